Context: an optimization exercise on an open-source flow, tuned for small area. The choices shown serve that exercise and are no tape-out recipe.
The RTL was checked by simulation tests, not by an equivalence proof against the original design.
Order is by start time. A run may have started before the one above it ended, and the first run may already hold edits.
The series may have gaps, and a smaller design here may also do less where the tests do not look.
No driver is modelled on the clock port, so clocking that relies on it looks cheaper here than on a real chip.

==> design/flow/design.v <==
module attn_input_loader #(
    parameter int unsigned TIMEOUT_CYCLES = 1024
) (
    input  logic         clk,
    input  logic         rst,
    input  logic [15:0]  in_data,
    input  logic         in_valid,
    input  logic         in_last,
    output logic         in_ready,
    output logic [511:0] key,
    output logic [511:0] query,
    output logic [511:0] value,
    output logic         en,
    input  logic         all_done,
    output logic         busy,
    output logic [6:0]   word_cnt,
    output logic         frame_done,
    output logic         frame_err,
    output logic         timeout
);
    typedef enum logic [1:0] {LOAD, RUN, RELEASE} state_t;
    state_t      state;
    logic [31:0] wd_cnt;
    logic [8:0]  slot;
    assign in_ready = (state == LOAD);
    assign slot = {word_cnt[4:0], 4'b0000};
    always_ff @(posedge clk) begin
        if (rst) begin
            state      <= LOAD;
            key        <= '0;
            query      <= '0;
            value      <= '0;
            en         <= 1'b0;
            busy       <= 1'b0;
            word_cnt   <= '0;
            wd_cnt     <= '0;
            frame_done <= 1'b0;
            frame_err  <= 1'b0;
            timeout    <= 1'b0;
        end else begin
            frame_done <= 1'b0;
            frame_err  <= 1'b0;
            timeout    <= 1'b0;
            case (state)
                LOAD: begin
                    if (in_valid) begin
                        case (word_cnt[6:5])
                            2'd0:    key[slot +: 16]   <= in_data;
                            2'd1:    query[slot +: 16] <= in_data;
                            default: value[slot +: 16] <= in_data;
                        endcase
                        if (in_last && word_cnt == 7'd95) begin
                            state    <= RUN;
                            en       <= 1'b1;
                            busy     <= 1'b1;
                            word_cnt <= '0;
                            wd_cnt   <= '0;
                        end else if (in_last || word_cnt == 7'd95) begin
                            frame_err <= 1'b1;
                            word_cnt  <= '0;
                        end else begin
                            word_cnt <= word_cnt + 7'd1;
                        end
                    end
                end
                RUN: begin
                    if (all_done) begin
                        frame_done <= 1'b1;
                        en         <= 1'b0;
                        state      <= RELEASE;
                    end else if (TIMEOUT_CYCLES != 0 && wd_cnt == TIMEOUT_CYCLES - 1) begin
                        timeout <= 1'b1;
                        en      <= 1'b0;
                        state   <= RELEASE;
                    end else begin
                        wd_cnt <= wd_cnt + 32'd1;
                    end
                end
                RELEASE: begin
                    state <= LOAD;
                    busy  <= 1'b0;
                end
                default: begin
                    state <= LOAD;
                    busy  <= 1'b0;
                    en    <= 1'b0;
                end
            endcase
        end
    end
endmodule
==> design/flow/run.sh <==
#!/bin/bash
# synth_recipe.tcl (not shown) runs the flow's synth.tcl, then flattens the netlist and writes it again
# the make line also repeats each setting of config.mk as NAME=value (left out here)
make -C /OpenROAD-flow-scripts/flow DESIGN_CONFIG=/design/flow/config.mk WORK_HOME=/design/flow/orfs CLKGATE_MAP_FILE= SYNTH_SCRIPT=/design/flow/synth_recipe.tcl finish
==> design/flow/config.mk <==
export PLATFORM = sky130hd
export DESIGN_NAME = attn_input_loader
export DESIGN_NICKNAME = attn_input_loader
export VERILOG_FILES = /design/flow/design.v
export SDC_FILE = /design/flow/constraint.sdc
export NUM_CORES = 4
export LEC_CHECK = 0
export CAP_MARGIN = 20
export CORE_AREA = 5 5 595 595
export DIE_AREA = 0 0 600 600
export SLEW_MARGIN = 20
==> design/flow/constraint.sdc <==
create_clock -name core_clock -period 5.0 [get_ports {clk}]
set_input_delay 1.0000 -clock core_clock [delete_from_list [all_inputs] [get_ports {clk}]]
set_output_delay 1.0000 -clock core_clock [all_outputs]
set_load 0.01 [all_outputs]
==> impl_metrics.env, run 1 <==
export IMPL_die_y_um=600
export IMPL_cts_buffer_depth=4
export IMPL_yosysMostFrequentCell="nand2_1"
export IMPL_drt_vias_per_instance=4.15
export IMPL_synth_area_mm2=0.0568
export IMPL_syn_area_per_cell_um2=8.17
export IMPL_yosys_top_cells_count="2404 x nand2_1, 1582 x dfxtp_1, 1270 x a21oi_1, 446 x clkbuf_1, 377 x nor2_1"
export IMPL_ioPinCount=1570
export IMPL_synth_edff_count=0
export IMPL_syn_nets=6969
export IMPL_drt_wl_total_mm=306
export IMPL_num_vias=53996
export IMPL_routedWlPerCell_um=23.5
export IMPL_ys_seq_area_share_pct=55.8
export IMPL_crit_fanout=16
export IMPL_initial_utilization_pct=16.4
export IMPL_critPathCaptureType="flip-flop"
export IMPL_hold_violations=0
export IMPL_cts_setup_buffers=0
export IMPL_syn_to_final_growth_pct=47.9
export IMPL_hpwl_mm=215
export IMPL_max_cap_violations=0
export IMPL_grt_max_degree=218
export IMPL_tritoncts="built"
export IMPL_cts_buffers=182
export IMPL_max_freq_mhz=243
export IMPL_synth_distinct_cells=53
export IMPL_netlist_instances=6944
export IMPL_portBuffers=1569
export IMPL_finalCritPeriodShare_pct=82.3
export IMPL_gp_congestion=0.797
export IMPL_finalSetupViolCount=0
export IMPL_rows=216
export IMPL_synth_area_leaders="dfxtp_1 56%, nand2_1 16%, a21oi_1 11%"
export IMPL_path_clk_slew_ns=0.06
export IMPL_status="finished clean"
export IMPL_firstDrtPassIters=6
export IMPL_skew_ns=0.0855
export IMPL_cp_arrival_ns=4.77
export IMPL_period_needed_ns=4.11
export IMPL_synth_main_ff_cell="dfxtp_1"
export IMPL_grt_pass1_vias=50017
export IMPL_slew_viol_final=0
export IMPL_antenna_found_initial=15
export IMPL_cts_htree_levels=4
export IMPL_grt_ovfl_total=0
export IMPL_grt_pass1_wl_mm=410
export IMPL_maxSlewHeadroom_pct=23.7
export IMPL_nNetsFinal=8323
export IMPL_design_area_mm2=0.0839
export IMPL_drtAntennaViolNets=0
export IMPL_dr_first_iter_drc_count=4701
export IMPL_dieArea_mm2=0.360
export IMPL_dp_cells=12692
export IMPL_clk_latency_ns=0.86
export IMPL_clock_sinks=1582
export IMPL_coreArea_mm2=0.346
export IMPL_path_class="reg2reg"
export IMPL_hp_class="reg2reg"
export IMPL_crit_path_start_kind="flip-flop"
export IMPL_drive_gt1_share_pct=7.13
export IMPL_drc=0
export IMPL_seqCellArea_mm2=0.0317
export IMPL_rsz0062_at_grt="no"
export IMPL_place_area_mm2=0.0778
export IMPL_final_fill_count=37636
export IMPL_synth_largest_area_cell="dfxtp_1"
export IMPL_ys_ff_latch=1582
export IMPL_synth_async_reset_ratio_pct=0
export IMPL_synth_top_area_share_pct=55.8
export IMPL_stdcell_count=13024
export IMPL_worstPathRequired_ns=5.65
export IMPL_die_x_um=600
export IMPL_root_buffer="clkbuf_16"
export IMPL_tightest_slew_ns=1.14
export IMPL_cts_resized=0
export IMPL_multiInputGateArea_mm2=0.0227
export IMPL_yosysWarnings=1
export IMPL_postCtsHoldBufs=0
export IMPL_grt_usage_pct=15.9
-- logic make-up (layout without fill, tap and decap cells) --
| group | count (synthesis) | after routing | share of synthesized area (%) |
|---|---|---|---|
| AOI/OAI and AO/OA | 1291 | 1291 | 11.5 |
| xor gates and xnor gates | 33 | 33 | 0.509 |
| adders and majority gates | 4 | 4 | 0.0882 |
| buffers and inverters | 606 | 2102 | 4.44 |
| DFF | 1582 | 1582 | 55.8 |
| muxes | 289 | 289 | 5.10 |
| other | 0 | 6 | 0 |
| and+or+nand+nor | 3139 | 3139 | 22.6 |
-- sequential cells by signal (all words and copies together) (netlist names), 2 cells and up --
| name | flops |
|---|---|
| key | 512 |
| query | 512 |
| value | 512 |
| wd_cnt | 32 |
| word_cnt | 7 |
| state | 2 |
-- final cells by class --
| cell class | instances | share of cell area [%] |
|---|---|---|
| multi-input combinational | 4756 | 27.1 |
| tap | 4578 | 6.82 |
| inverter | 6 | 0.0268 |
| antenna | 6 | 0.0179 |
| clock inverter | 58 | 0.875 |
| timing repair buffer | 1770 | 21.1 |
| sequential | 1582 | 37.7 |
| clock buffer | 268 | 6.38 |
-- per-stage QoR --
step / setup TNS [ns] / util, % / worst slack, ns / hold slack [ns]
6_report: 0 / 24.2 / 0.886 / 0.447
5_1_grt: 0 / 24.2 / 0.481 / 0.412
4_1_cts: 0 / 24.2 / 0.589 / 0.369
3_5_place_dp: 0 / 22.5 / 0.0418 / 0.442
3_3_place_gp: -2.91 / 22.5 / -0.149 / 0.437
2_1_floorplan: 0 / - / 1.66 / 0.456
-- layout by cell type, fill, tap and decap left out, types with 5 or more instances in the layout --
cell             instances
clkinv_2                24
xor2_1                  10
a211oi_1                 5
nor2_2                  17
xnor2_1                 23
clkbuf_16              183
nor3_1                   7
nor2_1                 363
inv_1                    5
dfxtp_1               1582
nor2_4                   9
nand3_2                  8
nor3_4                  30
nand2_1               2398
a21oi_1               1270
clkdlybuf4s50_1       1552
nand4_1                 15
nand3_1                211
inv_6                    6
buf_4                  166
nor3b_1                  5
buf_6                   16
nor3_2                   6
mux2i_1                289
diode_2                  6
nor4_1                   7
nand2b_1                11
bufinv_16                9
clkinvlp_4               5
clkbuf_8                46
nand2_2                  7
clkbuf_1                39
buf_12                  34
and4_1                   5
and3_1                  10
-- final timing paths --
path / from / end / slack [ns] / cells after the start
max reg2reg: word_cnt[0] / query[117] / 0.89 / 12
max: word_cnt[0] / query[117] / 0.89 / 12
min: value[497] / value[497] / 0.45 / 2
min reg2reg: value[497] / value[497] / 0.45 / 2
-- worst max-delay path, stage by stage, from the launching register on --
cell and delay (ns):
dfxtp_1 0.33, inv_1 0.07, ha_1 0.26, nand2b_1 0.15, nor2_1 0.06, ha_1 0.52
inv_1 0.25, or3_1 0.60, nor4_4 0.58, buf_12 0.20, nand2_1 0.52, nand2_1 0.25
a21oi_1 0.08
-- metal layers --
layer	vias to the layer above	global-route usage, %	routed length, um
met5	-	0	0
met4	0	6.09	12600
met3	500	3.40	21700
met2	2155	27.2	148000
met1	26097	19.4	124000
li1	25244	-	-
Power of run 1 is not shown: the default activity estimate is doubtful for this run.
==> inputs of run 2 (changes only) <==
==> design/flow/design.v (replaced) <==
module attn_input_loader #(
    parameter int unsigned TIMEOUT_CYCLES = 1024
) (
    input  logic         clk,
    input  logic         rst,
    input  logic [15:0]  in_data,
    input  logic         in_valid,
    input  logic         in_last,
    output logic         in_ready,
    output logic [511:0] key,
    output logic [511:0] query,
    output logic [511:0] value,
    output logic         en,
    input  logic         all_done,
    output logic         busy,
    output logic [6:0]   word_cnt,
    output logic         frame_done,
    output logic         frame_err,
    output logic         timeout
);
    logic [1535:0] frame;
    logic [9:0]    wd_cnt;
    logic          last_idx, wd_expire;
    assign in_ready = ~busy;
    assign {value, query, key} = frame;
    assign last_idx  = (word_cnt == 7'd95);
    assign wd_expire = (wd_cnt == 10'(TIMEOUT_CYCLES - 1));
    always_ff @(posedge clk) begin
        if (in_valid && !en)
            frame <= {in_data, frame[1535:16]};
    end
    always_ff @(posedge clk) begin
        if (!en) wd_cnt <= '0;
        else     wd_cnt <= wd_cnt + 10'd1;
    end
    always_ff @(posedge clk) begin
        if (rst) begin
            en         <= 1'b0;
            busy       <= 1'b0;
            word_cnt   <= '0;
            frame_done <= 1'b0;
            frame_err  <= 1'b0;
            timeout    <= 1'b0;
        end else begin
            frame_done <= en && all_done;
            timeout    <= en && !all_done && wd_expire;
            frame_err  <= !busy && in_valid && (in_last != last_idx);
            if (!busy) begin
                if (in_valid) begin
                    en       <= in_last && last_idx;
                    busy     <= in_last && last_idx;
                    word_cnt <= (in_last || last_idx) ? 7'd0 : word_cnt + 7'd1;
                end
            end else if (en) begin
                if (all_done || wd_expire) en <= 1'b0;
            end else begin
                busy <= 1'b0;
            end
        end
    end
endmodule
==> impl_metrics.env, run 2 <==
export IMPL_grt_pass1_wl_mm=221
export IMPL_synth_distinct_cells=32
export IMPL_path_depth=1
export IMPL_syn_nets=1667
export IMPL_drc=0
export IMPL_grt_pass1_vias=25152
export IMPL_initial_utilization_pct=13.6
export IMPL_slew_viol_final=0
export IMPL_tns_ns=0
export IMPL_hp_class="reg2reg"
export IMPL_drt_wl_total_mm=171
export IMPL_cp_top_family="flip-flops"
export IMPL_ioPinCount=1570
export IMPL_synth_async_reset_ratio_pct=0
export IMPL_tightest_slew_ns=1.07
export IMPL_drive_gt1_share_pct=8.37
export IMPL_min_path_cells=0
export IMPL_reg2regPathDepth=6
export IMPL_antenna_found_initial=16
export IMPL_crit_path_start_kind="flip-flop"
export IMPL_ys_ff_latch=1558
export IMPL_layout_common_cells="1569 x clkdlybuf4s50_1, 1536 x edfxtp_1, 179 x clkbuf_16"
export IMPL_synth_main_ff_cell="edfxtp_1"
export IMPL_cts_buffers=176
export IMPL_finalSetupViolCount=0
export IMPL_drt_vias_per_instance=3.00
export IMPL_hpwl_mm=130
export IMPL_crit_chain="clkdlybuf4s50_1"
export IMPL_die_x_um=600
export IMPL_yosysWarnings=1
export IMPL_worst_slack_ns=1.74
export IMPL_postCtsHoldBufs=0
export IMPL_dr_first_iter_drc_count=1949
export IMPL_portBuffers=1569
export IMPL_cts_htree_levels=4
export IMPL_cts_buffer_depth=4
export IMPL_skew_ns=0.0540
export IMPL_yosys_top_cells_count="1536 x edfxtp_1, 22 x dfxtp_1, 10 x a21oi_1, 8 x inv_1"
export IMPL_cts_resized=0
export IMPL_netlist_instances=1642
export IMPL_rsz0062_at_grt="no"
export IMPL_status="finished clean"
export IMPL_preCtsSetupSlack_ns=1.37
export IMPL_critPathCaptureType="output pin"
export IMPL_gp_congestion=0.923
export IMPL_clock_sinks=1558
export IMPL_routedWlPerCell_um=21.0
export IMPL_mostFrequentLayoutCell="clkdlybuf4s50_1"
export IMPL_synth_area_mm2=0.0471
export IMPL_synth_area_leaders="edfxtp_1 98%, dfxtp_1 0.94%, a21oi_1 0.11%"
export IMPL_synth_largest_area_cell="edfxtp_1"
export IMPL_num_vias=24414
export IMPL_grt_ovfl_total=0
export IMPL_cp_arrival_ns=2.26
export IMPL_path_clk_slew_ns=0.06
export IMPL_finalCritPeriodShare_pct=65.3
export IMPL_tritoncts="built"
export IMPL_top_regs="frame x1536, wd_cnt x10, word_cnt x7"
export IMPL_root_buffer="clkbuf_16"
export IMPL_grt_max_degree=148
export IMPL_largest_register="frame"
export IMPL_hold_violations=0
export IMPL_path_class="reg2out"
export IMPL_cts_setup_buffers=0
export IMPL_worstPathRequired_ns=4.00
export IMPL_synth_edff_count=1536
export IMPL_largest_reg_flops=1536
export IMPL_syn_to_final_growth_pct=58.4
export IMPL_die_y_um=600
export IMPL_crit_path_top_delay_cell="edfxtp_1"
export IMPL_yosysMostFrequentCell="edfxtp_1"
export IMPL_syn_area_per_cell_um2=28.7
export IMPL_dieArea_mm2=0.360
export IMPL_maxSlewHeadroom_pct=28.8
export IMPL_rows=216
export IMPL_worst_path_buf_inv=1
export IMPL_synth_top_area_share_pct=98.0
export IMPL_firstDrtPassIters=5
export IMPL_ys_seq_area_share_pct=98.9
export IMPL_coreArea_mm2=0.346
export IMPL_period_needed_ns=3.26
export IMPL_cpPeakStageDelay_ns=0.78
export IMPL_grt_usage_pct=8.76
export IMPL_max_cap_violations=0
export IMPL_clk_latency_ns=0.84
export IMPL_nNetsFinal=3441
export IMPL_crit_fanout=2
export IMPL_drtAntennaViolNets=0
export IMPL_max_freq_mhz=306
run 2: cell count changes after synthesis, moves of 25 or more:
cell / previous run / this run
a21oi_1: 1270 / 10
buf_1: 25 / 0
buf_2: 107 / 1
clkbuf_1: 446 / 1
dfxtp_1: 1582 / 22
edfxtp_1: 0 / 1536
mux2i_1: 289 / 1
nand2_1: 2404 / 5
nand3_1: 214 / 7
nor2_1: 377 / 7
run 2: layout make-up:
class                           count  area (um^2)
Antenna cell                        5         12.5
Tap cell                         4578         5730
Inverter                            8         30.0
Multi-Input combinational cell     74          484
Clock inverter                    113         1100
Sequential cell                  1558        46600
Fill cell                       35929       272000
Timing Repair Buffer             1598        16000
Clock buffer                      209         4600
run 2: routing by layer:
layer / part of all wire (%) / GRT usage (%) / routed length, um
met5: 0 / 0 / 0
met3: 9.1 / 3.13 / 15600
met2: 56 / 17.3 / 95300
met1: 30 / 7.80 / 52200
met4: 4.8 / 4.08 / 8240
run 2: final timing paths:
check | from | endpoint | slack, ns
max reg2reg | word_cnt[0] | word_cnt[1] | 2.71
max | frame[394] | key[394] | 1.74
min reg2reg | frame[873] | frame[857] | 0.41
min | frame[873] | frame[857] | 0.41
run 2: kinds of logic after synthesis:
group,after synthesis,share of synthesized area [%]
and+or+nand+nor,42,0.516
xor gates and xnor gates,5,0.0930
muxes,2,0.0452
DFF,1558,98.9
AOI/OAI and AO/OA,21,0.252
buffers and inverters,10,0.0824
adders and majority gates,4,0.106
run 2: stage by stage:
step / util, % / hold WS [ns] / instances / area [um^2]
floorplan: - / 0.414 / 1642 / 47100
global placement: 19.9 / 0.430 / 7816 / 68800
detailed placement: 19.9 / 0.431 / 7816 / 68800
CTS: 21.5 / 0.401 / 8138 / 74500
global route: 21.5 / 0.416 / 8142 / 74600
finish: 21.5 / 0.406 / 8143 / 74600
Power of run 2 is not shown: the default activity estimate is doubtful for this run.
==> inputs of run 3 (changes only) <==
==> design/flow/flow/run.sh (new file) <==
#!/bin/bash
# The standard layout, with two changes: each port gets a buf_1 (the smallest buffer) instead of
# buffer_ports' default cell, and the IO placer may put pins on every routing track, which a
# small die needs for the 1570 ports.
set -euo pipefail
bash standard.sh \
  "BUFFER_PORTS_ARGS=-buffer_cell sky130_fd_sc_hd__buf_1" \
  "PLACE_PINS_ARGS=-min_distance 1 -min_distance_in_tracks" \
  finish > make_finish.log 2>&1
==> design/flow/standard.sh (new file) <==
#!/bin/bash
# synth_recipe.tcl (not shown) runs the flow's synth.tcl, then flattens the netlist and writes it again
# the make line also repeats each setting of config.mk as NAME=value (left out here)
make -C /OpenROAD-flow-scripts/flow DESIGN_CONFIG=/design/flow/config.mk WORK_HOME=/design/flow/orfs CLKGATE_MAP_FILE= SYNTH_SCRIPT=/design/flow/synth_recipe.tcl "${@:-finish}"
--- a/design/flow/config.mk
+++ b/design/flow/config.mk
@@ -6,6 +6,6 @@
 export NUM_CORES = 4
 export LEC_CHECK = 0
 export CAP_MARGIN = 20
-export CORE_AREA = 5 5 595 595
-export DIE_AREA = 0 0 600 600
+export CORE_AREA = 5 5 305 305
+export DIE_AREA = 0 0 310 310
 export SLEW_MARGIN = 20
removed: design/flow/run.sh
==> impl_metrics.env, run 3 <==
export IMPL_yosysWarnings=1
export IMPL_synth_edff_count=1536
export IMPL_highest_layer="met4"
export IMPL_largest_reg_flops=1536
export IMPL_synth_top_area_share_pct=98.0
export IMPL_crit_path_top_delay_cell="buf_1"
export IMPL_hold_violations=0
export IMPL_synth_distinct_cells=32
export IMPL_hpwl_mm=106
export IMPL_crit_chain="inv_1 -> buf_1"
export IMPL_r2r_setup_slack_ns=2.68
export IMPL_wl_met2_mm=61.1
export IMPL_top_regs="frame x1536, wd_cnt x10, word_cnt x7"
export IMPL_die_y_um=310
export IMPL_layout_common_cells="1569 x buf_1, 1536 x edfxtp_1, 152 x clkbuf_16"
export IMPL_root_buffer="clkbuf_16"
export IMPL_portBuffers=1569
export IMPL_drive_gt1_share_pct=6.84
export IMPL_ioPinCount=1570
export IMPL_dr_first_iter_drc_count=2865
export IMPL_synth_area_mm2=0.0471
export IMPL_drtAntennaViolNets=0
export IMPL_rsz0062_at_grt="no"
export IMPL_cts_buffer_depth=3
export IMPL_met3WireLength_mm=19.1
export IMPL_skew_ns=0.0301
export IMPL_postCtsHoldBufs=0
export IMPL_rows=110
export IMPL_largest_register="frame"
export IMPL_drt_vias_per_instance=5.44
export IMPL_syn_area_per_cell_um2=28.7
export IMPL_finalCritPeriodShare_pct=53.4
export IMPL_die_x_um=310
export IMPL_synth_main_ff_cell="edfxtp_1"
export IMPL_worstPathRequired_ns=4.00
export IMPL_synth_async_reset_ratio_pct=0
export IMPL_syn_nets=1667
export IMPL_initial_utilization_pct=52.5
export IMPL_clock_sinks=1558
export IMPL_grt_usage_pct=27.9
export IMPL_tns_ns=0
export IMPL_maxSlewHeadroom_pct=36.9
export IMPL_ys_seq_area_share_pct=98.9
export IMPL_finalSetupViolCount=0
export IMPL_tritoncts="built"
export IMPL_num_vias=25489
export IMPL_cts_htree_levels=4
export IMPL_gp_congestion=0.974
export IMPL_critPathCaptureType="output pin"
export IMPL_grt_pass1_wl_mm=187
export IMPL_mostFrequentLayoutCell="buf_1"
export IMPL_cpPeakStageDelay_ns=0.48
export IMPL_synth_area_leaders="edfxtp_1 98%, dfxtp_1 0.94%, a21oi_1 0.11%"
export IMPL_period_needed_ns=2.67
export IMPL_dieArea_mm2=0.0961
export IMPL_cp_arrival_ns=1.67
export IMPL_path_clk_slew_ns=0.06
export IMPL_cts_setup_buffers=0
export IMPL_max_cap_violations=0
export IMPL_grt_pass1_vias=24906
export IMPL_routedWlPerCell_um=30.3
export IMPL_synth_largest_area_cell="edfxtp_1"
export IMPL_firstDrtPassIters=5
export IMPL_grt_max_degree=142
export IMPL_crit_path_start_kind="flip-flop"
export IMPL_drc=0
export IMPL_ys_ff_latch=1558
export IMPL_drt_wl_total_mm=142
export IMPL_crit_fanout=7
export IMPL_yosysMostFrequentCell="edfxtp_1"
export IMPL_max_freq_mhz=375
export IMPL_antenna_found_initial=4
export IMPL_status="finished clean"
export IMPL_tightest_slew_ns=0.944
export IMPL_wl_met1_mm=43.2
export IMPL_slew_viol_final=0
export IMPL_path_class="reg2out"
export IMPL_coreArea_mm2=0.0897
export IMPL_clk_latency_ns=0.74
export IMPL_cts_buffers=149
export IMPL_syn_to_final_growth_pct=26.3
export IMPL_yosys_top_cells_count="1536 x edfxtp_1, 22 x dfxtp_1, 10 x a21oi_1, 8 x inv_1"
export IMPL_nNetsFinal=3418
export IMPL_cts_resized=0
export IMPL_grt_ovfl_total=0
export IMPL_netlist_instances=1642
export IMPL_hp_class="reg2reg"
==> run 3: worst paths after layout <==
| check | from | end | cells after the start |
|---|---|---|---|
| hold reg to reg | frame[1172] | frame[1156] | 0 |
| setup reg to reg | en | frame[1332] | 3 |
| setup / recovery | busy | in_ready | 2 |
| hold / removal | frame[1172] | frame[1156] | 0 |
==> run 3: worst max-delay path, delay by kind of cell, from the launching register on <==
| family | cells | cell delay, ns |
|---|---|---|
| buffers and inverters | 2 | 0.59 |
| DFF | 1 | 0.36 |
==> run 3: metal layers <==
layer	global-route usage, %	up-vias
li1	-	10211
met1	28.3	12717
met2	39.4	1947
met3	14.4	614
met4	29.9	0
met5	0.148	-
==> run 3: through the flow <==
step	util [%]	setup WS (ns)	hold slack (ns)	instance area, um^2	cells
after floorplan	-	-19.35	0.414	47100	1642
after global placement	61.2	1.76	0.428	54900	4418
after detailed placement	61.2	1.70	0.430	54900	4418
after CTS	66.2	2.42	0.374	59400	4684
after global routing	66.2	2.23	0.397	59400	4687
final	66.3	2.33	0.426	59500	4688
==> run 3: final cells by class <==
class / count / area, um^2
Multi-Input combinational cell: 74 / 484
Tap cell: 1176 / 1470
Sequential cell: 1558 / 46600
Fill cell: 6147 / 30300
Antenna cell: 4 / 10.0
Clock buffer: 189 / 3960
Clock inverter: 77 / 604
Inverter: 8 / 30.0
Timing Repair Buffer: 1602 / 6320
==> run 3: kinds of logic after synthesis <==
kind of cell | count (synthesis) | share of synthesized area (%)
compound gates | 21 | 0.252
fa+ha+maj | 4 | 0.106
mux | 2 | 0.0452
buf+inv | 10 | 0.0824
simple gates | 42 | 0.516
xor+xnor | 5 | 0.0930
flops | 1558 | 98.9
Power of run 3 is not shown: the default activity estimate is doubtful for this run.
==> inputs of run 4 (changes only) <==
--- a/design/flow/design.v
+++ b/design/flow/design.v
@@ -18,33 +18,44 @@
     output logic         frame_err,
     output logic         timeout
 );
+    function automatic logic [10:0] wd_step(input logic [10:0] s);
+        wd_step = {s[9:0], ~(s[10] ^ s[8])};
+    endfunction
+    function automatic logic [10:0] wd_state(input int unsigned steps);
+        logic [10:0] s;
+        s = '0;
+        for (int unsigned k = 0; k < steps; k++) s = wd_step(s);
+        wd_state = s;
+    endfunction
+    localparam logic [10:0] WD_EXPIRE = wd_state(TIMEOUT_CYCLES - 1);
     logic [1535:0] frame;
-    logic [9:0]    wd_cnt;
-    logic          last_idx, wd_expire;
+    logic [10:0]   wd;
+    logic [10:0]   wd_next;
+    logic          last_idx, wd_expire, wd_fb, done_seen;
     assign in_ready = ~busy;
     assign {value, query, key} = frame;
     assign last_idx  = (word_cnt == 7'd95);
-    assign wd_expire = (wd_cnt == 10'(TIMEOUT_CYCLES - 1));
+    assign wd_expire = (wd == WD_EXPIRE);
+    assign wd_next   = wd_step(wd);
+    assign wd_fb     = wd_next[0];
     always_ff @(posedge clk) begin
         if (in_valid && !en)
             frame <= {in_data, frame[1535:16]};
     end
     always_ff @(posedge clk) begin
-        if (!en) wd_cnt <= '0;
-        else     wd_cnt <= wd_cnt + 10'd1;
+        wd <= {wd[9:0], en & wd_fb};
     end
+    always_ff @(posedge clk) done_seen <= all_done;
+    assign frame_done = busy && !en && done_seen;
+    assign timeout    = busy && !en && !done_seen;
     always_ff @(posedge clk) begin
         if (rst) begin
-            en         <= 1'b0;
-            busy       <= 1'b0;
-            word_cnt   <= '0;
-            frame_done <= 1'b0;
-            frame_err  <= 1'b0;
-            timeout    <= 1'b0;
+            en        <= 1'b0;
+            busy      <= 1'b0;
+            word_cnt  <= '0;
+            frame_err <= 1'b0;
         end else begin
-            frame_done <= en && all_done;
-            timeout    <= en && !all_done && wd_expire;
-            frame_err  <= !busy && in_valid && (in_last != last_idx);
+            frame_err <= !busy && in_valid && (in_last != last_idx);
             if (!busy) begin
                 if (in_valid) begin
                     en       <= in_last && last_idx;
==> design/flow/flow/run.sh (replaced) <==
#!/bin/bash
# The standard layout, with these changes:
#  - each port gets a buf_1 (the smallest buffer) instead of buffer_ports' default cell;
#  - the IO placer may put pins on every routing track, which a small die needs for the
#    1570 ports;
#  - clock tree synthesis uses clkbuf_16 with larger sink clusters and no dummy loads.
set -euo pipefail
CTS="-sink_clustering_enable -repair_clock_nets -dont_use_dummy_load"
CTS+=" -buf_list sky130_fd_sc_hd__clkbuf_16 -sink_clustering_size 32 -sink_clustering_max_diameter 70"
bash standard.sh \
  "BUFFER_PORTS_ARGS=-buffer_cell sky130_fd_sc_hd__buf_1" \
  "PLACE_PINS_ARGS=-min_distance 1 -min_distance_in_tracks" \
  "CTS_ARGS=$CTS" \
  finish > make_finish.log 2>&1
==> impl_metrics.env, run 4 <==
export IMPL_status="finished clean"
export IMPL_portBuffers=1569
export IMPL_max_cap_violations=0
export IMPL_wl_met2_mm=58.3
export IMPL_netlist_instances=1608
export IMPL_syn_area_per_cell_um2=29.2
export IMPL_grt_ovfl_total=0
export IMPL_hpwl_mm=104
export IMPL_crit_chain="inv_1 -> nor3_1 -> buf_1"
export IMPL_period_needed_ns=2.67
export IMPL_hold_violations=0
export IMPL_die_y_um=310
export IMPL_tightest_slew_ns=0.939
export IMPL_skew_ns=0.0693
export IMPL_layout_common_cells="1569 x buf_1, 1536 x edfxtp_1, 67 x clkbuf_16"
export IMPL_synth_async_reset_ratio_pct=0
export IMPL_routedWlPerCell_um=30.5
export IMPL_synth_area_leaders="edfxtp_1 98%, dfxtp_1 0.94%, ha_1 0.080%"
export IMPL_cpPeakStageDelay_ns=0.47
export IMPL_cp_top_family="flip-flops"
export IMPL_crit_fanout=8
export IMPL_crit_path_top_delay_cell="dfxtp_1"
export IMPL_met3WireLength_mm=18.6
export IMPL_synth_main_ff_cell="edfxtp_1"
export IMPL_tritoncts="built"
export IMPL_mostFrequentLayoutCell="buf_1"
export IMPL_drt_wl_total_mm=136
export IMPL_syn_nets=1632
export IMPL_grt_pass1_vias=23669
export IMPL_stdcell_count=4452
export IMPL_cts_resized=0
export IMPL_nNetsFinal=3299
export IMPL_dr_first_iter_drc_count=2828
export IMPL_drive_gt1_share_pct=3.18
export IMPL_antenna_found_initial=3
export IMPL_finalCritPeriodShare_pct=53.3
export IMPL_drtAntennaViolNets=0
export IMPL_max_freq_mhz=375
export IMPL_ys_seq_area_share_pct=99.2
export IMPL_yosysWarnings=1
export IMPL_rows=110
export IMPL_clock_sinks=1558
export IMPL_synth_largest_area_cell="edfxtp_1"
export IMPL_top_regs="frame x1536, wd x11, word_cnt x7"
export IMPL_hp_class="reg2reg"
export IMPL_critPathCaptureType="output pin"
export IMPL_grt_max_degree=173
export IMPL_ys_ff_latch=1558
export IMPL_die_x_um=310
export IMPL_dp_cells=4382
export IMPL_drt_vias_per_instance=5.50
export IMPL_fin_util_pct=62.8
export IMPL_initial_utilization_pct=52.3
export IMPL_syn_to_final_growth_pct=20.2
export IMPL_largest_register="frame"
export IMPL_path_class="reg2out"
export IMPL_worstPathRequired_ns=4.00
export IMPL_grt_pass1_wl_mm=178
export IMPL_crit_path_start_kind="flip-flop"
export IMPL_cts_buffer_depth=3
export IMPL_cts_buffers=67
export IMPL_maxSlewHeadroom_pct=37.4
export IMPL_synth_top_area_share_pct=98.3
export IMPL_rsz0062_at_grt="no"
export IMPL_worst_path_buf_inv=2
export IMPL_cts_htree_levels=3
export IMPL_coreArea_mm2=0.0897
export IMPL_wl_met1_mm=41.2
export IMPL_gp_congestion=0.997
export IMPL_worst_slack_ns=2.33
export IMPL_path_clk_slew_ns=0.09
export IMPL_dieArea_mm2=0.0961
export IMPL_finalSetupViolCount=0
export IMPL_num_vias=24483
export IMPL_root_buffer="clkbuf_16"
export IMPL_yosysMostFrequentCell="edfxtp_1"
export IMPL_clk_latency_ns=0.64
export IMPL_slew_viol_final=0
export IMPL_largest_reg_flops=1536
export IMPL_tns_ns=0
export IMPL_synth_edff_count=1536
export IMPL_drc=0
export IMPL_firstDrtPassIters=5
export IMPL_ioPinCount=1570
export IMPL_cp_arrival_ns=1.67
export IMPL_cts_setup_buffers=0
export IMPL_yosys_top_cells_count="1536 x edfxtp_1, 22 x dfxtp_1, 5 x inv_1"
export IMPL_grt_usage_pct=26.2
export IMPL_preCtsSetupSlack_ns=1.85
export IMPL_synth_area_mm2=0.0469
export IMPL_synth_distinct_cells=29
export IMPL_postCtsHoldBufs=0
export IMPL_highest_layer="met5"
[run 4: per-layer routing]
layer,GRT usage [%],vias up
met3,13.1,574
met1,27.2,12257
met4,27.1,2
li1,-,9775
met2,37.3,1875
met5,0.396,-
[run 4: path summary, 6_finish.rpt]
check / start / endpoint / slack (ns) / cells after the start
min: wd[4] / wd[5] / 0.35 / 0
max reg2reg: en / frame[316] / 2.71 / 2
max: busy / timeout / 2.33 / 3
min reg2reg: wd[4] / wd[5] / 0.35 / 0
[run 4: area by class of cell]
type                            count  area (um^2)
Fill cell                        6447        33400
Clock buffer                       67         1680
Timing Repair Buffer             1598         6290
Multi-Input combinational cell     45          345
Sequential cell                  1558        46600
Tap cell                         1176         1470
Antenna cell                        3         7.51
Inverter                            5         18.8
[run 4: cells by family (layout without fill, tap and decap cells)]
family,Yosys count,in the layout,share of synthesized area [%]
buffers and inverters,5,1670,0.0400
DFF,1558,1558,99.2
adders and majority gates,3,3,0.0800
AOI/OAI and AO/OA,11,11,0.168
and+or+nand+nor,27,27,0.395
xor gates and xnor gates,3,3,0.0560
muxes,1,1,0.0213
other,0,3,0
[run 4: metrics by stage]
stage	cell area, um^2	hold WS (ns)
after floorplan	46900	0.322
after global placement	54700	0.331
after detailed placement	54700	0.334
after CTS	56400	0.354
after global routing	56400	0.364
final	56400	0.351
[run 4: worst register-to-register path: cells and delay by family, from the launching register on]
kind | cells | cell delay (ns)
buffers and inverters | 1 | 0.70
and+or+nand+nor | 1 | 0.62
DFF | 1 | 0.44
Power of run 4 is not shown: the default activity estimate is doubtful for this run.
==> inputs of run 5 (changes only) <==
==> design/flow/flow/run.sh (replaced) <==
#!/bin/bash
# The standard layout, with these changes:
#  - each port gets a buf_1 (the smallest buffer) instead of buffer_ports' default cell;
#  - the IO placer may put pins on every routing track, which a small die needs for the
#    1570 ports;
#  - clock tree synthesis drives sink clusters of up to 20 flip-flops with clkbuf_8, the
#    levels above with clkbuf_16, and adds no dummy loads.
set -euo pipefail
CTS="-sink_clustering_enable -repair_clock_nets -dont_use_dummy_load"
CTS+=" -buf_list {sky130_fd_sc_hd__clkbuf_8 sky130_fd_sc_hd__clkbuf_16}"
CTS+=" -root_buf sky130_fd_sc_hd__clkbuf_16 -sink_clustering_buffer sky130_fd_sc_hd__clkbuf_8"
CTS+=" -sink_clustering_size 20 -sink_clustering_max_diameter 60"
bash standard.sh \
  "BUFFER_PORTS_ARGS=-buffer_cell sky130_fd_sc_hd__buf_1" \
  "PLACE_PINS_ARGS=-min_distance 1 -min_distance_in_tracks" \
  "CTS_ARGS=$CTS" \
  finish > make_finish.log 2>&1
==> impl_metrics.env, run 5 <==
export IMPL_status="finished clean"
export IMPL_netlist_instances=1608
export IMPL_max_cap_violations=0
export IMPL_clk_latency_ns=0.64
export IMPL_rsz0062_at_grt="no"
export IMPL_synth_largest_area_cell="edfxtp_1"
export IMPL_hold_path_startpoint="wd[0]"
export IMPL_ioPinCount=1570
export IMPL_ys_ff_latch=1558
export IMPL_antenna_found_initial=3
export IMPL_r2r_start="en"
export IMPL_slew_viol_final=0
export IMPL_drc=0
export IMPL_finalSetupViolCount=0
export IMPL_cp_arrival_ns=1.68
export IMPL_grt_ovfl_total=0
export IMPL_min_path_cells=0
export IMPL_path_class="reg2out"
export IMPL_postCtsHoldBufs=0
export IMPL_grt_pass1_wl_mm=179
export IMPL_rows=110
export IMPL_die_y_um=310
export IMPL_drtAntennaViolNets=0
export IMPL_dieArea_mm2=0.0961
export IMPL_layout_common_cells="1569 x buf_1, 1536 x edfxtp_1, 96 x clkbuf_8"
export IMPL_nNetsFinal=3337
export IMPL_yosysWarnings=1
export IMPL_cts_resized=0
export IMPL_grt_max_degree=173
export IMPL_routedWlPerCell_um=30.5
export IMPL_path_clk_slew_ns=0.11
export IMPL_grt_pass1_vias=24021
export IMPL_root_buffer="clkbuf_16"
export IMPL_clock_sinks=1558
export IMPL_top_regs="frame x1536, wd x11, word_cnt x7"
export IMPL_dr_first_iter_drc_count=2893
export IMPL_portBuffers=1569
export IMPL_reg2regPathDepth=2
export IMPL_synth_main_ff_cell="edfxtp_1"
export IMPL_crit_path_start_kind="flip-flop"
export IMPL_syn_to_final_growth_pct=19.9
export IMPL_r2r_setup_slack_ns=2.65
export IMPL_period_needed_ns=2.68
export IMPL_synth_area_mm2=0.0469
export IMPL_die_x_um=310
export IMPL_drive_gt1_share_pct=4.29
export IMPL_syn_nets=1632
export IMPL_hpwl_mm=104
export IMPL_synth_async_reset_ratio_pct=0
export IMPL_syn_area_per_cell_um2=29.2
export IMPL_synth_distinct_cells=29
export IMPL_num_vias=24739
export IMPL_mostFrequentLayoutCell="buf_1"
export IMPL_largest_reg_flops=1536
export IMPL_cts_htree_levels=3
export IMPL_synth_area_leaders="edfxtp_1 98%, dfxtp_1 0.94%, ha_1 0.080%"
export IMPL_largest_register="frame"
export IMPL_yosys_top_cells_count="1536 x edfxtp_1, 22 x dfxtp_1, 5 x inv_1"
export IMPL_tightest_slew_ns=0.976
export IMPL_grt_usage_pct=26.5
export IMPL_cts_buffer_depth=3
export IMPL_initial_utilization_pct=52.3
export IMPL_regToRegEndpoint="frame[0]"
export IMPL_multiInputGateArea_um2=345
export IMPL_max_freq_mhz=373
export IMPL_firstDrtPassIters=5
export IMPL_tns_ns=0
export IMPL_hold_violations=0
export IMPL_hp_class="reg2reg"
export IMPL_maxSlewHeadroom_pct=34.9
export IMPL_synth_edff_count=1536
export IMPL_yosysMostFrequentCell="edfxtp_1"
export IMPL_worstPathRequired_ns=4.00
export IMPL_final_fill_count=6471
export IMPL_hold_path_end="wd[1]"
export IMPL_seqCellArea_mm2=0.0466
export IMPL_drt_vias_per_instance=5.51
export IMPL_tritoncts="built"
export IMPL_drt_wl_total_mm=137
export IMPL_critPathCaptureType="output pin"
export IMPL_cts_setup_buffers=0
export IMPL_coreArea_mm2=0.0897
export IMPL_skew_ns=0.0588
export IMPL_crit_fanout=8
export IMPL_cts_buffers=105
export IMPL_ys_seq_area_share_pct=99.2
export IMPL_finalCritPeriodShare_pct=53.6
export IMPL_synth_top_area_share_pct=98.3
export IMPL_gp_congestion=0.997
-- run 5: cell counts after synthesis --
No cell type changed its count.
-- run 5: metrics by stage --
stage	std cells	hold WS (ns)	setup WS (ns)	cell area (um^2)	util [%]
finish	4490	0.293	2.32	56200	62.7
CTS	4487	0.290	2.24	56200	62.7
global route	4490	0.280	2.20	56200	62.7
floorplan	1608	0.322	-19.35	46900	-
detailed placement	4382	0.334	1.85	54700	61.0
global placement	4382	0.331	1.86	54700	61.0
-- run 5: final cells by class --
class                           count  share of cell area, %
Multi-Input combinational cell     45                  0.614
Timing Repair Buffer             1598                   11.2
Inverter                            5                 0.0334
Clock buffer                      105                   2.75
Sequential cell                  1558                   82.8
Tap cell                         1176                   2.62
Antenna cell                        3                 0.0133
-- run 5: per-layer routing --
layer | wire [um] | global-route usage, % | vias to the layer above
met5 | 79 | 0.544 | -
met1 | 41900 | 27.7 | 12384
li1 | - | - | 9836
met2 | 58400 | 37.6 | 1947
met4 | 17700 | 27.5 | 2
met3 | 18800 | 12.9 | 570
-- run 5: how the worst max path moves through the flow --
stage / from / end / slack, ns / cells past startpoint
after floorplan: in_valid / frame[0] / -19.35 / 1
after detailed placement: in_valid / frame[1382] / 1.85 / 4
after global placement: in_valid / frame[722] / 1.86 / 4
after CTS: busy / timeout / 2.24 / 3
final: busy / timeout / 2.32 / 3
after global routing: busy / timeout / 2.20 / 3
-- run 5: kinds of logic (layout without fill, tap and decap cells) --
| family | after synthesis | count (layout) | share of synthesized area (%) |
|---|---|---|---|
| compound gates | 11 | 11 | 0.168 |
| xor+xnor | 3 | 3 | 0.0560 |
| fa+ha+maj | 3 | 3 | 0.0800 |
| buf+inv | 5 | 1708 | 0.0400 |
| flops | 1558 | 1558 | 99.2 |
| mux | 1 | 1 | 0.0213 |
| other cells | 0 | 3 | 0 |
| simple gates | 27 | 27 | 0.395 |
-- run 5: worst max-delay path, cell delays in order, from the launching register on --
cell and delay [ns]:
dfxtp_1 0.47, inv_1 0.19, nor3_1 0.22, buf_1 0.18
Power of run 5 is not shown: the default activity estimate is doubtful for this run.
==> inputs of run 6 (changes only) <==
--- a/design/flow/flow/run.sh
+++ b/design/flow/flow/run.sh
@@ -4,8 +4,10 @@
 #  - the IO placer may put pins on every routing track, which a small die needs for the
 #    1570 ports;
 #  - clock tree synthesis drives sink clusters of up to 20 flip-flops with clkbuf_8, the
-#    levels above with clkbuf_16, and adds no dummy loads.
+#    levels above with clkbuf_16, and adds no dummy loads;
+#  - repair steps buffer with buf_4 and smaller (flow/limit_bufs.tcl).
 set -euo pipefail
+L="$PWD/flow/limit_bufs.tcl"
 CTS="-sink_clustering_enable -repair_clock_nets -dont_use_dummy_load"
 CTS+=" -buf_list {sky130_fd_sc_hd__clkbuf_8 sky130_fd_sc_hd__clkbuf_16}"
 CTS+=" -root_buf sky130_fd_sc_hd__clkbuf_16 -sink_clustering_buffer sky130_fd_sc_hd__clkbuf_8"
@@ -14,4 +16,5 @@
   "BUFFER_PORTS_ARGS=-buffer_cell sky130_fd_sc_hd__buf_1" \
   "PLACE_PINS_ARGS=-min_distance 1 -min_distance_in_tracks" \
   "CTS_ARGS=$CTS" \
+  "PRE_GLOBAL_PLACE_TCL=$L" "PRE_RESIZE_TCL=$L" "PRE_CTS_TCL=$L" "PRE_GLOBAL_ROUTE_TCL=$L" \
   finish > make_finish.log 2>&1
==> design/flow/flow/limit_bufs.tcl (new file) <==
# Keeps the placement, resizing, CTS and global-route repairs from buffering with cells larger
# than buf_4: the enable net of the 1536 data flip-flops then gets a tree of small buffers.
set_dont_use {sky130_fd_sc_hd__buf_6 sky130_fd_sc_hd__buf_8 sky130_fd_sc_hd__buf_12 sky130_fd_sc_hd__buf_16 sky130_fd_sc_hd__bufinv_8 sky130_fd_sc_hd__bufinv_16 sky130_fd_sc_hd__bufbuf_8 sky130_fd_sc_hd__bufbuf_16}
==> impl_metrics.env, run 6 <==
export IMPL_status="finished clean"
export IMPL_initial_utilization_pct=52.3
export IMPL_hold_violations=0
export IMPL_antenna_found_initial=5
export IMPL_worst_path_buf_inv=4
export IMPL_path_class="in2reg"
export IMPL_syn_area_per_cell_um2=29.2
export IMPL_synth_edff_count=1536
export IMPL_drtAntennaViolNets=0
export IMPL_grt_pass1_vias=24353
export IMPL_fin_util_pct=62.6
export IMPL_cpPeakStageDelay_ns=0.66
export IMPL_largest_reg_flops=1536
export IMPL_synth_area_mm2=0.0469
export IMPL_dieArea_mm2=0.0961
export IMPL_worstPathRequired_ns=5.28
export IMPL_finalSetupViolCount=0
export IMPL_crit_path_start_kind="input port"
export IMPL_netlist_instances=1608
export IMPL_grt_max_degree=89
export IMPL_synth_async_reset_ratio_pct=0
export IMPL_firstDrtPassIters=6
export IMPL_drt_wl_total_mm=143
export IMPL_max_cap_violations=0
export IMPL_coreArea_mm2=0.0897
export IMPL_cp_arrival_ns=3.00
export IMPL_ioPinCount=1570
export IMPL_yosysWarnings=1
export IMPL_top_regs="frame x1536, wd x11, word_cnt x7"
export IMPL_portBuffers=1569
export IMPL_max_freq_mhz=368
export IMPL_synth_area_leaders="edfxtp_1 98%, dfxtp_1 0.94%, ha_1 0.080%"
export IMPL_ys_seq_area_share_pct=99.2
export IMPL_gp_congestion=0.986
export IMPL_drive_gt1_share_pct=4.59
export IMPL_syn_nets=1632
export IMPL_slew_viol_final=0
export IMPL_largest_register="frame"
export IMPL_grt_ovfl_total=0
export IMPL_tns_ns=0
export IMPL_clk_latency_ns=0.64
export IMPL_cp_top_family="buffers and inverters"
export IMPL_rows=110
export IMPL_startpoint="in_valid"
export IMPL_die_x_um=310
export IMPL_die_y_um=310
export IMPL_synth_main_ff_cell="edfxtp_1"
export IMPL_hpwl_mm=110
export IMPL_mostFrequentLayoutCell="buf_1"
export IMPL_num_vias=25124
export IMPL_ys_ff_latch=1558
export IMPL_postCtsHoldBufs=0
export IMPL_nNetsFinal=3361
export IMPL_yosysMostFrequentCell="edfxtp_1"
export IMPL_period_needed_ns=2.72
export IMPL_synth_largest_area_cell="edfxtp_1"
export IMPL_clock_sinks=1558
export IMPL_crit_chain="buf_1 -> nor2b_4 -> buf_4 -> buf_4 -> buf_4"
export IMPL_r2r_setup_slack_ns=2.52
export IMPL_final_fill_count=6443
export IMPL_r2r_start="en"
export IMPL_rsz0062_at_grt="no"
export IMPL_path_clk_slew_ns=0.12
export IMPL_yosys_top_cells_count="1536 x edfxtp_1, 22 x dfxtp_1, 5 x inv_1"
export IMPL_crit_fanout=35
export IMPL_tightest_slew_ns=1.08
export IMPL_cts_resized=0
export IMPL_hold_ws_ns=0.315
export IMPL_hp_class="reg2reg"
export IMPL_routedWlPerCell_um=31.7
export IMPL_hold_path_startpoint="wd[2]"
export IMPL_critPathCaptureType="flip-flop"
export IMPL_crit_path_top_delay_cell="nor2b_4"
export IMPL_synth_distinct_cells=29
export IMPL_syn_to_final_growth_pct=19.6
export IMPL_worst_path_most_repeated_cell="buf_4"
export IMPL_drc=0
export IMPL_layout_common_cells="1582 x buf_1, 1536 x edfxtp_1, 94 x clkbuf_8"
export IMPL_maxSlewHeadroom_pct=27.8
export IMPL_cts_buffers=103
export IMPL_finalCritPeriodShare_pct=54.4
export IMPL_cts_setup_buffers=0
export IMPL_dr_first_iter_drc_count=2911
export IMPL_grt_usage_pct=27.8
export IMPL_drt_vias_per_instance=5.57
export IMPL_tritoncts="built"
export IMPL_grt_pass1_wl_mm=186
export IMPL_skew_ns=0.0559
export IMPL_synth_top_area_share_pct=98.3
run 6: metrics by stage:
step	area (um^2)	worst slack, ns	instances
after floorplan	46900	-19.35	1608
after global placement	54600	1.65	4408
after detailed placement	54600	1.61	4408
after CTS	56100	2.23	4511
after global routing	56100	2.10	4514
final	56100	2.28	4514
run 6: final timing paths:
kind                end  depth (start not counted)
min reg2reg       wd[3]                          0
max          frame[205]                          5
min               wd[3]                          0
max reg2reg  frame[205]                          4
run 6: cells by family (layout without fill, tap and decap cells):
family / Yosys count / count (layout) / share of synthesized area (%)
compound gates: 11 / 11 / 0.168
xor+xnor: 3 / 3 / 0.0560
fa+ha+maj: 3 / 3 / 0.0800
buf+inv: 5 / 1732 / 0.0400
flops: 1558 / 1558 / 99.2
mux: 1 / 1 / 0.0213
other cells: 0 / 3 / 0
simple gates: 27 / 27 / 0.395
run 6: layout make-up:
cell class	instances	area (um^2)	share of cell area [%]
Antenna cell	3	7.51	0.0134
Multi-Input combinational cell	45	345	0.615
Tap cell	1176	1470	2.62
Timing Repair Buffer	1624	6210	11.1
Sequential cell	1558	46600	82.9
Inverter	5	18.8	0.0334
Clock buffer	103	1520	2.71
run 6: metal layers:
| metal | up-vias | global-route usage, % | part of all wire (%) |
|---|---|---|---|
| met5 | - | 0.742 | 0.054 |
| met4 | 4 | 26.3 | 12 |
| met3 | 591 | 14.1 | 14 |
| met2 | 2076 | 40.5 | 44 |
| met1 | 12557 | 28.8 | 30 |
| li1 | 9896 | - | - |
Power of run 6 is not shown: the default activity estimate is doubtful for this run.
==> inputs of run 7 (changes only) <==
--- a/design/flow/design.v
+++ b/design/flow/design.v
@@ -31,7 +31,7 @@
     logic [1535:0] frame;
     logic [10:0]   wd;
     logic [10:0]   wd_next;
-    logic          last_idx, wd_expire, wd_fb, done_seen;
+    logic          last_idx, wd_expire, wd_fb, flag;
     assign in_ready = ~busy;
     assign {value, query, key} = frame;
     assign last_idx  = (word_cnt == 7'd95);
@@ -45,17 +45,17 @@
     always_ff @(posedge clk) begin
         wd <= {wd[9:0], en & wd_fb};
     end
-    always_ff @(posedge clk) done_seen <= all_done;
-    assign frame_done = busy && !en && done_seen;
-    assign timeout    = busy && !en && !done_seen;
+    assign frame_err  = flag && !busy;
+    assign frame_done = flag && busy && !en;
+    assign timeout    = !flag && busy && !en;
     always_ff @(posedge clk) begin
         if (rst) begin
             en        <= 1'b0;
             busy      <= 1'b0;
             word_cnt  <= '0;
-            frame_err <= 1'b0;
+            flag      <= 1'b0;
         end else begin
-            frame_err <= !busy && in_valid && (in_last != last_idx);
+            flag      <= en ? all_done : (!busy && in_valid && (in_last != last_idx));
             if (!busy) begin
                 if (in_valid) begin
                     en       <= in_last && last_idx;
==> impl_metrics.env, run 7 <==
export IMPL_syn_area_per_cell_um2=29.1
export IMPL_rsz0062_at_grt="no"
export IMPL_grt_util_met2_pct=40.8
export IMPL_tightest_slew_ns=0.985
export IMPL_antenna_found_initial=3
export IMPL_cts_buffers=102
export IMPL_netlist_instances=1612
export IMPL_hold_violations=0
export IMPL_ys_seq_area_share_pct=99.2
export IMPL_grt_ovfl_total=0
export IMPL_initial_utilization_pct=52.3
export IMPL_die_y_um=310
export IMPL_max_cap_violations=0
export IMPL_tritoncts="built"
export IMPL_reg2regPathDepth=4
export IMPL_synth_area_leaders="edfxtp_1 98%, dfxtp_1 0.90%, ha_1 0.080%"
export IMPL_tns_ns=0
export IMPL_finalSetupViolCount=0
export IMPL_hold_path_startpoint="wd[7]"
export IMPL_dieArea_mm2=0.0961
export IMPL_skew_ns=0.0652
export IMPL_top_regs="frame x1536, wd x11, word_cnt x7"
export IMPL_status="finished clean"
export IMPL_dr_first_iter_drc_count=2750
export IMPL_firstDrtPassIters=5
export IMPL_hold_path_end="wd[8]"
export IMPL_nNetsFinal=3387
export IMPL_synth_area_mm2=0.0469
export IMPL_worstPathRequired_ns=5.25
export IMPL_synth_largest_area_cell="edfxtp_1"
export IMPL_finalCritPeriodShare_pct=56.0
export IMPL_grt_max_degree=66
export IMPL_ys_ff_latch=1557
export IMPL_hp_class="reg2reg"
export IMPL_crit_path_start_kind="input port"
export IMPL_cts_resized=0
export IMPL_path_class="in2reg"
export IMPL_worst_slack_ns=2.20
export IMPL_yosys_top_cells_count="1536 x edfxtp_1, 21 x dfxtp_1, 8 x nand2_1, 6 x a21oi_1, 5 x inv_1"
export IMPL_drt_vias_per_instance=5.54
export IMPL_preCtsSetupSlack_ns=1.48
export IMPL_period_needed_ns=2.80
export IMPL_coreArea_mm2=0.0897
export IMPL_synth_edff_count=1536
export IMPL_clock_sinks=1557
export IMPL_yosysMostFrequentCell="edfxtp_1"
export IMPL_grt_usage_pct=28.1
export IMPL_yosysWarnings=1
export IMPL_drt_wl_total_mm=144
export IMPL_gp_congestion=1.01
export IMPL_grt_busiest_layer="met2"
export IMPL_path_clk_slew_ns=0.10
export IMPL_cp_arrival_ns=3.05
export IMPL_grt_pass1_wl_mm=188
export IMPL_postCtsHoldBufs=0
export IMPL_crit_fanout=21
export IMPL_maxSlewHeadroom_pct=34.3
export IMPL_drtAntennaViolNets=0
export IMPL_regToRegEndpoint="frame[1064]"
export IMPL_drive_gt1_share_pct=5.15
export IMPL_rows=110
export IMPL_clk_latency_ns=0.65
export IMPL_min_path_cells=0
export IMPL_max_freq_mhz=357
export IMPL_largest_reg_flops=1536
export IMPL_routedWlPerCell_um=31.6
export IMPL_synth_top_area_share_pct=98.3
export IMPL_die_x_um=310
export IMPL_grt_pass1_vias=24551
export IMPL_cts_setup_buffers=0
export IMPL_use_met1_pct=29.3
export IMPL_synth_distinct_cells=28
export IMPL_use_met3_pct=14.6
export IMPL_slew_viol_final=0
export IMPL_layout_common_cells="1582 x buf_1, 1536 x edfxtp_1, 93 x clkbuf_8"
export IMPL_mostFrequentLayoutCell="buf_1"
export IMPL_fin_util_pct=62.7
export IMPL_r2r_start="en"
export IMPL_portBuffers=1569
export IMPL_syn_nets=1636
export IMPL_ioPinCount=1570
export IMPL_syn_to_final_growth_pct=19.9
export IMPL_num_vias=25161
export IMPL_largest_register="frame"
export IMPL_drc=0
export IMPL_hold_ws_ns=0.352
export IMPL_synth_async_reset_ratio_pct=0
export IMPL_hpwl_mm=111
export IMPL_critPathCaptureType="flip-flop"
export IMPL_r2r_setup_slack_ns=2.36
export IMPL_synth_main_ff_cell="edfxtp_1"
[run 7: worst max-delay path by stage]
| stage | from | endpoint | slack, ns | depth (start not counted) |
|---|---|---|---|---|
| 5_1_grt | in_valid | frame[906] | 2.07 | 5 |
| 3_3_place_gp | in_valid | frame[637] | 1.42 | 4 |
| 4_1_cts | in_valid | frame[1064] | 2.16 | 5 |
| 2_1_floorplan | in_valid | frame[0] | -19.34 | 1 |
| 6_report | in_valid | frame[1064] | 2.20 | 5 |
| 3_5_place_dp | in_valid | frame[42] | 1.48 | 5 |
[run 7: kinds of logic after synthesis]
kind of cell,synth area share [%]
AND/OR/NAND/NOR,0.427
AO/OA/AOI/OAI,0.173
flip-flops,99.2
adder cells (fa/ha/maj),0.0800
XOR/XNOR,0.0560
buffers and inverters,0.0400
[run 7: metal layers]
layer	routed length (um)	share of wire, %	vias to the layer above
met1	43700	30	12579
met2	62700	44	2029
met5	13	0.0091	-
li1	-	-	9956
met4	16900	12	2
met3	20200	14	595
[run 7: layout make-up]
cell class | instances | area [um^2]
inverters | 5 | 18.8
flip-flops and latches | 1557 | 46500
fillers | 6468 | 33500
multi-input cells | 50 | 353
clock buffers | 102 | 1510
well taps | 1176 | 1470
repair buffers | 1647 | 6360
diodes | 1 | 2.50
[run 7: per-stage QoR]
stage	cell area [um^2]	cells
floorplan	46900	1612
global placement	54700	4434
detailed placement	54700	4435
CTS	56200	4537
global route	56300	4538
finish	56300	4538
[run 7: critical path, cell delays in order]
cell and delay (ns):
buf_1 0.23, nor2b_4 0.66, buf_4 0.39, buf_4 0.30
buf_2 0.44
Power of run 7 is not shown: the default activity estimate is doubtful for this run.
==> inputs of run 8 (changes only) <==
--- a/design/flow/design.v
+++ b/design/flow/design.v
@@ -31,7 +31,7 @@
     logic [1535:0] frame;
     logic [10:0]   wd;
     logic [10:0]   wd_next;
-    logic          last_idx, wd_expire, wd_fb, flag;
+    logic          last_idx, wd_expire, wd_fb, done_seen;
     assign in_ready = ~busy;
     assign {value, query, key} = frame;
     assign last_idx  = (word_cnt == 7'd95);
@@ -45,17 +45,17 @@
     always_ff @(posedge clk) begin
         wd <= {wd[9:0], en & wd_fb};
     end
-    assign frame_err  = flag && !busy;
-    assign frame_done = flag && busy && !en;
-    assign timeout    = !flag && busy && !en;
+    always_ff @(posedge clk) done_seen <= all_done;
+    assign frame_done = busy && !en && done_seen;
+    assign timeout    = busy && !en && !done_seen;
     always_ff @(posedge clk) begin
         if (rst) begin
             en        <= 1'b0;
             busy      <= 1'b0;
             word_cnt  <= '0;
-            flag      <= 1'b0;
+            frame_err <= 1'b0;
         end else begin
-            flag      <= en ? all_done : (!busy && in_valid && (in_last != last_idx));
+            frame_err <= !busy && in_valid && (in_last != last_idx);
             if (!busy) begin
                 if (in_valid) begin
                     en       <= in_last && last_idx;
--- a/design/flow/flow/run.sh
+++ b/design/flow/flow/run.sh
@@ -11,7 +11,7 @@
 CTS="-sink_clustering_enable -repair_clock_nets -dont_use_dummy_load"
 CTS+=" -buf_list {sky130_fd_sc_hd__clkbuf_8 sky130_fd_sc_hd__clkbuf_16}"
 CTS+=" -root_buf sky130_fd_sc_hd__clkbuf_16 -sink_clustering_buffer sky130_fd_sc_hd__clkbuf_8"
-CTS+=" -sink_clustering_size 20 -sink_clustering_max_diameter 60"
+CTS+=" -sink_clustering_size 20 -sink_clustering_max_diameter 100"
 bash standard.sh \
   "BUFFER_PORTS_ARGS=-buffer_cell sky130_fd_sc_hd__buf_1" \
   "PLACE_PINS_ARGS=-min_distance 1 -min_distance_in_tracks" \
==> impl_metrics.env, run 8 <==
export IMPL_status="finished clean"
export IMPL_syn_to_final_growth_pct=19.2
export IMPL_slew_viol_final=0
export IMPL_synth_edff_count=1536
export IMPL_synth_area_mm2=0.0469
export IMPL_ys_ff_latch=1558
export IMPL_path_class="in2reg"
export IMPL_mostFrequentLayoutCell="buf_1"
export IMPL_drt_vias_per_instance=5.55
export IMPL_ioPinCount=1570
export IMPL_largest_register="frame"
export IMPL_yosysWarnings=1
export IMPL_maxSlewHeadroom_pct=28.3
export IMPL_syn_area_per_cell_um2=29.2
export IMPL_finalCritPeriodShare_pct=54.1
export IMPL_grt_max_degree=89
export IMPL_rows=110
export IMPL_yosys_top_cells_count="1536 x edfxtp_1, 22 x dfxtp_1, 5 x inv_1"
export IMPL_worst_slack_ns=2.30
export IMPL_dieArea_mm2=0.0961
export IMPL_drt_wl_total_mm=143
export IMPL_preCtsSetupSlack_ns=1.61
export IMPL_drtAntennaViolNets=0
export IMPL_drive_gt1_share_pct=4.13
export IMPL_synth_area_leaders="edfxtp_1 98%, dfxtp_1 0.94%, ha_1 0.080%"
export IMPL_ys_seq_area_share_pct=99.2
export IMPL_die_x_um=310
export IMPL_max_freq_mhz=370
export IMPL_critPathCaptureType="flip-flop"
export IMPL_finalSetupViolCount=0
export IMPL_postCtsHoldBufs=0
export IMPL_hold_path_startpoint="wd[4]"
export IMPL_layout_common_cells="1582 x buf_1, 1536 x edfxtp_1, 78 x clkbuf_8"
export IMPL_syn_nets=1632
export IMPL_synth_top_area_share_pct=98.3
export IMPL_synth_main_ff_cell="edfxtp_1"
export IMPL_firstDrtPassIters=8
export IMPL_gp_congestion=0.986
export IMPL_crit_path_start_kind="input port"
export IMPL_antenna_found_initial=6
export IMPL_tightest_slew_ns=1.08
export IMPL_netlist_instances=1608
export IMPL_grt_pass1_vias=24177
export IMPL_muxShareOfSynthArea_pct=0.0213
export IMPL_r2r_start="en"
export IMPL_grt_ovfl_total=0
export IMPL_coreArea_mm2=0.0897
export IMPL_nNetsFinal=3345
export IMPL_synth_largest_area_cell="edfxtp_1"
export IMPL_largest_reg_flops=1536
export IMPL_max_cap_violations=0
export IMPL_grt_pass1_wl_mm=186
export IMPL_hpwl_mm=110
export IMPL_grt_usage_pct=27.7
export IMPL_cts_setup_buffers=0
export IMPL_initial_utilization_pct=52.3
export IMPL_top_regs="frame x1536, wd x11, word_cnt x7"
export IMPL_synth_distinct_cells=29
export IMPL_cp_arrival_ns=2.98
export IMPL_yosysMostFrequentCell="edfxtp_1"
export IMPL_clk_latency_ns=0.64
export IMPL_clock_sinks=1558
export IMPL_rsz0062_at_grt="no"
export IMPL_synth_xor_area_share_pct=0.0560
export IMPL_startpoint="in_valid"
export IMPL_synth_comb_area_leader="simple AND/OR/NAND/NOR gates"
export IMPL_skew_ns=0.0514
export IMPL_dr_first_iter_drc_count=2879
export IMPL_synthSimpleGateAreaFrac_pct=0.395
export IMPL_cts_resized=0
export IMPL_cts_buffers=87
export IMPL_path_clk_slew_ns=0.11
export IMPL_portBuffers=1569
export IMPL_drc=0
export IMPL_die_y_um=310
export IMPL_period_needed_ns=2.70
export IMPL_tritoncts="built"
export IMPL_hold_ws_ns=0.357
export IMPL_routedWlPerCell_um=31.8
export IMPL_synth_async_reset_ratio_pct=0
export IMPL_hp_class="reg2reg"
export IMPL_hold_violations=0
export IMPL_synth_compound_area_share_pct=0.168
export IMPL_tns_ns=0
export IMPL_crit_fanout=35
export IMPL_num_vias=24984
export IMPL_worstPathRequired_ns=5.28
export IMPL_synth_adder_area_share_pct=0.0800
run 8: cell type report:
class                           count  area (um^2)
Inverter                            5         18.8
Antenna cell                        3         7.51
Timing Repair Buffer             1624         6210
Multi-Input combinational cell     45          345
Tap cell                         1176         1470
Clock buffer                       87         1300
Sequential cell                  1558        46600
Fill cell                        6450        33800
run 8: worst max-delay path: stages:
cell     delay, ns
buf_1         0.23
nor2b_4       0.66
buf_4         0.35
buf_4         0.26
buf_4         0.43
run 8: final timing paths:
path	slack (ns)	to	cells after the start
max	2.30	frame[397]	5
min	0.36	wd[5]	0
max reg2reg	2.52	frame[397]	4
min reg2reg	0.36	wd[5]	0
run 8: cells by family after synthesis:
| group | count (synthesis) |
|---|---|
| buf+inv | 5 |
| mux | 1 |
| compound gates | 11 |
| simple gates | 27 |
| xor+xnor | 3 |
| flops | 1558 |
| fa+ha+maj | 3 |
run 8: metal layers:
layer | vias to the layer above | routed length [um] | track usage, %
met1 | 12524 | 43700 | 28.9
met3 | 581 | 20200 | 14.4
met5 | - | 15 | 0.247
met4 | 4 | 17000 | 26.2
li1 | 9855 | - | -
met2 | 2020 | 62300 | 40.3
run 8: per-stage QoR:
step / utilization, % / cell area [um^2] / cells
after floorplan: - / 46900 / 1608
after global placement: 60.9 / 54600 / 4408
after detailed placement: 60.9 / 54600 / 4408
after CTS: 62.3 / 55900 / 4495
after global routing: 62.3 / 55900 / 4498
final: 62.3 / 55900 / 4498
Power of run 8 is not shown: the default activity estimate is doubtful for this run.
==> inputs of run 9 (changes only) <==
==> design/flow/flow/run.sh (replaced) <==
#!/bin/bash
# The standard layout, with these changes:
#  - each port gets a buf_1 (the smallest buffer) instead of buffer_ports' default cell;
#  - the IO placer may put pins on every routing track, which a small die needs for the
#    1570 ports;
#  - clock tree synthesis drives sink clusters of up to 19 flip-flops with clkbuf_8, the
#    levels above with clkbuf_16, and adds no dummy loads;
#  - repair steps buffer with buf_4 and smaller (flow/limit_bufs.tcl).
set -euo pipefail
L="$PWD/flow/limit_bufs.tcl"
CTS="-sink_clustering_enable -repair_clock_nets -dont_use_dummy_load"
CTS+=" -buf_list {sky130_fd_sc_hd__clkbuf_8 sky130_fd_sc_hd__clkbuf_16}"
CTS+=" -root_buf sky130_fd_sc_hd__clkbuf_16 -sink_clustering_buffer sky130_fd_sc_hd__clkbuf_8"
CTS+=" -sink_clustering_size 19 -sink_clustering_max_diameter 85"
bash standard.sh \
  "BUFFER_PORTS_ARGS=-buffer_cell sky130_fd_sc_hd__buf_1" \
  "PLACE_PINS_ARGS=-min_distance 1 -min_distance_in_tracks" \
  "CTS_ARGS=$CTS" \
  "PRE_GLOBAL_PLACE_TCL=$L" "PRE_RESIZE_TCL=$L" "PRE_CTS_TCL=$L" "PRE_GLOBAL_ROUTE_TCL=$L" \
  finish > make_finish.log 2>&1
==> impl_metrics.env, run 9 <==
export IMPL_status="finished clean"
export IMPL_period_needed_ns=2.75
export IMPL_hold_path_startpoint="wd[4]"
export IMPL_synth_largest_area_cell="edfxtp_1"
export IMPL_regToRegEndpoint="frame[13]"
export IMPL_hold_violations=0
export IMPL_drt_wl_total_mm=144
export IMPL_dieArea_mm2=0.0961
export IMPL_cts_setup_buffers=0
export IMPL_antenna_found_initial=3
export IMPL_yosysMostFrequentCell="edfxtp_1"
export IMPL_synth_top_area_share_pct=98.3
export IMPL_coreArea_mm2=0.0897
export IMPL_netlist_instances=1608
export IMPL_ioPinCount=1570
export IMPL_drc=0
export IMPL_cpPeakStageDelay_ns=0.69
export IMPL_worst_path_most_repeated_cell="buf_4"
export IMPL_preCtsSetupSlack_ns=1.61
export IMPL_synth_main_ff_cell="edfxtp_1"
export IMPL_routedWlPerCell_um=31.9
export IMPL_worst_slack_ns=2.25
export IMPL_grt_pass1_vias=24083
export IMPL_crit_path_top_delay_cell="nor2b_4"
export IMPL_mostFrequentLayoutCell="buf_1"
export IMPL_synth_area_leaders="edfxtp_1 98%, dfxtp_1 0.94%, ha_1 0.080%"
export IMPL_finalCritPeriodShare_pct=54.9
export IMPL_min_path_cells=0
export IMPL_largest_register="frame"
export IMPL_stdcell_count=4501
export IMPL_tritoncts="built"
export IMPL_postCtsHoldBufs=0
export IMPL_reg2regPathDepth=4
export IMPL_slew_viol_final=0
export IMPL_skew_ns=0.0483
export IMPL_drive_gt1_share_pct=4.24
export IMPL_clk_latency_ns=0.65
export IMPL_cp_arrival_ns=3.04
export IMPL_maxSlewHeadroom_pct=26.9
export IMPL_syn_area_per_cell_um2=29.2
export IMPL_yosys_top_cells_count="1536 x edfxtp_1, 22 x dfxtp_1, 5 x inv_1"
export IMPL_ys_seq_area_share_pct=99.2
export IMPL_grt_ovfl_total=0
export IMPL_hp_class="reg2reg"
export IMPL_grt_pass1_wl_mm=186
export IMPL_dp_cells=4408
export IMPL_yosysWarnings=1
export IMPL_rsz0062_at_grt="no"
export IMPL_synth_distinct_cells=29
export IMPL_grt_max_degree=89
export IMPL_max_freq_mhz=364
export IMPL_hold_path_end="wd[5]"
export IMPL_hpwl_mm=110
export IMPL_max_cap_violations=0
export IMPL_layout_common_cells="1582 x buf_1, 1536 x edfxtp_1, 82 x clkbuf_8"
export IMPL_tightest_slew_ns=1.10
export IMPL_dr_first_iter_drc_count=2958
export IMPL_synth_area_mm2=0.0469
export IMPL_syn_nets=1632
export IMPL_largest_reg_flops=1536
export IMPL_crit_chain="buf_1 -> nor2b_4 -> buf_4 -> buf_4 -> buf_4"
export IMPL_r2r_start="en"
export IMPL_r2r_setup_slack_ns=2.48
export IMPL_cp_top_family="buffers and inverters"
export IMPL_firstDrtPassIters=5
export IMPL_num_vias=25005
export IMPL_clock_sinks=1558
export IMPL_worstPathRequired_ns=5.29
export IMPL_cts_buffers=91
export IMPL_nNetsFinal=3349
export IMPL_rows=110
export IMPL_grt_usage_pct=27.8
export IMPL_cts_resized=0
export IMPL_syn_to_final_growth_pct=19.3
export IMPL_top_regs="frame x1536, wd x11, word_cnt x7"
export IMPL_die_y_um=310
export IMPL_tns_ns=0
export IMPL_worst_path_buf_inv=4
export IMPL_portBuffers=1569
export IMPL_crit_path_start_kind="input port"
export IMPL_critPathCaptureType="flip-flop"
export IMPL_crit_fanout=35
export IMPL_path_clk_slew_ns=0.10
export IMPL_gp_congestion=0.986
export IMPL_die_x_um=310
export IMPL_synth_edff_count=1536
export IMPL_synth_async_reset_ratio_pct=0
export IMPL_drt_vias_per_instance=5.56
export IMPL_path_class="in2reg"
export IMPL_finalSetupViolCount=0
export IMPL_ys_ff_latch=1558
export IMPL_drtAntennaViolNets=0
export IMPL_initial_utilization_pct=52.3
[run 9: cell counts after synthesis]
No cell type changed its count.
[run 9: cell families after synthesis]
| kind of cell | Yosys count | synth area share (%) |
|---|---|---|
| and+or+nand+nor | 27 | 0.395 |
| DFF | 1558 | 99.2 |
| AOI/OAI and AO/OA | 11 | 0.168 |
| adders and majority gates | 3 | 0.0800 |
| xor gates and xnor gates | 3 | 0.0560 |
| muxes | 1 | 0.0213 |
| buffers and inverters | 5 | 0.0400 |
[run 9: stage by stage]
step | hold WS, ns | util, % | area, um^2
final | 0.355 | 62.4 | 56000
after global routing | 0.365 | 62.4 | 56000
after CTS | 0.357 | 62.4 | 56000
after detailed placement | 0.334 | 60.9 | 54600
after global placement | 0.328 | 60.9 | 54600
after floorplan | 0.322 | - | 46900
[run 9: area by class of cell]
| cell class | instances | area, um^2 |
|---|---|---|
| Antenna cell | 2 | 5.00 |
| Inverter | 5 | 18.8 |
| Sequential cell | 1558 | 46600 |
| Tap cell | 1176 | 1470 |
| Multi-Input combinational cell | 45 | 345 |
| Clock buffer | 91 | 1350 |
| Timing Repair Buffer | 1624 | 6210 |
| Fill cell | 6473 | 33800 |
[run 9: layer usage]
metal	wire length (um)	global-route usage, %
met1	44200	29.3
met2	62200	40.4
met3	20100	14.1
met4	17200	26.0
met5	51	0.495
[run 9: worst max-delay path by stage]
stage	start	endpoint	slack, ns	cells past startpoint
6_report	in_valid	frame[13]	2.25	5
5_1_grt	busy	frame_done	2.13	3
4_1_cts	busy	frame_done	2.27	3
3_5_place_dp	in_valid	frame[109]	1.61	5
3_3_place_gp	in_valid	frame[77]	1.65	5
2_1_floorplan	in_valid	frame[0]	-19.35	1
Power of run 9 is not shown: the default activity estimate is doubtful for this run.

port drivers added, routing unchanged:
In the flow no input, the clock included, has a driving cell. The finished layouts below were timed again as built, in two steps. Step 1 sets driving cells, clkbuf_16 on the clock port and buf_2 on the other inputs (assumed; they add their load-dependent delay and slew). Step 2 adds t to the input delays and takes it off the output delays; t is the mean of the earliest and latest rising clock arrival at the registers after step 1. Input paths then give back, and output paths get back, about the clock's delay inside the block. a / b / c = ideal ports / drivers / drivers and shift; a / b = the first two.
run | shift t [ns] | slack for setup (ns) | hold WS [ns]
run 1 | 0.909 | 0.886 / 0.886 / 0.157 | 0.447 / 0.447 / 0.447
run 2 | 0.875 | 1.736 / 1.663 / 1.454 | 0.406 / 0.406 / 0.406
run 3 | 0.790 | 2.331 / 2.264 / 1.650 | 0.426 / 0.401 / 0.426
run 4 | 0.663 | 2.333 / 2.272 / 1.746 | 0.351 / 0.351 / 0.351
run 5 | 0.682 | 2.322 / 2.258 / 1.707 | 0.293 / 0.293 / 0.293
run 6 | 0.681 | 2.279 / 2.218 / 1.537 | 0.315 / 0.315 / 0.315
run 7 | 0.687 | 2.202 / 2.153 / 1.493 | 0.352 / 0.352 / 0.352
run 8 | 0.675 | 2.297 / 2.239 / 1.564 | 0.357 / 0.357 / 0.357
run 9 | 0.690 | 2.253 / 2.208 / 1.519 | 0.355 / 0.355 / 0.355
After both steps setup and hold are still met in every run listed. The setup slack of run 6, which loses most, moves by -0.061 ns with the drivers and by -0.742 ns with both steps.
